Background: an optimization exercise with open tools, aiming at small area. Do not read the settings as production practice.
Function was checked by simulation only, so behaviour that the tests miss may differ from the original.
Runs are listed by start time; runs that overlapped did not see each other's results, and the first one shown may already differ from the original design.
Not every run is shown, and edits may drop behaviour that the tests do not exercise.
Power is estimated from default activity; no workload was simulated.

`run.sh`:
```
#!/bin/bash
# synth_recipe.tcl (not shown) runs the flow's synth.tcl, then flattens the netlist and writes it again
# the make line also repeats each setting of config.mk as NAME=value (left out here)
make -C /OpenROAD-flow-scripts/flow DESIGN_CONFIG=/design/flow/config.mk WORK_HOME=/design/flow/orfs CLKGATE_MAP_FILE= SYNTH_SCRIPT=/design/flow/synth_recipe.tcl finish
```
`config.mk`:
```
export PLATFORM = sky130hd
export DESIGN_NAME = wildcard_word_match_unit
export DESIGN_NICKNAME = wildcard_word_match_unit
export VERILOG_FILES = /design/flow/design.v
export SDC_FILE = /design/flow/constraint.sdc
export NUM_CORES = 4
export LEC_CHECK = 0
export CAP_MARGIN = 20
export CELL_PAD_IN_SITES_DETAIL_PLACEMENT = 1
export CELL_PAD_IN_SITES_GLOBAL_PLACEMENT = 2
export CORE_MARGIN = 2
export CORE_UTILIZATION = 25
export PLACE_DENSITY = 0.4
export SLEW_MARGIN = 20
```
`constraint.sdc`:
```
create_clock -name core_clock -period 10.0 [get_ports {clk}]
set_input_delay 2.0000 -clock core_clock [delete_from_list [all_inputs] [get_ports {clk}]]
set_output_delay 2.0000 -clock core_clock [all_outputs]
set_load 0.01 [all_outputs]
```
`design.v`:
```
`default_nettype none
package wwm_pkg;
  localparam int MAX_PATTERN_DEFAULT = 32;
  localparam int COUNT_BITS_DEFAULT  = 24;
  localparam int CHAR_BITS      = 8;
  localparam int LEN_BITS       = 6;
  localparam int STAR_BITS      = 5;
  localparam int OUT_COUNT_BITS = 24;
  localparam int PAT_CHARS      = 32;
  localparam int PAT_BITS       = PAT_CHARS * CHAR_BITS;
  localparam int DATA_BITS = 64;
  localparam int ADDR_BITS = 6;
  localparam int REG_BITS  = ADDR_BITS - 3;
  localparam logic [REG_BITS-1:0] REG_PAT_A  = 3'd0;
  localparam logic [REG_BITS-1:0] REG_PAT_B  = 3'd1;
  localparam logic [REG_BITS-1:0] REG_PAT_C  = 3'd2;
  localparam logic [REG_BITS-1:0] REG_PAT_D  = 3'd3;
  localparam logic [REG_BITS-1:0] REG_LENGTH = 3'd4;
  localparam logic [REG_BITS-1:0] REG_MODE   = 3'd5;
  localparam logic [REG_BITS-1:0] REG_STAR   = 3'd6;
  localparam logic [CHAR_BITS-1:0] CHAR_QUESTION = 8'h3F;
  typedef struct packed {
    logic [PAT_BITS-1:0]  pattern_bytes;
    logic [LEN_BITS-1:0]  pattern_length;
    logic                 match_mode;
    logic [STAR_BITS-1:0] star_position;
  } cfg_t;
endpackage
`default_nettype wire
`default_nettype none
module wwm_cfg (
  input  wire logic                          clk,
  input  wire logic                          rst,
  input  wire logic                          psel,
  input  wire logic                          penable,
  input  wire logic                          pwrite,
  input  wire logic [wwm_pkg::ADDR_BITS-1:0] paddr,
  input  wire logic [wwm_pkg::DATA_BITS-1:0] pwdata,
  output logic      [wwm_pkg::DATA_BITS-1:0] prdata,
  output logic                               pready,
  output wwm_pkg::cfg_t                      cfg
);
  logic [wwm_pkg::REG_BITS-1:0]  reg_index;
  logic                          write_en;
  logic [wwm_pkg::DATA_BITS-1:0] wdata;
  logic [7:0]                    load;
  assign reg_index = paddr[wwm_pkg::ADDR_BITS-1:3];
  assign write_en  = psel & penable & pwrite;
  assign pready    = 1'b1;
  assign wdata = pwdata & {wwm_pkg::DATA_BITS{~rst}};
  for (genvar k = 0; k < 8; k++) begin : g_load
    assign load[k] = rst | (write_en & (reg_index == 3'(k)));
  end
  always_ff @(posedge clk) begin
    if (load[0]) cfg.pattern_bytes[0*64 +: 64] <= wdata;
    if (load[1]) cfg.pattern_bytes[1*64 +: 64] <= wdata;
    if (load[2]) cfg.pattern_bytes[2*64 +: 64] <= wdata;
    if (load[3]) cfg.pattern_bytes[3*64 +: 64] <= wdata;
    if (load[4]) cfg.pattern_length <= {wdata[wwm_pkg::LEN_BITS-1:1], wdata[0] | rst};
    if (load[5]) cfg.match_mode     <= wdata[0];
    if (load[6]) cfg.star_position  <= wdata[wwm_pkg::STAR_BITS-1:0];
  end
  always_comb begin
    case (reg_index)
      wwm_pkg::REG_PAT_A:  prdata = cfg.pattern_bytes[0*64 +: 64];
      wwm_pkg::REG_PAT_B:  prdata = cfg.pattern_bytes[1*64 +: 64];
      wwm_pkg::REG_PAT_C:  prdata = cfg.pattern_bytes[2*64 +: 64];
      wwm_pkg::REG_PAT_D:  prdata = cfg.pattern_bytes[3*64 +: 64];
      wwm_pkg::REG_LENGTH: prdata = wwm_pkg::DATA_BITS'(cfg.pattern_length);
      wwm_pkg::REG_MODE:   prdata = wwm_pkg::DATA_BITS'(cfg.match_mode);
      wwm_pkg::REG_STAR:   prdata = wwm_pkg::DATA_BITS'(cfg.star_position);
      default:             prdata = '0;
    endcase
  end
endmodule
`default_nettype wire
`default_nettype none
module wwm_cell (
  input  wire logic                          star_mode,
  input  wire logic [wwm_pkg::CHAR_BITS-1:0] word_char,
  input  wire logic [wwm_pkg::CHAR_BITS-1:0] pat_char,
  input  wire logic                          run_in,
  output logic                               run_out
);
  assign run_out = run_in & ((word_char == pat_char) |
                             (~star_mode & (pat_char == wwm_pkg::CHAR_QUESTION)));
endmodule
`default_nettype wire
`default_nettype none
module wildcard_word_match_unit #(
  parameter int MAX_PATTERN = wwm_pkg::MAX_PATTERN_DEFAULT,
  parameter int COUNT_BITS  = wwm_pkg::COUNT_BITS_DEFAULT
) (
  input  wire logic                               clk,
  input  wire logic                               rst,
  input  wire logic                               in_valid,
  output logic                                    in_ready,
  input  wire logic [wwm_pkg::CHAR_BITS-1:0]      word_char,
  input  wire logic                               end_of_word,
  output logic                                    out_valid,
  input  wire logic                               out_ready,
  output logic                                    matched,
  output logic      [wwm_pkg::OUT_COUNT_BITS-1:0] word_number,
  output logic      [wwm_pkg::OUT_COUNT_BITS-1:0] match_count,
  input  wire logic                               psel,
  input  wire logic                               penable,
  input  wire logic                               pwrite,
  input  wire logic [wwm_pkg::ADDR_BITS-1:0]      paddr,
  input  wire logic [wwm_pkg::DATA_BITS-1:0]      pwdata,
  output logic      [wwm_pkg::DATA_BITS-1:0]      prdata,
  output logic                                    pready
);
  localparam int LB = wwm_pkg::LEN_BITS;
  localparam int CB = wwm_pkg::CHAR_BITS;
  localparam int OB = wwm_pkg::OUT_COUNT_BITS;
  localparam int NP = wwm_pkg::PAT_CHARS;
  wwm_pkg::cfg_t cfg;
  wwm_cfg u_cfg (
    .clk     (clk),
    .rst     (rst),
    .psel    (psel),
    .penable (penable),
    .pwrite  (pwrite),
    .paddr   (paddr),
    .pwdata  (pwdata),
    .prdata  (prdata),
    .pready  (pready),
    .cfg     (cfg)
  );
  logic accept;
  logic push;
  logic pop;
  logic skid_valid;
  assign in_ready = ~skid_valid;
  assign accept   = in_valid & in_ready;
  assign push     = accept & end_of_word;
  assign pop      = out_valid & out_ready;
  logic [LB-1:0] eff_len;
  logic [LB-1:0] pre_len;
  logic          star_in;
  logic          suf_any;
  always_comb begin
    eff_len = cfg.pattern_length[LB-1] ? LB'(NP) : cfg.pattern_length;
    star_in = LB'(cfg.star_position) < eff_len;
    pre_len = star_in ? LB'(cfg.star_position) : eff_len;
    suf_any = LB'(cfg.star_position) + LB'(1) < eff_len;
  end
  logic          first;
  logic          pre_done;
  logic [NP-1:0] run;
  logic          pre_done_in;
  logic [NP-1:0] run_in;
  logic [NP-1:0] run_next;
  assign pre_done_in = pre_done | (pre_len == '0);
  for (genvar i = 0; i < NP; i++) begin : g_pos
    if (i == 0) begin : g_head
      assign run_in[i] = first;
    end else begin : g_link
      assign run_in[i] = (cfg.match_mode && cfg.star_position == 5'(i - 1)) ? pre_done_in
                                                                              : run[i-1];
    end
    wwm_cell u_cell (
      .star_mode (cfg.match_mode),
      .word_char (word_char),
      .pat_char  (cfg.pattern_bytes[i*CB +: CB]),
      .run_in    (run_in[i]),
      .run_out   (run_next[i])
    );
  end
  logic [4:0] end_idx;
  logic [4:0] pre_idx;
  logic       run_end;
  logic       pre_end;
  logic       pre_done_next;
  logic       hit;
  always_comb begin
    end_idx       = 5'(eff_len - LB'(1));
    pre_idx       = 5'(pre_len - LB'(1));
    run_end       = run_next[end_idx];
    pre_end       = run_next[pre_idx];
    pre_done_next = pre_done_in | pre_end;
    if (cfg.match_mode) begin
      hit = suf_any ? run_end : pre_done_next;
    end else begin
      hit = (eff_len != '0) & run_end;
    end
  end
  always_ff @(posedge clk) begin
    if (rst || (accept && end_of_word)) begin
      first    <= 1'b1;
      pre_done <= 1'b0;
      run      <= '0;
    end else if (accept) begin
      first    <= 1'b0;
      pre_done <= pre_done_next;
      run      <= run_next;
    end
  end
  logic out_matched;
  logic skid_matched;
  logic load_skid;
  logic load_new;
  logic load_out;
  logic load_matched;
  logic [OB-1:0] word_num;
  logic [OB-1:0] match_num;
  assign load_skid    = skid_valid & pop;
  assign load_new     = ~skid_valid & push & (~out_valid | pop);
  assign load_out     = load_skid | load_new;
  assign load_matched = skid_valid ? skid_matched : hit;
  always_ff @(posedge clk) begin
    if (rst) begin
      out_valid  <= 1'b0;
      skid_valid <= 1'b0;
    end else if (skid_valid) begin
      if (pop) begin
        skid_valid <= 1'b0;
      end
    end else if (push) begin
      if (!out_valid || pop) begin
        out_valid <= 1'b1;
      end else begin
        skid_valid <= 1'b1;
      end
    end else if (pop) begin
      out_valid <= 1'b0;
    end
  end
  always_ff @(posedge clk) begin
    if (load_out) begin
      out_matched <= load_matched;
    end
    if (~skid_valid & push) begin
      skid_matched <= hit;
    end
  end
  always_ff @(posedge clk) begin
    if (rst) begin
      word_num <= '0;
    end else if (pop) begin
      word_num <= word_num + OB'(1);
    end
  end
  always_ff @(posedge clk) begin
    if (rst) begin
      match_num <= '0;
    end else if (load_out && load_matched && match_num != {OB{1'b1}}) begin
      match_num <= match_num + OB'(1);
    end
  end
  assign matched     = out_matched;
  assign word_number = word_num;
  assign match_count = match_num;
endmodule
`default_nettype wire
```
==> out/metrics.cfg, run 1 <==
[finish]
nNetsFinal=2168
drive_gt1_share_pct=7.95
antenna_cells=0
area_growth_pct=23.3
final_util_pct=31.1
final_area_um2=24500

[routing]
drt-initial-drc-count=941
wl_per_cell_um=27.1
drc_errors=0
drt_first_pass_iters=5
vias_per_cell=5.06
finalWirelength_um=85300
ant_nets=0
vias=15900

[global_route]
track_usage_pct=20.6
grt_overflow=0
grt_first_pass_wirelength_um=123000
grt_pass1_vias=17000
grt_max_degree=96
antenna_found_initial=4

[logic_synthesis]
synth-edff-count=270
synth_top_cell_area_share_pct=40.9
yosysMostFrequentCell=edfxtp_1
postSynthCellCount=1897
yosysTopAreaCell=edfxtp_1
yosysWarnings=2
syn_area_um2=19800
synth_commonest_cells=edfxtp_1 (270), xor2_1 (246), nand2_1 (159), a22oi_1 (125), nor2_1 (123)
yosysUniqueCellTypes=84
synthFlopType=edfxtp_1
syn_area_per_cell_um2=10.5
synth_async_sr_flop_share_pct=0
synth-seq-cells=353
syn-num-nets=2001
synthTopCellsByArea=edfxtp_1 (41%), xor2_1 (11%), dfxtp_1 (8.4%)
ys_seq_area_share_pct=49.2

[cts]
cts-root-buf=clkbuf_16
postCtsSetupBuffers=0
cts_buffers=48
htreeDepth=2
clock-sinks=353
cts_tree=done
clock_path_buffers=3
clkLatencyLatePin_ns=0.60
post_cts_resized=0
path_clk_slew_ns=0.06
hold_buffers=0

[setup_path]
critPathBufInv=7
r2r_setup_slack_ns=2.21
path_delay_family=compound AO/OA/AOI/OAI gates
start_kind=flop
critPathMaxStageDelay_ns=0.71
regToRegEndpoint=match_num[20]
critical_path_required_ns=10.49
cp_common_cell=buf_4
cp-end-kind=flop
critPathMaxFanout=15
cp_slowest_cell=a221oi_4
reg2reg_depth=25
path_class=reg -> reg
cp_data_arrival_time_ns=8.28
r2r-start=u_cfg.cfg[11]

[power]
ir_drop_uv=116
power.density_nw_per_um2=169
p_leak_nw=8.37

[worst_hold_path]
hold_end=first
hold_depth=1
min-delay-start=first
holdCritPathClass=reg -> reg

[timing]
relSlewSlack_pct=23.1
skew_ns=0.0236
post-route-period-util_pct=77.9
rsz0062_at_grt=no
hold_viol_final=0
worst_slew_pin_slew_ns=1.15
setup_violations=0
min_period_ns=7.79
max_freq_mhz=128
finalSetupTns_ns=0
slew_viol_final=0

[floorplanning]
die-area_um2=81700
fp.dieW_um=286
start_util_pct=25.2
core_area_um2=78700
row_count=103
die_h_um=286
io_pins=202

[placed_design]
place.gp.congestion=0.805
hpwl_um=60000
port_buffers=197
postPlaceCellArea_um2=23000

[job]
drv_cap=0

[status]
status=no timing/DRC/antenna violations

[metrics by stage]
| stage | power (W) | instances | hold WS [ns] | setup slack (ns) |
|---|---|---|---|---|
| after floorplan | 0.00220 | 1897 | 0.418 | 4.18 |
| after global placement | 0.00253 | 3064 | 0.427 | 2.23 |
| after detailed placement | 0.00253 | 3064 | 0.435 | 2.20 |
| after CTS | 0.00421 | 3151 | 0.448 | 2.19 |
| after global routing | 0.00433 | 3151 | 0.463 | 1.59 |
| final | 0.00414 | 3151 | 0.444 | 2.21 |
[worst max path at each step]
stage                  start             to  slack, ns  depth (start not counted)
2_1_floorplan  u_cfg.cfg[11]  match_num[14]       4.18                         24
3_3_place_gp   u_cfg.cfg[11]  match_num[20]       2.23                         24
3_5_place_dp   u_cfg.cfg[11]   match_num[8]       2.20                         23
4_1_cts        u_cfg.cfg[11]  match_num[20]       2.19                         22
5_1_grt        u_cfg.cfg[11]  match_num[20]       1.59                         25
6_report       u_cfg.cfg[11]  match_num[20]       2.21                         25
[registers in the layout (all words and copies together) (netlist names)]
register	cells
u_cfg.cfg	268
run	31
match_num	24
word_num	24
first	1
out_matched	1
out_valid	1
pre_done	1
skid_matched	1
skid_valid	1
[worst reg2reg max path: stages (launching register included)]
cell	delay, ns
edfxtp_1	0.35
buf_4	0.21
inv_1	0.23
nand2_1	0.27
ha_1	0.41
a211oi_2	0.43
or2_2	0.20
a22oi_1	0.07
buf_4	0.21
inv_1	0.07
buf_4	0.21
ha_1	0.42
or4b_4	0.54
nand2_1	0.09
buf_4	0.20
a21boi_1	0.30
a211oi_1	0.69
nand2_1	0.12
a21o_1	0.18
a211o_1	0.29
a32oi_1	0.46
o21bai_1	0.28
a221oi_4	0.71
buf_4	0.26
nand4_1	0.11
mux2_1	0.34
[logic make-up (layout without fill, tap and decap cells)]
kind of cell / count (synthesis) / count (layout) / share of synthesized area [%]
compound gates: 336 / 336 / 12.1
flops: 353 / 353 / 49.2
fa+ha+maj: 18 / 18 / 1.13
buf+inv: 152 / 356 / 3.16
simple gates: 708 / 708 / 19.3
xor+xnor: 286 / 286 / 12.7
mux: 43 / 43 / 2.48
other cells: 1 / 1 / 0.0189
[layer usage]
metal / wire length, um / track usage, % / up-vias
met4: 1220 / 3.69 / 6
met5: 42 / 0 / -
li1: - / - / 7345
met1: 40900 / 28.7 / 8206
met3: 3120 / 2.99 / 81
met2: 40000 / 34.3 / 293
[report_power, final]
group | switching, W | internal (W) | total [W]
registers | 0.000119 | 0.00169 | 0.00181
clock network | 0.000699 | 0.000948 | 0.00165
logic | 0.000422 | 0.000259 | 0.000681
total | 0.00124 | 0.00290 | 0.00414
[layout by cell type (no fill, tap or decap), drive strengths merged, types with 27 or more instances in the layout]
| cell type | n |
|---|---|
| xor2 | 247 |
| nor2b | 96 |
| inv | 28 |
| nand4 | 50 |
| a21oi | 95 |
| edfxtp | 270 |
| nor4 | 89 |
| dfxtp | 83 |
| a22oi | 125 |
| nand2 | 159 |
| nor2 | 123 |
| xnor2 | 39 |
| nand3 | 42 |
| clkbuf | 60 |
| mux2 | 27 |
| buf | 53 |
| clkdlybuf4s50 | 188 |
| nor3 | 28 |
[area by class of cell]
cell class | count | area (um^2)
flip-flops and latches | 353 | 9770
fillers | 8705 | 54300
inverters | 28 | 105
multi-input cells | 1392 | 9530
well taps | 1050 | 1310
clock buffers | 60 | 1270
repair buffers | 241 | 2280
clock inverters | 27 | 206
==> inputs of run 2 (changes only) <==
--- a/design.v
+++ b/design.v
@@ -62,13 +62,12 @@
   end
+  logic [7:0] rsel;
+  assign rsel = 8'(1) << reg_index;
   always_comb begin
-    case (reg_index)
-      wwm_pkg::REG_PAT_A:  prdata = cfg.pattern_bytes[0*64 +: 64];
-      wwm_pkg::REG_PAT_B:  prdata = cfg.pattern_bytes[1*64 +: 64];
-      wwm_pkg::REG_PAT_C:  prdata = cfg.pattern_bytes[2*64 +: 64];
-      wwm_pkg::REG_PAT_D:  prdata = cfg.pattern_bytes[3*64 +: 64];
-      wwm_pkg::REG_LENGTH: prdata = wwm_pkg::DATA_BITS'(cfg.pattern_length);
-      wwm_pkg::REG_MODE:   prdata = wwm_pkg::DATA_BITS'(cfg.match_mode);
-      wwm_pkg::REG_STAR:   prdata = wwm_pkg::DATA_BITS'(cfg.star_position);
-      default:             prdata = '0;
-    endcase
+    prdata = ({64{rsel[0]}} & cfg.pattern_bytes[0*64 +: 64])
+           | ({64{rsel[1]}} & cfg.pattern_bytes[1*64 +: 64])
+           | ({64{rsel[2]}} & cfg.pattern_bytes[2*64 +: 64])
+           | ({64{rsel[3]}} & cfg.pattern_bytes[3*64 +: 64])
+           | ({64{rsel[4]}} & wwm_pkg::DATA_BITS'(cfg.pattern_length))
+           | ({64{rsel[5]}} & wwm_pkg::DATA_BITS'(cfg.match_mode))
+           | ({64{rsel[6]}} & wwm_pkg::DATA_BITS'(cfg.star_position));
   end
@@ -154,3 +153,5 @@
   assign pre_done_in = pre_done | (pre_len == '0);
+  logic [NP-1:0] star_at;
   for (genvar i = 0; i < NP; i++) begin : g_pos
+    assign star_at[i] = cfg.match_mode & (cfg.star_position == 5'(i));
     if (i == 0) begin : g_head
@@ -158,4 +159,3 @@
     end else begin : g_link
-      assign run_in[i] = (cfg.match_mode && cfg.star_position == 5'(i - 1)) ? pre_done_in
-                                                                              : run[i-1];
+      assign run_in[i] = run[i-1] | (star_at[i-1] & pre_done_in);
     end
@@ -187,12 +187,10 @@
   end
-  always_ff @(posedge clk) begin
-    if (rst || (accept && end_of_word)) begin
-      first    <= 1'b1;
-      pre_done <= 1'b0;
-      run      <= '0;
-    end else if (accept) begin
-      first    <= 1'b0;
-      pre_done <= pre_done_next;
-      run      <= run_next;
-    end
+  logic keep;
+  logic step;
+  assign keep = ~rst & ~accept;
+  assign step = ~rst & accept & ~end_of_word;
+  always_ff @(posedge clk) begin
+    first    <= ~step & (first | ~keep);
+    pre_done <= (keep & pre_done) | (step & pre_done_next);
+    run      <= ({NP{keep}} & run) | ({NP{step}} & run_next);
   end
==> config.mk (replaced) <==
export PLATFORM = sky130hd
export DESIGN_NAME = wildcard_word_match_unit
export DESIGN_NICKNAME = wildcard_word_match_unit
export VERILOG_FILES = /design/flow/design.v
export SDC_FILE = /design/flow/constraint.sdc
export NUM_CORES = 4
export LEC_CHECK = 0
export CAP_MARGIN = 0
export CORE_MARGIN = 2
export CORE_UTILIZATION = 50
export CTS_BUF_LIST = sky130_fd_sc_hd__clkbuf_4
export PLACE_DENSITY = 0.65
export SLEW_MARGIN = 0
==> run 2 against run 1 <==
Effect of this change: critical path type unchanged; critical path depth decreased by 3; final cell count decreased by 18%; still clean; global-route usage increased by 9.9 points; register-to-register slack improved by 0.39 ns; critical endpoint is now match_num[10].
==> out/metrics.cfg, run 2 <==
[placed_design]
place.gp.congestion=0.925  ; +15%
postPlaceCellArea_um2=21800  ; -5.3%
port_buffers=197  ; unchanged
dp_cells=2405  ; -22%
hpwl_um=41400  ; -31%

[routing]
dr_wl_met2_um=29500  ; -26%
drt-initial-drc-count=1795  ; +91%
drc_errors=0  ; unchanged
wl_per_cell_um=24.3  ; -10%
finalWirelength_um=62700  ; -26%
highest_layer=met5
met1_length_um=26300  ; -36%
ant_nets=0  ; unchanged
vias_per_cell=6.26  ; +24%
vias=16100  ; +1.3%
drt_first_pass_iters=7  ; +2
wl_met3_um=5020  ; +61%

[worst_hold_path]
hold_depth=2  ; +1
holdCritPathClass=reg -> reg

[global_route]
grt_pass1_vias=15900  ; -6.4%
grt_overflow=0  ; unchanged
antenna_found_initial=4  ; unchanged
grt_max_degree=67  ; -30%
track_usage_pct=30.5  ; +9.9 points
grt_first_pass_wirelength_um=94800  ; -23%

[finish]
finalNonFillerCells=2578  ; -18%
largest_reg_flops=268  ; unchanged
largest-register=u_cfg.cfg
final_util_pct=59.6  ; +29 points
reg_top3=u_cfg.cfg x268, run x31
final_common_cell=edfxtp_1
nNetsFinal=2085  ; -3.8%
final_area_um2=23000  ; -5.8%
area_growth_pct=18.0
layout_common_cells=edfxtp_1 (270), xnor2_1 (189), clkdlybuf4s50_1 (188), clkbuf_4 (138), nor2_1 (106)
fillCellCount=3259  ; -63%
drive_gt1_share_pct=11.4  ; +3.5 points

[logic_synthesis]
synth_async_sr_flop_share_pct=0  ; unchanged
yosysUniqueCellTypes=86  ; +2.4%
postSynthCellCount=1793  ; -5.5%
synthTopCellsByArea=edfxtp_1 (42%), dfxtp_1 (8.5%), xnor2_1 (8.5%)
syn-num-nets=1897  ; -5.2%
ys_seq_area_share_pct=50.0  ; +0.79 points
yosysWarnings=2  ; unchanged
synth-seq-cells=353  ; unchanged
yosysTopAreaCell=edfxtp_1
syn_area_per_cell_um2=10.9  ; +4.1%
synth_top_cell_area_share_pct=41.5  ; +0.65 points
yosysMostFrequentCell=edfxtp_1
synth_commonest_cells=edfxtp_1 (270), xnor2_1 (189), nor2_1 (107), xor2_1 (95), nand4_1 (87)
synth-edff-count=270  ; unchanged
syn_area_um2=19500  ; -1.6%
synthFlopType=edfxtp_1

[setup_path]
critical_path_required_ns=10.68  ; +0.19 ns
start_kind=flop
cp_data_arrival_time_ns=8.08  ; -0.20 ns
reg2reg_depth=22  ; -12%
cp-end-kind=flop
path_class=reg -> reg
critPathMaxFanout=42  ; +27

[job]
drv_cap=0  ; unchanged

[timing]
slew_viol_final=0  ; unchanged
hold_viol_final=0  ; unchanged
skew_ns=0.0526  ; +0.0290 ns
max_freq_mhz=135  ; +5.3%
rsz0062_at_grt=no
finalSetupTns_ns=0  ; unchanged
worst_slew_pin_slew_ns=1.19  ; +0.0391 ns
min_period_ns=7.40  ; -0.389 ns
relSlewSlack_pct=20.3  ; -2.8 points
post-route-period-util_pct=74.0  ; -3.9 points
setup_violations=0  ; unchanged

[cts]
cts_buffers=92  ; +92%
post_cts_resized=0  ; unchanged
clkLatencyLatePin_ns=0.84  ; +0.24 ns
postCtsSetupBuffers=0  ; unchanged
clock-sinks=353  ; unchanged
clock_path_buffers=3  ; unchanged
cts_tree=done
cts-root-buf=clkbuf_4
hold_buffers=0  ; unchanged
path_clk_slew_ns=0.06  ; about the same
htreeDepth=3  ; +1

[power]
ir_drop_uv=90.5  ; -22%
fin_total_pwr_w=0.00379  ; -8.5%
p_leak_nw=7.65  ; -8.6%
power.density_nw_per_um2=165  ; -2.8%

[floorplanning]
row_count=72  ; -30%
die_h_um=202  ; -29%
die-area_um2=40700  ; -50%
io_pins=202  ; unchanged
core_area_um2=38600  ; -51%
start_util_pct=50.5  ; +25 points
fp.dieW_um=202  ; -29%

[status]
status=no timing/DRC/antenna violations

==> run 2: cell count changes in the layout (fill, tap and decap cells not counted), sizes merged, moves of 22 or more <==
cell,delta
xor2,-152
a221o,+41
nor4,-58
a21oi,-38
a22oi,-80
nand4,+37
nand2,-76
clkbuf,+78
a22o,+59
xnor2,+150
o31ai,+22
o21ai,+22
==> run 2: cell type report <==
cell class	count	area (um^2)	share of cell area, %
Antenna cell	6	15.0	0.0652
Sequential cell	353	9770	42.4
Clock buffer	138	1040	4.50
Inverter	24	90.1	0.391
Timing Repair Buffer	225	2140	9.29
Multi-Input combinational cell	1285	9130	39.6
Clock inverter	29	210	0.912
Tap cell	518	648	2.81
==> run 2: kinds of logic after synthesis <==
logic type,Yosys count,synth area share [%]
other cells,1,0.0192
xor+xnor,284,12.7
buf+inv,155,3.39
simple gates,590,17.0
flops,353,50.0
mux,17,1.06
compound gates,375,14.6
fa+ha+maj,18,1.15
==> run 2: per-layer routing <==
| layer | up-vias | track usage (%) |
|---|---|---|
| met4 | 2 | 11.2 |
| met1 | 7996 | 41.3 |
| met2 | 750 | 49.1 |
| li1 | 7250 | - |
| met3 | 142 | 5.64 |
| met5 | - | 0 |
==> run 2: final timing paths <==
check	start	endpoint	slack, ns
setup reg to reg	u_cfg.cfg[11]	match_num[10]	2.60
hold reg to reg	run[8]	run[8]	0.46
hold / removal	run[8]	run[8]	0.46
setup / recovery	u_cfg.cfg[11]	match_num[10]	2.60
==> run 2: metrics by stage <==
stage	hold WS, ns	setup slack (ns)
after global placement	0.437	2.72
after detailed placement	0.444	2.73
final	0.462	2.60
after CTS	0.458	2.75
after floorplan	0.425	4.33
after global routing	0.480	2.33
==> run 2: critical path: stages (launching register included) <==
cell       delay (ns)
edfxtp_1         0.58
inv_1            0.29
nand2_1          0.21
ha_1             0.41
nand3_1          0.12
a21oi_1          0.53
nor2_1           0.21
a21o_2           0.39
inv_2            0.34
ha_1             0.35
or2_1            0.31
nand2_1          0.15
a2111oi_2        0.93
o21ai_0          0.24
a21oi_1          0.28
a211oi_1         0.13
nor4_1           0.39
a2111oi_2        0.12
a21oi_2          0.23
o21ai_2          0.08
buf_4            0.25
nor4_1           0.34
mux2_2           0.38
==> run 2: power by group <==
part | total [W] | leakage, nW | internal (W) | switching [W]
Sequential | 0.00180 | 3.28 | 0.00169 | 0.000111
Combinational | 0.000657 | 3.64 | 0.000272 | 0.000385
Clock | 0.00133 | 0.735 | 0.000711 | 0.000619
Total | 0.00379 | 7.65 | 0.00268 | 0.00112
==> inputs of run 3 (changes only) <==
==> flow/run.sh (new file) <==
#!/bin/bash
# Layout flow: the standard ORFS flow, with two changes that only affect
# buffer choice: port buffers use the smallest buffer cell, and the clock tree
# is built without dummy loads. Each tool's full output goes to a log here.
set -euo pipefail
bash standard.sh finish \
  "BUFFER_PORTS_ARGS=-buffer_cell sky130_fd_sc_hd__buf_1" \
  "CTS_ARGS=-sink_clustering_enable -repair_clock_nets -sink_clustering_size 20 -sink_clustering_max_diameter 50 -buf_list sky130_fd_sc_hd__clkbuf_8 -dont_use_dummy_load" \
  > make_finish.log 2>&1
==> standard.sh (new file) <==
#!/bin/bash
# synth_recipe.tcl (not shown) runs the flow's synth.tcl, then flattens the netlist and writes it again
# the make line also repeats each setting of config.mk as NAME=value (left out here)
make -C /OpenROAD-flow-scripts/flow DESIGN_CONFIG=/design/flow/config.mk WORK_HOME=/design/flow/orfs CLKGATE_MAP_FILE= SYNTH_SCRIPT=/design/flow/synth_recipe.tcl "${@:-finish}"
--- a/config.mk
+++ b/config.mk
@@ -10,3 +10,5 @@
 export CORE_UTILIZATION = 50
-export CTS_BUF_LIST = sky130_fd_sc_hd__clkbuf_4
+export CTS_BUF_LIST = sky130_fd_sc_hd__clkbuf_8
+export CTS_CLUSTER_DIAMETER = 50
+export CTS_CLUSTER_SIZE = 20
 export PLACE_DENSITY = 0.65
removed: run.sh
==> run 3 against run 2 <==
Effect of this change: still clean on timing, DRC and antenna; register-to-register slack improved by 0.33 ns; sequential share of layout area increased by 3.8 points; via count fell by 2.6%; setup slack better by 0.33 ns; utilization fell by 4.9 points; first-iteration DRC count fell by 31%; global-route usage down 0.97 points; clock power fell by 35%; count of clock-buffer cells in the layout is 96 lower.
==> out/metrics.cfg, run 3 <==
[placed_design]
postPlaceCellArea_um2=20600  ; -5.5%
port_buffers=197  ; unchanged
hpwl_um=39900  ; -3.5%
place.gp.congestion=0.966  ; +4.3%
dp_cells=2402  ; -0.12%

[logic_synthesis]
synth-seq-cells=353  ; unchanged
syn_area_um2=19500  ; unchanged
synthFlopType=edfxtp_1
synth_commonest_cells=edfxtp_1 (270), xnor2_1 (189), nor2_1 (107), xor2_1 (95), nand4_1 (87)
synth-edff-count=270  ; unchanged
muxShareOfSynthArea_pct=1.06  ; unchanged
postSynthCellCount=1793  ; unchanged
synth-simple-area-share_pct=17.0  ; unchanged
synthTopCellsByArea=edfxtp_1 (42%), dfxtp_1 (8.5%), xnor2_1 (8.5%)
synth_comb_area_leader=simple AND/OR/NAND/NOR gates
yosysUniqueCellTypes=86  ; unchanged
yosys.area_share.xor_xnor_pct=12.7  ; unchanged
synthAdderAreaFrac_pct=1.15  ; unchanged
yosysTopAreaCell=edfxtp_1
synth_compound_area_share_pct=14.6  ; unchanged
syn-num-nets=1897  ; unchanged
ys_seq_area_share_pct=50.0  ; unchanged
yosysWarnings=2  ; unchanged
yosysMostFrequentCell=edfxtp_1
synth_top_cell_area_share_pct=41.5  ; unchanged
syn_area_per_cell_um2=10.9  ; unchanged
synth_async_sr_flop_share_pct=0  ; unchanged

[power]
fin_total_pwr_w=0.00327  ; -14%
power.density_nw_per_um2=154  ; -6.2%
seqPwrFrac_pct=55.2  ; +7.6 points
ir_drop_uv=107  ; +18%
clkPwrFrac_pct=26.4  ; -8.7 points
internal_power_w=0.00228  ; -15%
swShare_pct=30.1  ; +0.66 points
comb_power_share_pct=18.4  ; +1.1 points
p_sw_w=0.000982  ; -12%
p_leak_nw=6.74  ; -12%

[routing]
wl_per_cell_um=24.8  ; +1.8%
finalWirelength_um=60500  ; -3.5%
vias=15700  ; -2.6%
drt-initial-drc-count=1244  ; -31%
drc_errors=0  ; unchanged
drt_first_pass_iters=5  ; -2
vias_per_cell=6.43  ; +2.7%
ant_nets=0  ; unchanged

[timing]
hold_viol_final=0  ; unchanged
post-route-period-util_pct=70.7  ; -3.3 points
setup_violations=0  ; unchanged
slew_viol_final=0  ; unchanged
finalSetupTns_ns=0  ; unchanged
max_freq_mhz=142  ; +4.7%
rsz0062_at_grt=no
relSlewSlack_pct=19.1  ; -1.2 points
skew_ns=0.0804  ; +0.0278 ns
min_period_ns=7.07  ; -0.334 ns
worst_slew_pin_slew_ns=1.21  ; +0.0179 ns

[global_route]
grt_util_met1_pct=40.4  ; -0.91 points
grt_pass1_vias=15500  ; -2.7%
grt_max_degree=70  ; +4.5%
antenna_found_initial=0  ; -4
met3_usage_pct=4.79  ; -0.84 points
grtUsageMet2_pct=47.6  ; -1.5 points
grt_first_pass_wirelength_um=92700  ; -2.2%
grt.busiest_layer=met2
track_usage_pct=29.5  ; -0.97 points
grt_overflow=0  ; unchanged

[finish]
layout_common_cells=edfxtp_1 (270), xnor2_1 (189), buf_1 (188), nor2_1 (106), xor2_1 (95)
final_common_cell=edfxtp_1
nNetsFinal=2032  ; -2.5%
reg_top3=u_cfg.cfg x268, run x31
final_area_um2=21200  ; -8.2%
drive_gt1_share_pct=6.49  ; -5.0 points
fillCellCount=3389  ; +4.0%
area_growth_pct=8.32
finalNonFillerCells=2444  ; -5.2%
largest_reg_flops=268  ; unchanged
largest-register=u_cfg.cfg
antenna_cells=0  ; -6

[floorplanning]
die_h_um=202  ; unchanged
io_pins=202  ; unchanged
core_area_um2=38600  ; unchanged
row_count=72  ; unchanged
fp.dieW_um=202  ; unchanged
die-area_um2=40700  ; unchanged
start_util_pct=50.5  ; unchanged

[setup_path]
cp_slowest_cell=a2111oi_2
reg2reg_depth=22  ; unchanged
cp_data_arrival_time_ns=7.55  ; -0.53 ns
path_class=reg -> reg
critPathMaxFanout=42  ; unchanged
critical_path_required_ns=10.49  ; -0.19 ns
cp-end-kind=flop
critPathMaxStageDelay_ns=0.68  ; -0.25 ns
start_kind=flop
crit_chain=inv_1 > nand2_1 > ha_1 > nand3_1 > a21oi_1 > nor2_1 > a21o_2 > inv_2 > ha_1 > or2_1 > nand2_1 > a2111oi_2 > o21ai_0 > a211oi_1 > nor4_1 > a211oi_1 > o21ai_0 > o21ai_2 > o21ai_2 > buf_4 > nor4_1 > mux2_2

[cts]
postCtsSetupBuffers=0  ; unchanged
cts-root-buf=clkbuf_8
hold_buffers=0  ; unchanged
path_clk_slew_ns=0.07  ; about the same
post_cts_resized=0  ; unchanged
clock_path_buffers=3  ; unchanged
htreeDepth=2  ; -1
clock-sinks=353  ; unchanged
cts_buffers=42  ; -54%
clkLatencyLatePin_ns=0.65  ; -0.19 ns
cts_tree=done

[worst_hold_path]
hold_depth=2  ; unchanged
holdCritPathClass=reg -> reg

[job]
drv_cap=0  ; unchanged

[status]
status=no timing/DRC/antenna violations

## run 3: cell counts after synthesis
No cell type changed its count.
## run 3: kinds of logic after synthesis
family	count (synthesis)
simple gates	590
mux	17
other cells	1
buf+inv	155
compound gates	375
fa+ha+maj	18
flops	353
xor+xnor	284
## run 3: worst paths after layout
path | to | slack, ns | from
hold reg to reg | run[22] | 0.46 | run[22]
setup / recovery | match_num[8] | 2.93 | u_cfg.cfg[11]
setup reg to reg | match_num[8] | 2.93 | u_cfg.cfg[11]
hold / removal | run[22] | 0.46 | run[22]
## run 3: per-layer routing
layer / share of wire (%) / wire, um / vias up
li1: - / - / 7030
met1: 43 / 25800 / 7889
met2: 47 / 28400 / 667
met3: 7.5 / 4510 / 127
met4: 3.1 / 1850 / 0
met5: 0 / 0 / -
## run 3: area by class of cell
cell class | instances | area, um^2 | share of cell area (%)
multi-input combinational | 1285 | 9130 | 43.2
tap | 518 | 648 | 3.06
clock buffer | 42 | 578 | 2.73
timing repair buffer | 222 | 941 | 4.45
sequential | 353 | 9770 | 46.2
inverter | 24 | 90.1 | 0.426
## run 3: power by group through the flow
stage	combinational [W]	clock (W)	sequential, W
global placement	0.000580	0	0.00183
detailed placement	0.000589	0	0.00183
finish	0.000600	0.000863	0.00180
floorplan	0.000435	0	0.00179
CTS	0.000592	0.000883	0.00180
global route	0.000645	0.000936	0.00181
## run 3: through the flow
step                utilization [%]  hold slack [ns]  setup slack, ns
floorplan                         -            0.425             4.33
finish                         54.7            0.464             2.93
detailed placement             53.3            0.447             3.08
CTS                            54.7            0.465             3.02
global route                   54.7            0.493             2.43
global placement               53.3            0.438             3.12
## run 3: worst max-delay path: cells and delay by family (launching register included)
kind	cells	cell delay, ns
adders and majority gates	2	0.74
and+or+nand+nor	7	1.33
AOI/OAI and AO/OA	9	3.05
muxes	1	0.37
DFF	1	0.57
buffers and inverters	3	0.84
==> inputs of run 4 (changes only) <==
--- a/flow/run.sh
+++ b/flow/run.sh
@@ -7,3 +7,3 @@
   "BUFFER_PORTS_ARGS=-buffer_cell sky130_fd_sc_hd__buf_1" \
-  "CTS_ARGS=-sink_clustering_enable -repair_clock_nets -sink_clustering_size 20 -sink_clustering_max_diameter 50 -buf_list sky130_fd_sc_hd__clkbuf_8 -dont_use_dummy_load" \
+  "CTS_ARGS=-sink_clustering_enable -repair_clock_nets -sink_clustering_size 10 -sink_clustering_max_diameter 40 -buf_list sky130_fd_sc_hd__clkbuf_4 -dont_use_dummy_load" \
   > make_finish.log 2>&1
--- a/config.mk
+++ b/config.mk
@@ -10,5 +10,5 @@
 export CORE_UTILIZATION = 50
-export CTS_BUF_LIST = sky130_fd_sc_hd__clkbuf_8
-export CTS_CLUSTER_DIAMETER = 50
-export CTS_CLUSTER_SIZE = 20
+export CTS_BUF_LIST = sky130_fd_sc_hd__clkbuf_4
+export CTS_CLUSTER_DIAMETER = 40
+export CTS_CLUSTER_SIZE = 10
 export PLACE_DENSITY = 0.65
==> run 4 against run 3 <==
Effect of this change: non-clock buffer count unchanged; largest power group unchanged; die area unchanged; sequential power about the same; wire length up 0.19%; largest cell class unchanged; flip-flop and latch count unchanged; critical endpoint is now match_num[10]; final cell count up 0.74%; area after synthesis unchanged; fmax down 0.93%; clock skew up 0.018 ns; power down 3.6%; global-route usage about the same; highest routed layer unchanged; cell area down 0.65%.
==> out/metrics.cfg, run 4 <==
[setup_path]
critPathBufInv=3  ; unchanged
cp-end-kind=flop
path_class=reg -> reg
critPathMaxStageDelay_ns=0.69  ; about the same
path_delay_family=compound AO/OA/AOI/OAI gates
critPathMaxFanout=42  ; unchanged
cp_slowest_cell=a2111oi_2
cp_data_arrival_time_ns=7.78  ; +0.23 ns
critical_path_required_ns=10.64  ; +0.15 ns
crit_chain=inv_1 > nand2_1 > ha_1 > nand3_1 > a21oi_1 > nor2_1 > a21o_2 > inv_2 > ha_1 > or2_1 > nand2_1 > a2111oi_2 > o21ai_0 > a211oi_1 > nor4_1 > a211oi_1 > o21ai_0 > o21ai_2 > o21ai_2 > buf_4 > nor4_1 > mux2_2
start_kind=flop
r2r_setup_slack_ns=2.87  ; -0.07 ns

[finish]
area_growth_pct=7.62
largest_reg_flops=268  ; unchanged
layout_common_cells=edfxtp_1 (270), xnor2_1 (189), buf_1 (188), nor2_1 (106), xor2_1 (95)
final_util_pct=54.4  ; -0.36 points
drive_gt1_share_pct=7.26  ; +0.77 points
multi_input_area_um2=9130  ; unchanged
nNetsFinal=2048  ; +0.79%
final_area_um2=21000  ; -0.65%
reg_top3=u_cfg.cfg x268, run x31
ff_latch_area_um2=9770  ; unchanged
fillCellCount=3437  ; +1.4%
largest-register=u_cfg.cfg
final_common_cell=edfxtp_1

[cts]
cts_tree=done
path_clk_slew_ns=0.08  ; about the same
hold_buffers=0  ; unchanged
clkLatencyLatePin_ns=0.84  ; +0.19 ns
post_cts_resized=0  ; unchanged
cts_buffers=58  ; +38%
clock-sinks=353  ; unchanged
clock_path_buffers=3  ; unchanged
htreeDepth=2  ; unchanged
postCtsSetupBuffers=0  ; unchanged
cts-root-buf=clkbuf_4

[routing]
ant_nets=0  ; unchanged
drc_errors=0  ; unchanged
drt-initial-drc-count=1415  ; +14%
vias_per_cell=6.42  ; -0.21%
wl_per_cell_um=24.6  ; -0.54%
vias=15800  ; +0.52%
drt_first_pass_iters=5  ; unchanged
finalWirelength_um=60600  ; +0.19%

[global_route]
antenna_found_initial=2  ; +2
grt_max_degree=70  ; unchanged
grt.busiest_layer=met2
met3_usage_pct=5.22  ; +0.42 points
track_usage_pct=29.6  ; +0.042 points
grt_first_pass_wirelength_um=93000  ; +0.33%
grt_pass1_vias=15600  ; +0.44%
grtUsageMet2_pct=47.5  ; -0.15 points
grt_overflow=0  ; unchanged
grt_util_met1_pct=40.4  ; about the same

[timing]
hold_viol_final=0  ; unchanged
hold_slack_ns=0.465  ; +0.00181 ns
rsz0062_at_grt=no
skew_ns=0.0984  ; +0.0180 ns
min_period_ns=7.13  ; +0.0665 ns
worst_slew_pin_slew_ns=1.19  ; -0.0240 ns
slew_viol_final=0  ; unchanged
max_freq_mhz=140  ; -0.93%
relSlewSlack_pct=20.7  ; +1.6 points
finalSetupTns_ns=0  ; unchanged
setup_violations=0  ; unchanged
post-route-period-util_pct=71.3  ; +0.66 points

[placed_design]
postPlaceCellArea_um2=20600  ; unchanged
hpwl_um=39900  ; unchanged
place.gp.congestion=0.966  ; unchanged
port_buffers=197  ; unchanged

[logic_synthesis]
synthFlopType=edfxtp_1
syn-num-nets=1897  ; unchanged
yosysWarnings=2  ; unchanged
synthTopCellsByArea=edfxtp_1 (42%), dfxtp_1 (8.5%), xnor2_1 (8.5%)
yosysUniqueCellTypes=86  ; unchanged
synth_top_cell_area_share_pct=41.5  ; unchanged
synth_async_sr_flop_share_pct=0  ; unchanged
yosysMostFrequentCell=edfxtp_1
syn_area_um2=19500  ; unchanged
ys_seq_area_share_pct=50.0  ; unchanged
synth-seq-cells=353  ; unchanged
synth-edff-count=270  ; unchanged
yosysTopAreaCell=edfxtp_1
syn_area_per_cell_um2=10.9  ; unchanged
synth_commonest_cells=edfxtp_1 (270), xnor2_1 (189), nor2_1 (107), xor2_1 (95), nand4_1 (87)
postSynthCellCount=1793  ; unchanged

[floorplanning]
fp.dieW_um=202  ; unchanged
die_h_um=202  ; unchanged
core_area_um2=38600  ; unchanged
io_pins=202  ; unchanged
die-area_um2=40700  ; unchanged
row_count=72  ; unchanged
start_util_pct=50.5  ; unchanged

[job]
drv_cap=0  ; unchanged

[status]
status=no timing/DRC/antenna violations

[power]
p_leak_nw=6.70  ; -0.52%
ir_drop_uv=90.7  ; -15%
power.density_nw_per_um2=150  ; -3.0%

[worst_hold_path]
holdCritPathClass=reg -> reg

[run 4: cell counts after synthesis]
No cell type changed its count.
[run 4: layout make-up]
cell class / count / area share (%)
clock buffers: 58 / 2.07
repair buffers: 222 / 4.48
well taps: 518 / 3.08
inverters: 24 / 0.429
multi-input cells: 1285 / 43.4
diodes: 2 / 0.0238
flip-flops and latches: 353 / 46.5
[run 4: cells by family after synthesis]
kind of cell | Yosys count | synth area share, %
adder cells (fa/ha/maj) | 18 | 1.15
flip-flops | 353 | 50.0
AND/OR/NAND/NOR | 590 | 17.0
XOR/XNOR | 284 | 12.7
multiplexers | 17 | 1.06
buffers and inverters | 155 | 3.39
other | 1 | 0.0192
AO/OA/AOI/OAI | 375 | 14.6
[run 4: layer usage]
metal  vias up  share of wire [%]  routed length, um
li1       7076                  -                  -
met1      7865                 42              25600
met2       712                 47              28400
met3       142                7.8               4730
met4         0                3.2               1910
met5         -                  0                  0
[run 4: worst register-to-register path: stages (launching register included)]
cell and delay, ns:
edfxtp_1 0.57, inv_1 0.26, nand2_1 0.17, ha_1 0.39
nand3_1 0.12, a21oi_1 0.54, nor2_1 0.19, a21o_2 0.38
inv_2 0.34, ha_1 0.36, or2_1 0.30, nand2_1 0.14
a2111oi_2 0.69, o21ai_0 0.26, a211oi_1 0.29, nor4_1 0.09
a211oi_1 0.30, o21ai_0 0.33, o21ai_2 0.22, o21ai_2 0.06
buf_4 0.25, nor4_1 0.34, mux2_2 0.37
[run 4: through the flow]
step / std cells / worst slack (ns) / total power (W)
final: 2462 / 2.87 / 0.00315
after global routing: 2462 / 2.40 / 0.00328
after CTS: 2460 / 2.98 / 0.00316
after detailed placement: 2402 / 3.08 / 0.00242
after global placement: 2402 / 3.12 / 0.00241
after floorplan: 1793 / 4.33 / 0.00223
[run 4: where the power goes]
group	switching [W]	internal, W	leakage, nW
registers	0.000109	0.00169	3.28
clock network	0.000484	0.000263	0.267
logic	0.000381	0.000218	3.15
total	0.000975	0.00217	6.70
[run 4: worst paths after layout]
path,startpoint,end,cells after the start
worst max register to register,u_cfg.cfg[11],match_num[10],22
worst min-delay path,run[30],run[30],2
worst max-delay path,u_cfg.cfg[11],match_num[10],22
worst min register to register,run[30],run[30],2
==> inputs of run 5 (changes only) <==
==> run.sh (new file) <==
#!/bin/bash
# synth_recipe.tcl (not shown) runs the flow's synth.tcl, then flattens the netlist and writes it again
# the make line also repeats each setting of config.mk as NAME=value (left out here)
make -C /OpenROAD-flow-scripts/flow DESIGN_CONFIG=/design/flow/config.mk WORK_HOME=/design/flow/orfs CLKGATE_MAP_FILE= SYNTH_SCRIPT=/design/flow/synth_recipe.tcl finish
removed: flow/run.sh
removed: standard.sh
==> run 5 against run 4 <==
Effect of this change: fmax is 3.7% lower; largest power group unchanged; still clean on timing, DRC and antenna; critical path depth stayed put; synthesized cell count stayed put; cell area is 8.1% higher; clock power is 54% higher; via count is 0.58% higher.
==> out/metrics.cfg, run 5 <==
[routing]
vias=15900  ; +0.58%
vias_per_cell=6.33  ; -1.4%
wl_per_cell_um=24.9  ; +0.92%
finalWirelength_um=62400  ; +2.9%
drt-initial-drc-count=1689  ; +19%
ant_nets=0  ; unchanged
drc_errors=0  ; unchanged
drt_first_pass_iters=5  ; unchanged

[logic_synthesis]
synth_async_sr_flop_share_pct=0  ; unchanged
synth_commonest_cells=edfxtp_1 (270), xnor2_1 (189), nor2_1 (107), xor2_1 (95), nand4_1 (87)
syn_area_um2=19500  ; unchanged
syn_area_per_cell_um2=10.9  ; unchanged
ys_seq_area_share_pct=50.0  ; unchanged
yosysMostFrequentCell=edfxtp_1
syn-num-nets=1897  ; unchanged
yosysWarnings=2  ; unchanged
postSynthCellCount=1793  ; unchanged
yosysUniqueCellTypes=86  ; unchanged
synthFlopType=edfxtp_1
yosysTopAreaCell=edfxtp_1
synth_top_cell_area_share_pct=41.5  ; unchanged
synth-seq-cells=353  ; unchanged
synthTopCellsByArea=edfxtp_1 (42%), dfxtp_1 (8.5%), xnor2_1 (8.5%)
synth-edff-count=270  ; unchanged

[timing]
worst_slew_pin_slew_ns=1.20  ; +0.00898 ns
post-route-period-util_pct=74.1  ; +2.8 points
max_freq_mhz=135  ; -3.7%
min_period_ns=7.41  ; +0.277 ns
rsz0062_at_grt=no
slew_viol_final=0  ; unchanged
setup_violations=0  ; unchanged
finalSetupTns_ns=0  ; unchanged
hold_viol_final=0  ; unchanged
relSlewSlack_pct=20.1  ; -0.60 points
skew_ns=0.0734  ; -0.0250 ns

[placed_design]
hpwl_um=41400  ; +3.6%
port_buffers=197  ; unchanged
postPlaceCellArea_um2=21800  ; +5.8%
place.gp.congestion=0.925  ; -4.2%

[floorplanning]
core_area_um2=38600  ; unchanged
fp.dieW_um=202  ; unchanged
start_util_pct=50.5  ; unchanged
row_count=72  ; unchanged
io_pins=202  ; unchanged
die-area_um2=40700  ; unchanged
die_h_um=202  ; unchanged

[cts]
post_cts_resized=0  ; unchanged
cts_buffers=57  ; -1.7%
cts-root-buf=clkbuf_4
clock-sinks=353  ; unchanged
path_clk_slew_ns=0.11  ; +0.03 ns
clkLatencyLatePin_ns=0.84  ; about the same
hold_buffers=0  ; unchanged
clock_path_buffers=3  ; unchanged
cts_tree=done
htreeDepth=2  ; unchanged
postCtsSetupBuffers=0  ; unchanged

[setup_path]
critPathMaxFanout=42  ; unchanged
start_kind=flop
cp-end-kind=flop
critPathBufInv=3  ; unchanged
critPathMaxStageDelay_ns=0.94  ; +0.25 ns
crit_chain=inv_1 > nand2_1 > ha_1 > nand3_1 > a21oi_1 > nor2_1 > a21o_2 > inv_2 > ha_1 > or2_1 > nand2_1 > a2111oi_2 > o21ai_0 > a211oi_1 > nor4_1 > a211oi_1 > o21ai_0 > o21ai_2 > o21ai_2 > buf_4 > nor4_1 > mux2_2
path_delay_family=compound AO/OA/AOI/OAI gates
path_class=reg -> reg
path_depth=22  ; unchanged
cp_data_arrival_time_ns=8.09  ; +0.31 ns
cp_slowest_cell=a2111oi_2
reg2reg_depth=22  ; unchanged
critical_path_required_ns=10.68  ; +0.04 ns

[finish]
final_area_um2=22700  ; +8.1%
area_growth_pct=16.4
largest-register=u_cfg.cfg
final_util_pct=58.8  ; +4.4 points
nNetsFinal=2050  ; +0.098%
final_common_cell=edfxtp_1
fillCellCount=3248  ; -5.5%
drive_gt1_share_pct=9.39  ; +2.1 points
reg_top3=u_cfg.cfg x268, run x31
largest_reg_flops=268  ; unchanged
layout_common_cells=edfxtp_1 (270), xnor2_1 (189), clkdlybuf4s50_1 (188), nor2_1 (106), xor2_1 (95)

[worst_hold_path]
holdCritPathClass=reg -> reg
hold_depth=2  ; unchanged

[power]
fin_total_pwr_w=0.00361  ; +15%
power.density_nw_per_um2=159  ; +6.0%
p_leak_nw=7.42  ; +11%
ir_drop_uv=90.0  ; -0.71%

[global_route]
antenna_found_initial=2  ; unchanged
grt_first_pass_wirelength_um=93800  ; +0.87%
grt_overflow=0  ; unchanged
track_usage_pct=30.3  ; +0.70 points
grt_max_degree=67  ; -4.3%
grt_pass1_vias=15600  ; +0.38%

[job]
drv_cap=0  ; unchanged

[status]
status=no timing/DRC/antenna violations

==> run 5: per-layer routing <==
metal	GRT usage [%]	wire length (um)	vias to the layer above
li1	-	-	7127
met1	40.6	26200	7896
met2	48.6	29200	724
met3	5.46	4880	139
met4	12.5	2120	0
met5	0	0	-
==> run 5: path summary, 6_finish.rpt <==
kind            startpoint      endpoint  slack (ns)
max          u_cfg.cfg[11]  match_num[8]        2.59
min                run[10]       run[10]        0.47
max reg2reg  u_cfg.cfg[11]  match_num[8]        2.59
min reg2reg        run[10]       run[10]        0.47
==> run 5: kinds of logic (layout without fill, tap and decap cells) <==
| family | count (synthesis) | after routing | share of synthesized area [%] |
|---|---|---|---|
| other | 1 | 3 | 0.0192 |
| buffers and inverters | 155 | 353 | 3.39 |
| DFF | 353 | 353 | 50.0 |
| muxes | 17 | 17 | 1.06 |
| AOI/OAI and AO/OA | 375 | 375 | 14.6 |
| and+or+nand+nor | 590 | 590 | 17.0 |
| adders and majority gates | 18 | 18 | 1.15 |
| xor gates and xnor gates | 284 | 284 | 12.7 |
==> run 5: tightest hold or removal path: stages, from the launching register on <==
cell     delay (ns)
dfxtp_1        0.32
nand2_1        0.05
o31ai_1        0.05
==> run 5: area by class of cell <==
class	count	area, um^2	area share (%)
clock inverter	35	432	1.90
multi-input combinational	1285	9130	40.2
sequential	353	9770	43.0
inverter	24	90.1	0.396
clock buffer	69	518	2.28
timing repair buffer	225	2140	9.41
antenna	2	5.00	0.0220
tap	518	648	2.85
==> run 5: metrics by stage <==
stage / hold slack [ns] / worst slack, ns / cells
detailed placement: 0.444 / 2.73 / 2405
finish: 0.469 / 2.59 / 2511
global placement: 0.437 / 2.72 / 2405
CTS: 0.466 / 2.74 / 2509
floorplan: 0.425 / 4.33 / 1793
global route: 0.486 / 2.31 / 2511
==> run 5: where the power goes <==
| part | internal (W) | total [W] | switching (W) |
|---|---|---|---|
| logic | 0.000272 | 0.000657 | 0.000385 |
| clock network | 0.000558 | 0.00115 | 0.000592 |
| registers | 0.00169 | 0.00180 | 0.000111 |
==> inputs of run 6 (changes only) <==
==> flow/run.sh (new file) <==
#!/bin/bash
# Layout flow: the standard ORFS flow with these changes:
#  - after the standard synthesis, the logic between registers is re-mapped
#    by ABC for area (registers keep their names, cells and connections);
#  - port buffers use the smallest buffer cell;
#  - the clock tree is built without dummy loads.
# Each tool's full output goes to a log file in this folder.
set -euo pipefail
here=$(pwd)
args=(
  "BUFFER_PORTS_ARGS=-buffer_cell sky130_fd_sc_hd__buf_1"
  "CTS_ARGS=-sink_clustering_enable -repair_clock_nets -sink_clustering_size 10 -sink_clustering_max_diameter 40 -buf_list sky130_fd_sc_hd__clkbuf_4 -dont_use_dummy_load"
)
bash standard.sh synth "${args[@]}" > make_synth.log 2>&1

res=$here/orfs/results/$FLOW_PLATFORM/wildcard_word_match_unit/base
cp "$res/1_2_yosys.v" "$here/standard_synth.v"
export RS_LIB=$FLOW_HOME/platforms/$FLOW_PLATFORM/lib/sky130_fd_sc_hd__tt_025C_1v80.lib
export RS_TOP=$FLOW_TOP
export RS_IN=$here/standard_synth.v
export RS_OUT=$here/resynth.v
export RS_SCRIPT=$here/flow/area.abc
export RS_FFS="$(grep -o 'sky130_fd_sc_hd__[a-z0-9]*df[a-z0-9_]*' "$RS_IN" | sort -u | tr '\n' ' ')"
export RS_DONTUSE="$(for c in $(sed -n '/DONT_USE_CELLS/,/^$/p' "$FLOW_HOME/platforms/$FLOW_PLATFORM/config.mk" | grep -o 'sky130_fd_sc_hd__[a-z0-9_]*'); do printf -- '-dont_use %s ' "$c"; done)"
yosys -c "$here/flow/resynth.tcl" > yosys_resynth.log 2>&1
yosys -c "$here/flow/check.tcl" > yosys_check.log 2>&1

cp "$RS_OUT" "$res/1_2_yosys.v"
rm -f "$res/1_synth.odb" "$res/1_synth.sdc"
bash standard.sh finish "${args[@]}" > make_finish.log 2>&1
==> flow/area.abc (new file) <==
&get -n
&st
&dch
&nf -R 1000 -p
&st
&syn2
&dch
&nf -R 1000 -p
&st
&syn2
&dch
&nf -R 1000 -p
&put
==> flow/check.tcl (new file) <==
# Check the re-mapped netlist on its own against the library cells.
yosys -import
read_liberty -lib $::env(RS_LIB)
read_verilog $::env(RS_OUT)
hierarchy -check -top $::env(RS_TOP)
check -assert -mapped
stat -liberty $::env(RS_LIB)
==> flow/resynth.tcl (new file) <==
# Re-map the combinational logic of the standard synthesis netlist for area.
# Every register instance keeps its name, library cell and connections: the
# register cells are read as black boxes, so only the logic between them, the
# ports and the tie cells is re-mapped by ABC.
yosys -import
set lib $::env(RS_LIB)
read_liberty -ignore_miss_func $lib
read_verilog -defer $::env(RS_IN)
hierarchy -top $::env(RS_TOP)
foreach c [split [string trim $::env(RS_FFS)] " "] { blackbox $c }
flatten
# names of wires inside the flattened library cells are not kept
yosys rename -hide {w:*.*}
opt_clean -purge
opt -full
abc -script $::env(RS_SCRIPT) -liberty $lib {*}$::env(RS_DONTUSE)
opt_clean -purge
splitnets
opt_clean -purge
hilomap -singleton -hicell sky130_fd_sc_hd__conb_1 HI -locell sky130_fd_sc_hd__conb_1 LO
insbuf -buf sky130_fd_sc_hd__buf_4 A X
check
stat -liberty $lib
# left out here: hide names made inside functions
write_verilog -noattr -nohex -nodec $::env(RS_OUT)
==> standard.sh (new file) <==
#!/bin/bash
# synth_recipe.tcl (not shown) runs the flow's synth.tcl, then flattens the netlist and writes it again
# the make line also repeats each setting of config.mk as NAME=value (left out here)
make -C /OpenROAD-flow-scripts/flow DESIGN_CONFIG=/design/flow/config.mk WORK_HOME=/design/flow/orfs CLKGATE_MAP_FILE= SYNTH_SCRIPT=/design/flow/synth_recipe.tcl "${@:-finish}"
removed: run.sh
==> run 6 against run 5 <==
Effect of this change: still clean; first-iteration DRC count rose by 10%; sequential share of layout area rose by 7.1 points; via count fell by 7.0%; wire length fell by 9.9%; synthesized cell count fell by 12%; count of clock-buffer cells in the layout fell by 17; clock power fell by about 40%; hold slack got worse by 0.024 ns; clock skew rose by 0.046 ns; largest power group unchanged; highest routed layer unchanged.
==> out/metrics.cfg, run 6 <==
[status]
status=no timing/DRC/antenna violations

[routing]
wl_met3_um=5740  ; +18%
met1_length_um=23100  ; -12%
vias=14800  ; -7.0%
drt_first_pass_iters=10  ; +5
drc_errors=0  ; unchanged
drt-initial-drc-count=1862  ; +10%
highest_layer=met4
vias_per_cell=6.40  ; +1.2%
ant_nets=0  ; unchanged
dr_wl_met2_um=25900  ; -11%
wl_per_cell_um=24.4  ; -1.8%
finalWirelength_um=56200  ; -9.9%

[logic_synthesis]
syn_area_um2=17600  ; -10%
yosysWarnings=2  ; unchanged
postSynthCellCount=1579  ; -12%
syn-num-nets=1665  ; -12%
syn_area_per_cell_um2=11.1  ; +2.2%

[timing]
relSlewSlack_pct=26.3  ; +6.2 points
rsz0062_at_grt=no
hold_viol_final=0  ; unchanged
max_freq_mhz=140  ; +3.9%
slew_viol_final=0  ; unchanged
timing.final.ws_setup_ns=2.87  ; +0.279 ns
worst_slew_pin_slew_ns=1.11  ; -0.0897 ns
skew_ns=0.119  ; +0.0456 ns
min_period_ns=7.13  ; -0.279 ns
post-route-period-util_pct=71.3  ; -2.8 points
finalSetupTns_ns=0  ; unchanged
setup_violations=0  ; unchanged

[setup_path]
path_class=reg -> reg
critPathMaxFanout=21  ; -50%
cp_data_arrival_time_ns=7.79  ; -0.30 ns
cp-end-kind=flop
start_kind=flop
critical_path_required_ns=10.66  ; -0.02 ns

[power]
comb_power_share_pct=15.3  ; -2.9 points
clkPwrFrac_pct=23.4  ; -8.5 points
ir_drop_uv=103  ; +15%
power.density_nw_per_um2=151  ; -4.6%
seqPwrFrac_pct=61.3  ; +11 points
internal_power_w=0.00209  ; -17%
p_sw_w=0.000861  ; -21%
p_leak_nw=6.47  ; -13%
swShare_pct=29.2  ; -0.99 points

[job]
drv_cap=0  ; unchanged

[placed_design]
place_ws_ns=2.71  ; -0.0215 ns
port_buffers=197  ; unchanged
place.gp.congestion=0.982  ; +6.1%
hpwl_um=37100  ; -10%

[global_route]
grt_pass1_vias=14300  ; -8.7%
antenna_found_initial=1  ; -1
grt_overflow=0  ; unchanged
grt_max_degree=69  ; +3.0%
grt_first_pass_wirelength_um=84700  ; -9.7%
track_usage_pct=30.7  ; +0.45 points

[floorplanning]
fp.dieW_um=192  ; -5.0%
row_count=68  ; -5.6%
start_util_pct=50.9  ; +0.35 points
core_area_um2=34500  ; -11%
die_h_um=192  ; -5.0%
io_pins=202  ; unchanged
die-area_um2=36700  ; -9.8%

[cts]
path_clk_slew_ns=0.10  ; about the same
postCtsSetupBuffers=0  ; unchanged
cts_tree=done
cts-root-buf=clkbuf_4
clock-sinks=353  ; unchanged
hold_buffers=0  ; unchanged
clock_path_buffers=3  ; unchanged
post_cts_resized=0  ; unchanged
htreeDepth=2  ; unchanged
cts_buffers=52  ; -8.8%
clkLatencyLatePin_ns=0.80  ; -0.04 ns

[finish]
drive_gt1_share_pct=5.19  ; -4.2 points
layout_common_cells=edfxtp_1 (270), buf_1 (188), nand2_1 (170), xor2_1 (137), a21oi_1 (88)
fillCellCount=3126  ; -3.8%
area_growth_pct=10.9
largest-register=u_cfg.cfg
nNetsFinal=1938  ; -5.5%
largest_reg_flops=268  ; unchanged
reg_top3=u_cfg.cfg x268, run x31
final_common_cell=edfxtp_1

[worst_hold_path]
holdCritPathClass=reg -> reg

[run 6: cell types whose count changed in the layout (fill, tap and decap cells not counted), sizes merged, moves of 32 or more]
cell / previous run / this run
a222oi: 0 / 69
a221o: 42 / 4
a22o: 60 / 23
xor2: 95 / 137
xnor2: 189 / 62
clkdlybuf4s50: 188 / 0
nand4: 87 / 40
buf: 37 / 212
a21oi: 57 / 89
nand2: 83 / 170
a22oi: 45 / 4
[run 6: per-stage QoR]
| step | instances | total power [W] | hold WS, ns | util (%) | cell area [um^2] |
|---|---|---|---|---|---|
| after global placement | 2253 | 0.00227 | 0.431 | 55.3 | 19100 |
| after CTS | 2305 | 0.00297 | 0.454 | 56.5 | 19500 |
| after detailed placement | 2253 | 0.00228 | 0.443 | 55.3 | 19100 |
| after floorplan | 1579 | 0.00208 | 0.417 | - | 17600 |
| after global routing | 2306 | 0.00308 | 0.480 | 56.5 | 19500 |
| final | 2306 | 0.00295 | 0.445 | 56.5 | 19500 |
[run 6: power groups by stage]
stage / Combinational (W) / Clock (W) / Sequential, W
floorplan: 0.000279 / 0 / 0.00180
detailed placement: 0.000446 / 0 / 0.00184
global route: 0.000492 / 0.000768 / 0.00182
CTS: 0.000448 / 0.000714 / 0.00180
finish: 0.000453 / 0.000691 / 0.00181
global placement: 0.000440 / 0 / 0.00183
[run 6: cell type report]
type | instances | area, um^2 | share of cell area, %
flip-flops and latches | 353 | 9770 | 50.1
well taps | 455 | 569 | 2.92
inverters | 40 | 150 | 0.770
repair buffers | 221 | 933 | 4.79
multi-input cells | 1184 | 7690 | 39.4
diodes | 1 | 2.50 | 0.0128
clock buffers | 52 | 390 | 2.00
[run 6: path summary, 6_finish.rpt]
path | startpoint | endpoint | slack (ns) | cells past startpoint
max | u_cfg.cfg[2] | match_num[12] | 2.87 | 25
min reg2reg | first | first | 0.45 | 2
max reg2reg | u_cfg.cfg[2] | match_num[12] | 2.87 | 25
min | first | first | 0.45 | 2
[run 6: metal layers]
| layer | global-route usage [%] | up-vias |
|---|---|---|
| li1 | - | 6703 |
| met1 | 42.0 | 7145 |
| met2 | 49.0 | 801 |
| met3 | 6.65 | 118 |
| met4 | 9.64 | 0 |
| met5 | 0 | - |
[run 6: worst max-delay path: stages (launching register included)]
cell       delay (ns)
edfxtp_1         0.80
clkinv_1         0.44
a2111oi_0        0.54
nand4_1          0.15
o21ai_1          0.11
buf_4            0.27
nand2_1          0.10
nand2_1          0.21
o21ai_0          0.16
nor3b_2          0.72
a21oi_1          0.36
a21oi_1          0.50
a31oi_1          0.15
a21oi_1          0.16
a221oi_1         0.07
nor3_1           0.17
a21oi_1          0.08
o211ai_1         0.11
a32oi_1          0.24
o21ai_0          0.30
and3_1           0.39
and2_0           0.33
nor2b_1          0.25
and2_0           0.18
nor2_1           0.06
a211oi_1         0.20
==> inputs of run 7 (changes only) <==
--- a/flow/run.sh
+++ b/flow/run.sh
@@ -11,3 +11,3 @@
   "BUFFER_PORTS_ARGS=-buffer_cell sky130_fd_sc_hd__buf_1"
-  "CTS_ARGS=-sink_clustering_enable -repair_clock_nets -sink_clustering_size 10 -sink_clustering_max_diameter 40 -buf_list sky130_fd_sc_hd__clkbuf_4 -dont_use_dummy_load"
+  "CTS_ARGS=-sink_clustering_enable -repair_clock_nets -sink_clustering_size 14 -sink_clustering_max_diameter 35 -buf_list sky130_fd_sc_hd__clkbuf_4 -dont_use_dummy_load"
 )
--- a/config.mk
+++ b/config.mk
@@ -11,4 +11,4 @@
 export CTS_BUF_LIST = sky130_fd_sc_hd__clkbuf_4
-export CTS_CLUSTER_DIAMETER = 40
-export CTS_CLUSTER_SIZE = 10
+export CTS_CLUSTER_DIAMETER = 35
+export CTS_CLUSTER_SIZE = 14
 export PLACE_DENSITY = 0.65
==> run 7 against run 6 <==
Effect of this change: still clean; synthesized cell count unchanged; combinational power hardly changed; via count is 0.16% higher; sequential power about the same; utilization grew 0.17 points; clock skew down 0.044 ns; count of clock-buffer cells in the layout rose by 7; largest cell class unchanged.
==> out/metrics.cfg, run 7 <==
[status]
status=no timing/DRC/antenna violations

[logic_synthesis]
postSynthCellCount=1579  ; unchanged
syn_area_um2=17600  ; unchanged
syn-num-nets=1665  ; unchanged
yosysWarnings=2  ; unchanged
syn_area_per_cell_um2=11.1  ; unchanged

[routing]
drc_errors=0  ; unchanged
wl_per_cell_um=24.3  ; -0.24%
vias=14800  ; +0.16%
finalWirelength_um=56300  ; +0.15%
drt_first_pass_iters=8  ; -2
vias_per_cell=6.39  ; -0.23%
drt-initial-drc-count=1809  ; -2.8%
ant_nets=0  ; unchanged

[setup_path]
path_class=reg -> reg
critPathMaxStageDelay_ns=0.82  ; +0.02 ns
cp-end-kind=flop
path_delay_family=compound AO/OA/AOI/OAI gates
start_kind=flop
cp_slowest_cell=edfxtp_1
critical_path_required_ns=10.70  ; +0.04 ns
cp_data_arrival_time_ns=7.71  ; -0.08 ns
critPathMaxFanout=21  ; unchanged
critPathBufInv=2  ; unchanged
r2r_setup_slack_ns=2.99  ; +0.12 ns
cp_common_cell=a21oi_1

[timing]
skew_ns=0.0753  ; -0.0437 ns
slew_viol_final=0  ; unchanged
hold_viol_final=0  ; unchanged
setup_violations=0  ; unchanged
min_period_ns=7.01  ; -0.125 ns
worst_slew_pin_slew_ns=1.10  ; -0.00226 ns
rsz0062_at_grt=no
finalSetupTns_ns=0  ; unchanged
max_freq_mhz=143  ; +1.8%
relSlewSlack_pct=26.4  ; +0.15 points
timing.final.ws_setup_ns=2.99  ; +0.125 ns
post-route-period-util_pct=70.1  ; -1.2 points

[floorplanning]
start_util_pct=50.9  ; unchanged
io_pins=202  ; unchanged
die-area_um2=36700  ; unchanged
row_count=68  ; unchanged
core_area_um2=34500  ; unchanged
fp.dieW_um=192  ; unchanged
die_h_um=192  ; unchanged

[cts]
path_clk_slew_ns=0.09  ; about the same
hold_buffers=0  ; unchanged
post_cts_resized=0  ; unchanged
clock-sinks=353  ; unchanged
clock_path_buffers=3  ; unchanged
cts_buffers=59  ; +13%
cts-root-buf=clkbuf_4
cts_tree=done
clkLatencyLatePin_ns=0.83  ; +0.03 ns
postCtsSetupBuffers=0  ; unchanged
htreeDepth=2  ; unchanged

[finish]
final_common_cell=edfxtp_1
largest-register=u_cfg.cfg
nNetsFinal=1945  ; +0.36%
layout_common_cells=edfxtp_1 (270), buf_1 (188), nand2_1 (170), xor2_1 (137), a21oi_1 (88)
reg_top3=u_cfg.cfg x268, run x31
fillCellCount=3131  ; +0.16%
largest_reg_flops=268  ; unchanged
area_growth_pct=11.3
drive_gt1_share_pct=5.55  ; +0.36 points

[placed_design]
hpwl_um=37100  ; unchanged
place.gp.congestion=0.982  ; unchanged
port_buffers=197  ; unchanged
place_ws_ns=2.71  ; unchanged

[global_route]
grt_first_pass_wirelength_um=84600  ; about the same
grt_overflow=0  ; unchanged
grt_max_degree=69  ; unchanged
grt_pass1_vias=14300  ; +0.36%
track_usage_pct=30.8  ; +0.097 points
antenna_found_initial=2  ; +1

[power]
p_leak_nw=6.50  ; +0.50%
power.density_nw_per_um2=153  ; +1.3%
ir_drop_uv=98.0  ; -5.3%

[worst_hold_path]
holdCritPathClass=reg -> reg

[job]
drv_cap=0  ; unchanged

[run 7: area by class of cell]
cell class / instances / area [um^2] / area share (%)
diodes: 3 / 7.51 / 0.0384
clock buffers: 59 / 443 / 2.26
inverters: 40 / 150 / 0.768
multi-input cells: 1184 / 7690 / 39.3
flip-flops and latches: 353 / 9770 / 49.9
well taps: 455 / 569 / 2.91
repair buffers: 221 / 933 / 4.77
[run 7: path summary, 6_finish.rpt]
path	startpoint	end	depth (start not counted)
setup / recovery	u_cfg.cfg[2]	match_num[12]	25
hold / removal	first	first	2
setup reg to reg	u_cfg.cfg[2]	match_num[12]	25
hold reg to reg	first	first	2
[run 7: routing by layer]
| metal | wire [um] | GRT usage (%) |
|---|---|---|
| met5 | 0 | 0 |
| met3 | 5780 | 7.56 |
| met2 | 25600 | 48.2 |
| met4 | 1880 | 11.8 |
| met1 | 23100 | 41.5 |
[run 7: tightest hold or removal path, cell delays in order (launching register included)]
cell	delay, ns
dfxtp_1	0.31
clkinv_1	0.04
a21oi_1	0.04
[run 7: stage by stage]
stage / area, um^2 / std cells / util, % / hold WS [ns] / power (W)
5_1_grt: 19600 / 2315 / 56.6 / 0.479 / 0.00313
6_report: 19600 / 2315 / 56.6 / 0.446 / 0.00300
3_5_place_dp: 19100 / 2253 / 55.3 / 0.443 / 0.00228
4_1_cts: 19600 / 2312 / 56.6 / 0.454 / 0.00301
2_1_floorplan: 17600 / 1579 / - / 0.417 / 0.00208
3_3_place_gp: 19100 / 2253 / 55.3 / 0.431 / 0.00227
[run 7: report_power, final]
part           switching [W]  internal (W)
Combinational       0.000289      0.000164
Sequential          0.000118       0.00169
Clock               0.000470      0.000267
==> inputs of run 8 (changes only) <==
--- a/flow/run.sh
+++ b/flow/run.sh
@@ -11,3 +11,3 @@
   "BUFFER_PORTS_ARGS=-buffer_cell sky130_fd_sc_hd__buf_1"
-  "CTS_ARGS=-sink_clustering_enable -repair_clock_nets -sink_clustering_size 14 -sink_clustering_max_diameter 35 -buf_list sky130_fd_sc_hd__clkbuf_4 -dont_use_dummy_load"
+  "CTS_ARGS=-sink_clustering_enable -repair_clock_nets -sink_clustering_size 10 -sink_clustering_max_diameter 40 -buf_list sky130_fd_sc_hd__clkbuf_4 -dont_use_dummy_load"
 )
--- a/config.mk
+++ b/config.mk
@@ -9,7 +9,7 @@
 export CORE_MARGIN = 2
-export CORE_UTILIZATION = 50
+export CORE_UTILIZATION = 65
 export CTS_BUF_LIST = sky130_fd_sc_hd__clkbuf_4
-export CTS_CLUSTER_DIAMETER = 35
-export CTS_CLUSTER_SIZE = 14
-export PLACE_DENSITY = 0.65
+export CTS_CLUSTER_DIAMETER = 40
+export CTS_CLUSTER_SIZE = 10
+export PLACE_DENSITY = 0.75
 export SLEW_MARGIN = 0
==> run 8 against run 7 <==
Effect of this change: fmax increased by 0.17%; via count increased by 3.8%; clock power decreased by 9.5%; highest routed layer unchanged; combinational power increased by 1%; global-route usage increased by 7.7 points; flip-flop and latch count unchanged.
==> out/metrics.cfg, run 8 <==
[global_route]
grt_max_degree=65  ; -5.8%
track_usage_pct=38.5  ; +7.7 points
grt_overflow=0  ; unchanged
grt_first_pass_wirelength_um=84100  ; -0.62%
grt_pass1_vias=15100  ; +5.0%
antenna_found_initial=1  ; -1

[finish]
layout_common_cells=edfxtp_1 (270), buf_1 (188), nand2_1 (170), xor2_1 (137), a21oi_1 (88)
area_growth_pct=9.94
final_common_cell=edfxtp_1
reg_top3=u_cfg.cfg x268, run x31
largest-register=u_cfg.cfg
drive_gt1_share_pct=4.93  ; -0.62 points
largest_reg_flops=268  ; unchanged
nNetsFinal=1934  ; -0.57%

[setup_path]
cp_data_arrival_time_ns=7.62  ; -0.09 ns
cp-end-kind=flop
r2r-start=u_cfg.cfg[6]
regToRegEndpoint=match_num[12]
reg2reg_depth=24  ; -4.0%
path_class=reg -> reg
critPathMaxFanout=21  ; unchanged
start_kind=flop
critical_path_required_ns=10.63  ; -0.07 ns
r2r_setup_slack_ns=3.01  ; about the same

[power]
internal_power_w=0.00207  ; -2.5%
p_leak_nw=6.45  ; -0.77%
power.density_nw_per_um2=152  ; -0.89%
p_sw_w=0.000866  ; -1.1%
ir_drop_uv=122  ; +25%
comb_power_share_pct=15.6  ; +0.5 points
swShare_pct=29.5  ; +0.28 points
seqPwrFrac_pct=61.6  ; +1.3 points
clkPwrFrac_pct=22.7  ; -1.9 points

[placed_design]
place.gp.congestion=1.02  ; +4.0%
port_buffers=197  ; unchanged
hpwl_um=37000  ; -0.25%

[logic_synthesis]
syn-num-nets=1665  ; unchanged
syn_area_um2=17600  ; unchanged
yosysWarnings=2  ; unchanged
syn_area_per_cell_um2=11.1  ; unchanged
postSynthCellCount=1579  ; unchanged

[cts]
hold_buffers=0  ; unchanged
clock-sinks=353  ; unchanged
postCtsSetupBuffers=0  ; unchanged
cts_buffers=47  ; -20%
cts_tree=done
clkLatencyLatePin_ns=0.72  ; -0.11 ns
post_cts_resized=0  ; unchanged
clock_path_buffers=3  ; unchanged
htreeDepth=2  ; unchanged
cts-root-buf=clkbuf_4
path_clk_slew_ns=0.11  ; +0.02 ns

[routing]
drt_first_pass_iters=9  ; +1
vias_per_cell=7.02  ; +9.9%
vias=15400  ; +3.8%
ant_nets=0  ; unchanged
finalWirelength_um=55200  ; -2.0%
drt-initial-drc-count=2518  ; +39%
wl_per_cell_um=25.2  ; +3.7%
drc_errors=0  ; unchanged

[timing]
hold_viol_final=0  ; unchanged
relSlewSlack_pct=24.4  ; -2.1 points
post-route-period-util_pct=69.9  ; -0.12 points
max_freq_mhz=143  ; +0.17%
finalSetupTns_ns=0  ; unchanged
setup_violations=0  ; unchanged
slew_viol_final=0  ; unchanged
min_period_ns=6.99  ; -0.0115 ns
worst_slew_pin_slew_ns=1.12  ; +0.0209 ns
skew_ns=0.0855  ; +0.0102 ns
hold_slack_ns=0.438  ; -0.00860 ns
rsz0062_at_grt=no

[floorplanning]
die-area_um2=28400  ; -23%
die_h_um=168  ; -12%
io_pins=202  ; unchanged
row_count=60  ; -12%
core_area_um2=26700  ; -23%
start_util_pct=65.8  ; +15 points
fp.dieW_um=168  ; -12%

[worst_hold_path]
holdCritPathClass=reg -> reg
min-delay-start=first
hold_depth=2  ; unchanged
hold_end=first

[status]
status=no timing/DRC/antenna violations

[job]
drv_cap=0  ; unchanged

## run 8: area by class of cell
| class | count | area (um^2) |
|---|---|---|
| multi-input cells | 1184 | 7680 |
| inverters | 40 | 150 |
| clock buffers | 47 | 353 |
| repair buffers | 222 | 941 |
| fillers | 1945 | 7400 |
| diodes | 1 | 2.50 |
| flip-flops and latches | 353 | 9770 |
| well taps | 341 | 427 |
## run 8: per-stage QoR
stage          total power [W]  instances  instance area [um^2]  util [%]  worst slack, ns
4_1_cts                0.00292       2187                 19300      72.3             3.20
3_3_place_gp           0.00227       2140                 19000      71.0             2.88
5_1_grt                0.00302       2188                 19300      72.3             2.50
2_1_floorplan          0.00208       1579                 17600         -             1.78
3_5_place_dp           0.00228       2140                 19000      71.0             2.65
6_report               0.00294       2188                 19300      72.3             3.01
## run 8: worst max-delay path by stage
stage | start | end | cells after the start
after CTS | u_cfg.cfg[6] | match_num[12] | 24
final | u_cfg.cfg[6] | match_num[12] | 24
after global routing | u_cfg.cfg[6] | match_num[12] | 26
after floorplan | paddr[4] | prdata[10] | 3
after global placement | word_char[1] | match_num[12] | 19
after detailed placement | word_char[1] | match_num[12] | 21
## run 8: worst max-delay path, cell delays in order (launching register included)
cell and delay, ns:
edfxtp_1 0.73, nor2b_1 0.81, o21ai_0 0.22, nand4_1 0.14, o21ai_1 0.07, buf_4 0.24, nand2b_1 0.21, nand2_1 0.28
o21ai_0 0.17, nor2_1 0.27, and2_0 0.46, a21oi_1 0.12, a21oi_1 0.33, o221ai_1 0.21, nor2_1 0.21, nor4b_1 0.07
a2111oi_0 0.40, a32oi_1 0.29, o21ai_0 0.28, and3_1 0.38, and2_0 0.30, nor2b_1 0.25, and2_0 0.19, nor2_1 0.06
a211oi_1 0.21
## run 8: power by group through the flow
stage               sequential (W)  clock, W  combinational [W]
floorplan                  0.00180         0           0.000279
global placement           0.00183         0           0.000434
detailed placement         0.00184         0           0.000445
CTS                        0.00180  0.000669           0.000448
global route               0.00182  0.000711           0.000492
finish                     0.00181  0.000667           0.000459
## run 8: layer usage
layer | global-route usage, % | part of all wire, % | wire (um)
met5 | 0 | 0 | 0
met4 | 18.6 | 5.0 | 2790
met3 | 8.00 | 12 | 6720
met2 | 59.9 | 45 | 24900
met1 | 52.4 | 38 | 20800
==> inputs of run 9 (changes only) <==
==> flow/area.abc (replaced) <==
&get -n
&st
&deepsyn -T 60
&dch -f
&nf -R 1000 -p -C 32
&put
==> run 9 against run 8 <==
Effect of this change: first-iteration DRC count shrank 0.91%; synthesized cell count is 3.9% lower; hold slack improved by 0.023 ns; largest power group unchanged; wire length shrank 0.65%; fmax is 16% lower.
==> out/metrics.cfg, run 9 <==
[routing]
ant_nets=0  ; unchanged
drc_errors=0  ; unchanged
drt-initial-drc-count=2495  ; -0.91%
vias_per_cell=7.18  ; +2.3%
drt_first_pass_iters=10  ; +1
finalWirelength_um=54900  ; -0.65%
vias=15300  ; -0.42%
met1_length_um=19900  ; -4.5%
dr_wl_met2_um=24800  ; -0.40%
highest_layer=met4
wl_per_cell_um=25.8  ; +2.1%
wl_met3_um=7290  ; +8.6%

[global_route]
grt_first_pass_wirelength_um=83000  ; -1.3%
grt_overflow=0  ; unchanged
antenna_found_initial=1  ; unchanged
track_usage_pct=38.5  ; -0.065 points
grt_max_degree=80  ; +23%
grt_pass1_vias=14800  ; -1.4%

[logic_synthesis]
syn_area_per_cell_um2=11.3  ; +1.3%
postSynthCellCount=1518  ; -3.9%
syn_area_um2=17100  ; -2.6%
syn-num-nets=1604  ; -3.7%
yosysWarnings=2  ; unchanged

[finish]
fillCellCount=1868  ; -4.0%
drive_gt1_share_pct=5.19  ; +0.26 points
final_common_cell=edfxtp_1
layout_common_cells=edfxtp_1 (270), buf_1 (192), nand2_1 (156), a21oi_1 (96), dfxtp_1 (83)
area_growth_pct=10.4
reg_top3=u_cfg.cfg x268, run x31
ff_latch_area_um2=9770  ; unchanged
multi_input_area_um2=7180  ; -6.5%
final_area_um2=18900  ; -2.2%
largest-register=u_cfg.cfg
nNetsFinal=1880  ; -2.8%
largest_reg_flops=268  ; unchanged

[setup_path]
r2r-start=u_cfg.cfg[0]
start_kind=input pin
path_class=in -> reg
critPathMaxFanout=21  ; unchanged
cp_slowest_cell=clkinv_1
cp-end-kind=flop
regToRegEndpoint=match_num[22]
r2r_setup_slack_ns=2.44  ; -0.57 ns
critPathMaxStageDelay_ns=0.63  ; -0.18 ns
cp-startpoint=word_char[4]
critical_path_required_ns=10.62  ; about the same
cp_data_arrival_time_ns=8.95  ; +1.33 ns
reg2reg_depth=24  ; unchanged

[worst_hold_path]
hold_depth=2  ; unchanged
min-delay-start=run[28]
holdCritPathClass=reg -> reg
hold_end=run[28]

[cts]
cts-root-buf=clkbuf_4
cts_buffers=47  ; unchanged
path_clk_slew_ns=0.10  ; about the same
clock_path_buffers=3  ; unchanged
postCtsSetupBuffers=0  ; unchanged
htreeDepth=2  ; unchanged
hold_buffers=0  ; unchanged
cts_tree=done
post_cts_resized=0  ; unchanged
clkLatencyLatePin_ns=0.71  ; about the same
clock-sinks=353  ; unchanged

[placed_design]
place.gp.congestion=1.03  ; +0.89%
postPlaceCellArea_um2=18500  ; -2.2%
hpwl_um=36500  ; -1.5%
port_buffers=197  ; unchanged

[floorplanning]
core_area_um2=26000  ; -2.8%
io_pins=202  ; unchanged
start_util_pct=65.9  ; +0.12 points
fp.dieW_um=166  ; -1.3%
die_h_um=166  ; -1.3%
row_count=59  ; -1.7%
die-area_um2=27700  ; -2.5%

[timing]
hold_viol_final=0  ; unchanged
max_freq_mhz=120  ; -16%
min_period_ns=8.33  ; +1.34 ns
setup_violations=0  ; unchanged
worst_slew_pin_slew_ns=1.06  ; -0.0612 ns
slew_viol_final=0  ; unchanged
post-route-period-util_pct=83.3  ; +13 points
relSlewSlack_pct=29.1  ; +4.8 points
rsz0062_at_grt=no
finalSetupTns_ns=0  ; unchanged
hold_slack_ns=0.461  ; +0.0228 ns
skew_ns=0.0700  ; -0.0155 ns

[power]
ir_drop_uv=148  ; +21%
power.density_nw_per_um2=153  ; +1.0%
p_leak_nw=6.19  ; -4.2%

[job]
drv_cap=0  ; unchanged

[status]
status=no timing/DRC/antenna violations

run 9: area by class of cell:
class / instances / area share [%]
clock buffers: 47 / 1.87
inverters: 51 / 1.01
multi-input cells: 1112 / 38.0
repair buffers: 229 / 5.23
diodes: 2 / 0.0265
well taps: 335 / 2.22
flip-flops and latches: 353 / 51.7
run 9: worst max-delay path by stage:
stage                     to  slack (ns)  cells past startpoint
5_1_grt        match_num[22]        1.11                     27
4_1_cts        match_num[22]        2.01                     27
3_5_place_dp   match_num[22]        1.27                     27
2_1_floorplan     prdata[11]        1.73                      3
3_3_place_gp   match_num[22]        1.47                     27
6_report       match_num[22]        1.67                     27
run 9: through the flow:
step	power [W]	utilization, %	worst slack [ns]	std cells
after detailed placement	0.00225	71.4	1.27	2080
final	0.00290	72.8	1.67	2129
after global routing	0.00300	72.8	1.11	2129
after floorplan	0.00205	-	1.73	1518
after CTS	0.00289	72.7	2.01	2127
after global placement	0.00223	71.4	1.47	2080
run 9: report_power, final:
part | leakage (nW) | internal (W) | switching, W
clock network | 0.216 | 0.000216 | 0.000452
registers | 3.28 | 0.00169 | 0.000124
logic | 2.69 | 0.000153 | 0.000268
total | 6.19 | 0.00206 | 0.000844
run 9: worst max-delay path, delay by kind of cell:
kind	cells	cell delay, ns
AOI/OAI and AO/OA	11	2.07
buffers and inverters	4	1.55
muxes	1	0.21
and+or+nand+nor	11	3.07
run 9: per-layer routing:
layer	GRT usage [%]	up-vias
li1	-	6656
met1	49.9	7145
met2	60.6	1231
met3	9.99	264
met4	19.2	0
met5	0	-
==> inputs of run 10 (changes only) <==
--- a/design.v
+++ b/design.v
@@ -169,13 +169,11 @@
   end
-  logic [4:0] end_idx;
-  logic [4:0] pre_idx;
-  logic       run_end;
-  logic       pre_end;
-  logic       pre_done_next;
-  logic       hit;
+  logic [NP:0] run_up;
+  logic        run_end;
+  logic        pre_end;
+  logic        pre_done_next;
+  logic        hit;
+  assign run_up = {run_next, 1'b0};
   always_comb begin
-    end_idx       = 5'(eff_len - LB'(1));
-    pre_idx       = 5'(pre_len - LB'(1));
-    run_end       = run_next[end_idx];
-    pre_end       = run_next[pre_idx];
+    run_end       = run_up[eff_len];
+    pre_end       = run_up[pre_len];
     pre_done_next = pre_done_in | pre_end;
@@ -184,3 +182,3 @@
     end else begin
-      hit = (eff_len != '0) & run_end;
+      hit = run_end;
     end
--- a/flow/run.sh
+++ b/flow/run.sh
@@ -3,3 +3,4 @@
 #  - after the standard synthesis, the logic between registers is re-mapped
-#    by ABC for area (registers keep their names, cells and connections);
+#    by ABC for area (registers keep their names, cells and connections),
+#    from four seeds, keeping the smallest result;
 #  - port buffers use the smallest buffer cell;
@@ -20,7 +21,22 @@
 export RS_IN=$here/standard_synth.v
-export RS_OUT=$here/resynth.v
-export RS_SCRIPT=$here/flow/area.abc
 export RS_FFS="$(grep -o 'sky130_fd_sc_hd__[a-z0-9]*df[a-z0-9_]*' "$RS_IN" | sort -u | tr '\n' ' ')"
 export RS_DONTUSE="$(for c in $(sed -n '/DONT_USE_CELLS/,/^$/p' "$FLOW_HOME/platforms/$FLOW_PLATFORM/config.mk" | grep -o 'sky130_fd_sc_hd__[a-z0-9_]*'); do printf -- '-dont_use %s ' "$c"; done)"
-yosys -c "$here/flow/resynth.tcl" > yosys_resynth.log 2>&1
+# ABC's resynthesis is run from four random seeds at once; the smallest
+# netlist is kept.
+for s in 0 1 2 3; do
+  RS_OUT=$here/resynth$s.v RS_SCRIPT=$here/flow/area$s.abc \
+    yosys -c "$here/flow/resynth.tcl" > yosys_resynth$s.log 2>&1 &
+done
+wait
+best=
+best_area=
+for s in 0 1 2 3; do
+  a=$(grep "Chip area for module" yosys_resynth$s.log | tail -1 | awk '{print $NF}')
+  if [[ -n "$a" && -s $here/resynth$s.v ]] && { [[ -z "$best" ]] || awk -v a="$a" -v b="$best_area" 'BEGIN{exit !(a < b)}'; }; then
+    best=$s
+    best_area=$a
+  fi
+done
+echo "resynthesis seeds: kept $best, area $best_area" > resynth_choice.log
+export RS_OUT=$here/resynth$best.v
 yosys -c "$here/flow/check.tcl" > yosys_check.log 2>&1
==> flow/area0.abc (new file) <==
&get -n
&st
&deepsyn -T 60 -S 1
&dch -f
&nf -R 1000 -p -C 32
&put
==> flow/area1.abc (new file) <==
&get -n
&st
&deepsyn -T 60 -S 18
&dch -f
&nf -R 1000 -p -C 32
&put
==> flow/area2.abc (new file) <==
&get -n
&st
&deepsyn -T 60 -S 35
&dch -f
&nf -R 1000 -p -C 32
&put
==> flow/area3.abc (new file) <==
&get -n
&st
&deepsyn -T 60 -S 52
&dch -f
&nf -R 1000 -p -C 32
&put
removed: flow/area.abc
==> run 10 against run 9 <==
Effect of this change: count of clock-buffer cells in the layout stayed put; highest routed layer unchanged; die area is 0.34% lower; fmax fell by 0.26%; wire length shrank 2.2%; largest power group unchanged; setup slack worse by 0.022 ns; clock power shrank 1%; combinational power is 4% lower; cell area fell by 0.21%; via count down 0.84%; sequential power hardly changed.
==> out/metrics.cfg, run 10 <==
[cts]
cts-root-buf=clkbuf_4
cts_tree=done
hold_buffers=0  ; unchanged
clock_path_buffers=3  ; unchanged
clkLatencyLatePin_ns=0.73  ; +0.02 ns
clock-sinks=353  ; unchanged
path_clk_slew_ns=0.10  ; about the same
cts_buffers=47  ; unchanged
postCtsSetupBuffers=0  ; unchanged
post_cts_resized=0  ; unchanged
htreeDepth=2  ; unchanged

[finish]
final_common_cell=edfxtp_1
finalNonFillerCells=2111  ; -0.85%
area_growth_pct=10.6
drive_gt1_share_pct=5.31  ; +0.12 points
fillCellCount=1855  ; -0.70%
layout_common_cells=edfxtp_1 (270), buf_1 (191), nand2_1 (168), xor2_1 (91), dfxtp_1 (83)
nNetsFinal=1859  ; -1.1%
largest-register=u_cfg.cfg
largest_reg_flops=268  ; unchanged
ff_latch_area_um2=9770  ; unchanged
multi_input_area_um2=7160  ; -0.31%
reg_top3=u_cfg.cfg x268, run x31

[power]
ir_drop_uv=109  ; -26%
fin_total_pwr_w=0.00287  ; -1.0%
power.density_nw_per_um2=152  ; -0.80%
p_leak_nw=6.18  ; about the same

[logic_synthesis]
postSynthCellCount=1497  ; -1.4%
syn_area_per_cell_um2=11.4  ; +1.0%
yosysWarnings=2  ; unchanged
syn_area_um2=17100  ; -0.35%
syn-num-nets=1583  ; -1.3%

[floorplanning]
io_pins=202  ; unchanged
die-area_um2=27600  ; -0.34%
fp.dieW_um=166  ; -0.17%
start_util_pct=65.9  ; about the same
die_h_um=166  ; -0.17%
row_count=59  ; unchanged
core_area_um2=25900  ; -0.28%

[timing]
setup_violations=0  ; unchanged
max_freq_mhz=120  ; -0.26%
finalSetupTns_ns=0  ; unchanged
hold_slack_ns=0.446  ; -0.0151 ns
skew_ns=0.115  ; +0.0451 ns
min_period_ns=8.35  ; +0.0219 ns
post-route-period-util_pct=83.5  ; +0.22 points
relSlewSlack_pct=29.3  ; +0.22 points
hold_viol_final=0  ; unchanged
worst_slew_pin_slew_ns=1.06  ; -0.00549 ns
rsz0062_at_grt=no
slew_viol_final=0  ; unchanged

[placed_design]
place.gp.congestion=0.998  ; -3.2%
hpwl_um=36100  ; -1.1%
port_buffers=197  ; unchanged
dp_cells=2059  ; -1.0%

[setup_path]
start_kind=input pin
cp_common_cell=and3_1
path_delay_family=simple AND/OR/NAND/NOR gates
critical_path_required_ns=10.65  ; +0.03 ns
cp_slowest_cell=clkinv_1
cp-end-kind=flop
critPathMaxStageDelay_ns=0.79  ; +0.16 ns
critPathBufInv=2  ; -2
critPathMaxFanout=13  ; -38%
cp_data_arrival_time_ns=9.00  ; +0.05 ns
path_class=in -> reg

[routing]
ant_nets=0  ; unchanged
finalWirelength_um=53700  ; -2.2%
drt-initial-drc-count=2570  ; +3.0%
drt_first_pass_iters=8  ; -2
vias_per_cell=7.18  ; about the same
wl_per_cell_um=25.4  ; -1.3%
drc_errors=0  ; unchanged
vias=15200  ; -0.84%

[global_route]
grt_pass1_vias=14500  ; -2.0%
grt_overflow=0  ; unchanged
antenna_found_initial=1  ; unchanged
track_usage_pct=37.6  ; -0.88 points
grt_first_pass_wirelength_um=81000  ; -2.5%
grt_max_degree=67  ; -16%

[status]
status=no timing/DRC/antenna violations

[worst_hold_path]
holdCritPathClass=reg -> reg

[job]
drv_cap=0  ; unchanged

[run 10: tightest hold or removal path, stage by stage (launching register included)]
cell and delay [ns]:
dfxtp_1 0.31, clkinv_1 0.05, a21oi_1 0.05
[run 10: worst paths after layout]
path / endpoint / slack, ns / from / cells after the start
max: match_num[22] / 1.65 / word_char[4] / 27
min: first / 0.45 / first / 2
max reg2reg: match_num[22] / 1.76 / u_cfg.cfg[0] / 31
min reg2reg: first / 0.45 / first / 2
[run 10: power breakdown]
part,switching (W),internal [W],total (W),leakage [nW]
registers,0.000119,0.00169,0.00181,3.28
logic,0.000260,0.000146,0.000406,2.68
clock network,0.000443,0.000215,0.000658,0.216
[run 10: per-layer routing]
layer | share of wire, % | routed length [um] | GRT usage (%)
met3 | 13 | 6890 | 7.84
met4 | 5.2 | 2770 | 18.1
met1 | 37 | 19800 | 50.5
met5 | 0 | 0 | 0
met2 | 45 | 24200 | 59.0
[run 10: final cells by class]
type | instances | area share, %
antenna | 5 | 0.0663
clock buffer | 47 | 1.87
inverter | 46 | 0.915
multi-input combinational | 1097 | 37.9
sequential | 353 | 51.8
tap | 335 | 2.22
timing repair buffer | 228 | 5.21
[run 10: stage by stage]
stage | setup WS, ns | area (um^2) | utilization [%]
floorplan | 1.81 | 17100 | -
global placement | 1.29 | 18500 | 71.4
detailed placement | 1.05 | 18500 | 71.4
CTS | 1.80 | 18900 | 72.8
global route | 1.21 | 18900 | 72.8
finish | 1.65 | 18900 | 72.8
==> inputs of run 11 (changes only) <==
--- a/flow/run.sh
+++ b/flow/run.sh
@@ -12,3 +12,3 @@
   "BUFFER_PORTS_ARGS=-buffer_cell sky130_fd_sc_hd__buf_1"
-  "CTS_ARGS=-sink_clustering_enable -repair_clock_nets -sink_clustering_size 10 -sink_clustering_max_diameter 40 -buf_list sky130_fd_sc_hd__clkbuf_4 -dont_use_dummy_load"
+  "CTS_ARGS=-sink_clustering_enable -repair_clock_nets -sink_clustering_size 20 -sink_clustering_max_diameter 50 -buf_list sky130_fd_sc_hd__clkbuf_8 -dont_use_dummy_load"
 )
--- a/config.mk
+++ b/config.mk
@@ -10,5 +10,5 @@
 export CORE_UTILIZATION = 65
-export CTS_BUF_LIST = sky130_fd_sc_hd__clkbuf_4
-export CTS_CLUSTER_DIAMETER = 40
-export CTS_CLUSTER_SIZE = 10
+export CTS_BUF_LIST = sky130_fd_sc_hd__clkbuf_8
+export CTS_CLUSTER_DIAMETER = 50
+export CTS_CLUSTER_SIZE = 20
 export PLACE_DENSITY = 0.75
==> run 11 against run 10 <==
Effect of this change: register-to-register slack better by 0.05 ns; largest power group unchanged; cell area up 0.33%; synthesized cell count unchanged; first-iteration DRC count down 5.8%; setup slack worse by 0.11 ns; largest cell class unchanged; sequential power about the same; global-route usage down 0.22 points; wire length down 0.28%; die area unchanged; via count down 1.1%.
==> out/metrics.cfg, run 11 <==
[floorplanning]
fp.dieW_um=166  ; unchanged
start_util_pct=65.9  ; unchanged
row_count=59  ; unchanged
die_h_um=166  ; unchanged
core_area_um2=25900  ; unchanged
die-area_um2=27600  ; unchanged
io_pins=202  ; unchanged

[routing]
drt_first_pass_iters=10  ; +2
ant_nets=0  ; unchanged
vias=15000  ; -1.1%
drt-initial-drc-count=2420  ; -5.8%
finalWirelength_um=53500  ; -0.28%
drc_errors=0  ; unchanged
vias_per_cell=7.18  ; about the same
wl_per_cell_um=25.6  ; +0.72%

[power]
power.density_nw_per_um2=155  ; +1.6%
p_leak_nw=6.19  ; +0.11%
fin_total_pwr_w=0.00293  ; +1.9%
ir_drop_uv=146  ; +34%

[global_route]
grt_pass1_vias=14400  ; -0.89%
grt_overflow=0  ; unchanged
antenna_found_initial=0  ; -1
grt_first_pass_wirelength_um=80700  ; -0.28%
track_usage_pct=37.4  ; -0.22 points
grt_max_degree=67  ; unchanged

[setup_path]
cp-end-kind=flop
critical_path_required_ns=10.54  ; -0.11 ns
path_class=in -> reg
critPathMaxFanout=13  ; unchanged
cp_data_arrival_time_ns=9.01  ; about the same
start_kind=input pin

[timing]
post-route-period-util_pct=84.7  ; +1.1 points
rsz0062_at_grt=no
skew_ns=0.0487  ; -0.0664 ns
min_period_ns=8.47  ; +0.112 ns
finalSetupTns_ns=0  ; unchanged
max_freq_mhz=118  ; -1.3%
setup_violations=0  ; unchanged
hold_viol_final=0  ; unchanged
worst_slew_pin_slew_ns=1.07  ; +0.0144 ns
timing.final.ws_setup_ns=1.53  ; -0.112 ns
slew_viol_final=0  ; unchanged
relSlewSlack_pct=28.5  ; -0.81 points

[cts]
clock_path_buffers=3  ; unchanged
htreeDepth=1  ; -1
post_cts_resized=0  ; unchanged
cts-root-buf=clkbuf_8
clock-sinks=353  ; unchanged
clkLatencyLatePin_ns=0.63  ; -0.10 ns
path_clk_slew_ns=0.08  ; -0.02 ns
hold_buffers=0  ; unchanged
cts_tree=done
cts_buffers=31  ; -34%
postCtsSetupBuffers=0  ; unchanged

[finish]
final_common_cell=edfxtp_1
drive_gt1_share_pct=4.44  ; -0.86 points
layout_common_cells=edfxtp_1 (270), buf_1 (191), nand2_1 (168), xor2_1 (91), dfxtp_1 (83)
final_area_um2=18900  ; +0.33%
antenna_cells=0  ; -5
largest-register=u_cfg.cfg
reg_top3=u_cfg.cfg x268, run x31
nNetsFinal=1843  ; -0.86%
largest_reg_flops=268  ; unchanged
area_growth_pct=10.9
finalNonFillerCells=2090  ; -0.99%

[placed_design]
dp_cells=2059  ; unchanged
hpwl_um=36100  ; unchanged
place_ws_ns=1.05  ; unchanged
postPlaceCellArea_um2=18500  ; unchanged
place.gp.congestion=0.998  ; unchanged
port_buffers=197  ; unchanged

[job]
drv_cap=0  ; unchanged

[logic_synthesis]
syn-num-nets=1583  ; unchanged
yosysWarnings=2  ; unchanged
syn_area_um2=17100  ; unchanged
postSynthCellCount=1497  ; unchanged
syn_area_per_cell_um2=11.4  ; unchanged

[worst_hold_path]
holdCritPathClass=reg -> reg

[status]
status=no timing/DRC/antenna violations

## run 11: final timing paths
path | from | endpoint | slack [ns] | cells past startpoint
worst max register to register | u_cfg.cfg[0] | match_num[22] | 1.81 | 31
worst max-delay path | word_char[4] | match_num[22] | 1.53 | 27
worst min register to register | first | first | 0.44 | 2
worst min-delay path | first | first | 0.44 | 2
## run 11: area by class of cell
class | count | area [um^2]
Sequential cell | 353 | 9770
Multi-Input combinational cell | 1097 | 7160
Fill cell | 1842 | 6980
Timing Repair Buffer | 228 | 982
Clock buffer | 31 | 427
Tap cell | 335 | 419
Inverter | 46 | 173
## run 11: critical path, cell delays in order
cell and delay (ns):
clkbuf_2 0.48, clkinv_1 0.78, o2bb2ai_1 0.33, nor4_1 0.33, nand4_1 0.15, a21oi_1 0.45, a22oi_1 0.16, nand3_1 0.14
a21oi_1 0.07, o31ai_1 0.23, a31oi_1 0.06, o21ai_0 0.25, o21ai_0 0.26, o21ai_0 0.27, and3_1 0.22, and3_1 0.24
nor2b_1 0.25, and2_0 0.28, and3_1 0.23, and2_0 0.28, and3_1 0.26, and4_1 0.30, and3_1 0.23, and3_1 0.26
nand4_1 0.16, nor2b_1 0.16, nor3_1 0.15
## run 11: layer usage
metal  GRT usage (%)  wire [um]  vias up
met2            59.9      24600     1175
met1            50.9      20000     7111
li1                -          -     6508
met3            6.74       6710      211
met4            15.3       2250        0
met5               0          0        -
## run 11: report_power, final
part           switching, W  leakage (nW)  internal [W]
Clock              0.000438         0.223      0.000274
Sequential         0.000118          3.28       0.00169
Combinational      0.000260          2.68      0.000146
Total              0.000817          6.19       0.00211
## run 11: stage by stage
step | utilization (%) | hold WS (ns)
final | 73.1 | 0.444
after floorplan | - | 0.421
after CTS | 73.1 | 0.443
after detailed placement | 71.4 | 0.432
after global placement | 71.4 | 0.431
after global routing | 73.1 | 0.460
==> inputs of run 12 (changes only) <==
--- a/design.v
+++ b/design.v
@@ -49,14 +49,21 @@
   assign pready    = 1'b1;
-  assign wdata = pwdata & {wwm_pkg::DATA_BITS{~rst}};
+  logic [7:0] take;
+  logic [7:0] keep;
   for (genvar k = 0; k < 8; k++) begin : g_load
     assign load[k] = rst | (write_en & (reg_index == 3'(k)));
-  end
-  always_ff @(posedge clk) begin
-    if (load[0]) cfg.pattern_bytes[0*64 +: 64] <= wdata;
-    if (load[1]) cfg.pattern_bytes[1*64 +: 64] <= wdata;
-    if (load[2]) cfg.pattern_bytes[2*64 +: 64] <= wdata;
-    if (load[3]) cfg.pattern_bytes[3*64 +: 64] <= wdata;
-    if (load[4]) cfg.pattern_length <= {wdata[wwm_pkg::LEN_BITS-1:1], wdata[0] | rst};
-    if (load[5]) cfg.match_mode     <= wdata[0];
-    if (load[6]) cfg.star_position  <= wdata[wwm_pkg::STAR_BITS-1:0];
+    assign take[k] = ~rst & write_en & (reg_index == 3'(k));
+    assign keep[k] = ~load[k];
+  end
+  assign wdata = pwdata;
+  always_ff @(posedge clk) begin
+    for (int k = 0; k < 4; k++) begin
+      cfg.pattern_bytes[k*64 +: 64] <= ({64{take[k]}} & wdata)
+                                     | ({64{keep[k]}} & cfg.pattern_bytes[k*64 +: 64]);
+    end
+    cfg.pattern_length <= ({wwm_pkg::LEN_BITS{take[4]}} & wdata[wwm_pkg::LEN_BITS-1:0])
+                        | ({wwm_pkg::LEN_BITS{keep[4]}} & cfg.pattern_length)
+                        | wwm_pkg::LEN_BITS'(rst);
+    cfg.match_mode     <= (take[5] & wdata[0]) | (keep[5] & cfg.match_mode);
+    cfg.star_position  <= ({wwm_pkg::STAR_BITS{take[6]}} & wdata[wwm_pkg::STAR_BITS-1:0])
+                        | ({wwm_pkg::STAR_BITS{keep[6]}} & cfg.star_position);
   end
--- a/flow/run.sh
+++ b/flow/run.sh
@@ -12,3 +12,3 @@
   "BUFFER_PORTS_ARGS=-buffer_cell sky130_fd_sc_hd__buf_1"
-  "CTS_ARGS=-sink_clustering_enable -repair_clock_nets -sink_clustering_size 20 -sink_clustering_max_diameter 50 -buf_list sky130_fd_sc_hd__clkbuf_8 -dont_use_dummy_load"
+  "CTS_ARGS=-sink_clustering_enable -repair_clock_nets -sink_clustering_size 10 -sink_clustering_max_diameter 40 -buf_list sky130_fd_sc_hd__clkbuf_4 -dont_use_dummy_load"
 )
--- a/config.mk
+++ b/config.mk
@@ -10,5 +10,5 @@
 export CORE_UTILIZATION = 65
-export CTS_BUF_LIST = sky130_fd_sc_hd__clkbuf_8
-export CTS_CLUSTER_DIAMETER = 50
-export CTS_CLUSTER_SIZE = 20
+export CTS_BUF_LIST = sky130_fd_sc_hd__clkbuf_4
+export CTS_CLUSTER_DIAMETER = 40
+export CTS_CLUSTER_SIZE = 10
 export PLACE_DENSITY = 0.75
==> run 12 against run 11 <==
Effect of this change: final cell count increased by 10%; first-iteration DRC count is 14% higher; critical path type unchanged; still clean; flip-flop and latch count stayed put; register-to-register slack improved by 0.64 ns; via count rose by 17%; area after synthesis decreased by 4.1%.
==> out/metrics.cfg, run 12 <==
[setup_path]
cp-end-kind=flop
critPathBufInv=2  ; unchanged
r2r_setup_slack_ns=2.45  ; +0.64 ns
cp_common_cell=and3_1
cp_slowest_cell=clkinv_1
reg2reg_depth=25  ; -19%
cp-startpoint=word_char[7]
path_class=in -> reg
regToRegEndpoint=match_num[22]
critical_path_required_ns=10.54  ; about the same
critPathMaxFanout=28  ; +15
path_delay_family=simple AND/OR/NAND/NOR gates
start_kind=input pin
r2r-start=u_cfg.cfg[6]
cp_data_arrival_time_ns=8.66  ; -0.35 ns
critPathMaxStageDelay_ns=0.85  ; +0.07 ns

[finish]
largest-register=u_cfg.cfg
fillCellCount=1967  ; +6.8%
drive_gt1_share_pct=5.11  ; +0.67 points
final_common_cell=dfxtp_1
layout_common_cells=dfxtp_1 (351), a22o_1 (298), buf_1 (191), nand2_1 (149), a21oi_1 (83)
reg_top3=u_cfg.cfg x268, run x31
area_growth_pct=11.4
largest_reg_flops=268  ; unchanged
nNetsFinal=2063  ; +12%
finalNonFillerCells=2308  ; +10%

[status]
status=no timing/DRC/antenna violations

[cts]
cts-root-buf=clkbuf_4
clock-sinks=353  ; unchanged
clock_path_buffers=3  ; unchanged
post_cts_resized=0  ; unchanged
cts_buffers=47  ; +52%
postCtsSetupBuffers=0  ; unchanged
hold_buffers=0  ; unchanged
clkLatencyLatePin_ns=0.72  ; +0.09 ns
htreeDepth=2  ; +1
path_clk_slew_ns=0.10  ; +0.02 ns
cts_tree=done

[timing]
setup_violations=0  ; unchanged
hold_viol_final=0  ; unchanged
finalSetupTns_ns=0  ; unchanged
timing.final.ws_setup_ns=1.88  ; +0.345 ns
min_period_ns=8.12  ; -0.345 ns
hold_slack_ns=0.462  ; +0.0181 ns
max_freq_mhz=123  ; +4.2%
post-route-period-util_pct=81.2  ; -3.5 points
relSlewSlack_pct=25.6  ; -3.0 points
rsz0062_at_grt=no
worst_slew_pin_slew_ns=1.11  ; +0.0418 ns
slew_viol_final=0  ; unchanged
skew_ns=0.0830  ; +0.0343 ns

[routing]
drt_first_pass_iters=9  ; -1
wl_per_cell_um=26.5  ; +3.3%
finalWirelength_um=61100  ; +14%
vias_per_cell=7.63  ; +6.3%
drt-initial-drc-count=2749  ; +14%
vias=17600  ; +17%
drc_errors=0  ; unchanged
ant_nets=0  ; unchanged

[logic_synthesis]
postSynthCellCount=1697  ; +13%
syn_area_per_cell_um2=9.64  ; -15%
syn-num-nets=1783  ; +13%
syn_area_um2=16400  ; -4.1%
yosysWarnings=2  ; unchanged

[global_route]
track_usage_pct=44.1  ; +6.7 points
grt_first_pass_wirelength_um=92000  ; +14%
antenna_found_initial=1  ; +1
grt_overflow=0  ; unchanged
grt_pass1_vias=16500  ; +14%
grt_max_degree=66  ; -1.5%

[worst_hold_path]
min-delay-start=run[27]
hold_end=run[27]
holdCritPathClass=reg -> reg
hold_depth=2  ; unchanged

[floorplanning]
core_area_um2=25000  ; -3.7%
die-area_um2=26500  ; -4.0%
die_h_um=163  ; -2.0%
start_util_pct=65.5  ; -0.33 points
fp.dieW_um=163  ; -2.0%
row_count=58  ; -1.7%
io_pins=202  ; unchanged

[placed_design]
place.gp.congestion=1.05  ; +5.7%
dp_cells=2258  ; +9.7%
port_buffers=197  ; unchanged
place_ws_ns=1.49  ; +0.438 ns
hpwl_um=39000  ; +8.2%

[job]
drv_cap=0  ; unchanged

[power]
power.density_nw_per_um2=128  ; -17%
ir_drop_uv=120  ; -18%
p_leak_nw=6.43  ; +4.0%

## run 12: report_power, final
group / switching (W) / internal (W)
logic: 0.000158 / 0.0000619
clock network: 0.000464 / 0.000215
registers: 0.0000144 / 0.00142
total: 0.000636 / 0.00169
## run 12: routing by layer
layer  part of all wire (%)  global-route usage [%]
met1                     37                    59.1
met2                     43                    68.0
met3                     15                    9.47
met4                    4.8                    21.3
met5                      0                       0
## run 12: stage by stage
step	area (um^2)	power [W]	util, %
finish	18200	0.00233	73.0
global route	18200	0.00239	73.0
CTS	18200	0.00231	73.0
detailed placement	17900	0.00167	71.5
global placement	17900	0.00167	71.5
floorplan	16400	0.00156	-
## run 12: final cells by class
type	instances	area, um^2	share of cell area, %
Antenna cell	3	7.51	0.0412
Clock buffer	47	353	1.94
Inverter	46	173	0.948
Multi-Input combinational cell	1297	9180	50.4
Sequential cell	353	7090	38.9
Tap cell	330	413	2.27
Timing Repair Buffer	232	1010	5.54
## run 12: worst max path at each step
stage	to	slack, ns	cells past startpoint
after floorplan	u_cfg.cfg[140]	1.06	5
after global placement	match_num[22]	1.70	25
after detailed placement	match_num[22]	1.49	24
after CTS	match_num[22]	2.16	24
after global routing	match_num[23]	1.42	26
final	match_num[22]	1.88	25
## run 12: tightest hold or removal path, stage by stage (launching register included)
cell and delay, ns:
dfxtp_1 0.33, nand2_1 0.05, o21ai_0 0.06
==> inputs of run 13 (changes only) <==
--- a/config.mk
+++ b/config.mk
@@ -9,3 +9,3 @@
 export CORE_MARGIN = 2
-export CORE_UTILIZATION = 65
+export CORE_UTILIZATION = 75
 export CTS_BUF_LIST = sky130_fd_sc_hd__clkbuf_4
@@ -13,3 +13,3 @@
 export CTS_CLUSTER_SIZE = 10
-export PLACE_DENSITY = 0.75
+export PLACE_DENSITY = 0.85
 export SLEW_MARGIN = 0
==> run 13 against run 12 <==
Effect of this change: critical endpoint unchanged; clock skew is 0.015 ns lower; utilization up 11 points; clock power is 2% lower; highest routed layer unchanged; via count up 1.9%; still clean; count of clock-buffer cells in the layout is 2 lower.
==> out/metrics.cfg, run 13 <==
[finish]
reg_top3=u_cfg.cfg x268, run x31
largest_reg_flops=268  ; unchanged
layout_common_cells=dfxtp_1 (351), a22o_1 (298), buf_1 (192), nand2_1 (149), a21oi_1 (83)
nNetsFinal=2061  ; -0.097%
largest-register=u_cfg.cfg
final_util_pct=83.9  ; +11 points
final_common_cell=dfxtp_1
fillCellCount=1259  ; -36%
area_growth_pct=10.9
drive_gt1_share_pct=4.97  ; -0.15 points

[timing]
rsz0062_at_grt=no
worst_slew_pin_slew_ns=1.01  ; -0.109 ns
skew_ns=0.0682  ; -0.0148 ns
finalSetupTns_ns=0  ; unchanged
setup_violations=0  ; unchanged
slew_viol_final=0  ; unchanged
hold_viol_final=0  ; unchanged
relSlewSlack_pct=33.0  ; +7.4 points
post-route-period-util_pct=82.2  ; +0.97 points
hold_slack_ns=0.467  ; +0.00484 ns
min_period_ns=8.22  ; +0.0966 ns
max_freq_mhz=122  ; -1.2%

[routing]
vias=17900  ; +1.9%
drc_errors=0  ; unchanged
ant_nets=0  ; unchanged
drt_first_pass_iters=17  ; +8
vias_per_cell=7.96  ; +4.3%
wl_per_cell_um=26.6  ; +0.60%
drt-initial-drc-count=2812  ; +2.3%
finalWirelength_um=60000  ; -1.7%
dr_wl_met2_um=25800  ; -2.7%
wl_met3_um=9770  ; +8.0%
met1_length_um=20500  ; -9.1%
highest_layer=met4

[status]
status=no timing/DRC/antenna violations

[setup_path]
cp-end-kind=flop
cp_common_cell=and3_1
critPathBufInv=4  ; +2
cp_slowest_cell=clkinv_1
path_class=in -> reg
cp_data_arrival_time_ns=8.76  ; +0.10 ns
critPathMaxFanout=20  ; -29%
path_depth=27  ; +8.0%
path_delay_family=simple AND/OR/NAND/NOR gates
start_kind=input pin
reg2reg_depth=27  ; +8.0%
critPathMaxStageDelay_ns=0.57  ; -0.28 ns
critical_path_required_ns=10.54  ; about the same

[floorplanning]
io_pins=202  ; unchanged
fp.dieW_um=152  ; -6.7%
core_area_um2=21600  ; -13%
die-area_um2=23000  ; -13%
row_count=54  ; -6.9%
die_h_um=152  ; -6.7%
start_util_pct=75.7  ; +10 points

[cts]
hold_buffers=0  ; unchanged
cts-root-buf=clkbuf_4
cts_buffers=45  ; -4.3%
cts_tree=done
clock-sinks=353  ; unchanged
path_clk_slew_ns=0.10  ; about the same
htreeDepth=2  ; unchanged
clock_path_buffers=3  ; unchanged
postCtsSetupBuffers=0  ; unchanged
clkLatencyLatePin_ns=0.71  ; about the same
post_cts_resized=0  ; unchanged

[logic_synthesis]
syn-num-nets=1783  ; unchanged
syn_area_um2=16400  ; unchanged
syn_area_per_cell_um2=9.64  ; unchanged
yosysWarnings=2  ; unchanged
postSynthCellCount=1697  ; unchanged

[job]
drv_cap=0  ; unchanged

[power]
p_leak_nw=6.42  ; -0.20%
seqPwrFrac_pct=61.8  ; +0.4 points
comb_power_share_pct=9.5  ; about the same
clkPwrFrac_pct=28.7  ; -0.5 points
power.density_nw_per_um2=128  ; -0.12%
internal_power_w=0.00169  ; -0.49%
ir_drop_uv=117  ; -2.9%
p_sw_w=0.000632  ; -0.75%
swShare_pct=27.3  ; -0.052 points

[placed_design]
port_buffers=197  ; unchanged
place.gp.congestion=1.10  ; +4.4%
hpwl_um=38100  ; -2.3%

[worst_hold_path]
hold_depth=2  ; unchanged
holdCritPathClass=reg -> reg

[global_route]
grt_max_degree=66  ; unchanged
grt_pass1_vias=17300  ; +5.1%
grt_overflow=0  ; unchanged
grt_first_pass_wirelength_um=91300  ; -0.80%
track_usage_pct=50.4  ; +6.3 points
antenna_found_initial=1  ; unchanged

run 13: worst paths after layout:
check          startpoint             to  slack [ns]
min               run[16]        run[16]        0.47
min reg2reg       run[16]        run[16]        0.47
max reg2reg  u_cfg.cfg[6]  match_num[22]        2.61
max          word_char[7]  match_num[22]        1.78
run 13: power by group through the flow:
stage | Combinational (W) | Clock (W) | Sequential [W]
2_1_floorplan | 0.0000989 | 0 | 0.00146
3_3_place_gp | 0.000198 | 0 | 0.00146
3_5_place_dp | 0.000204 | 0 | 0.00146
4_1_cts | 0.000205 | 0.000655 | 0.00143
5_1_grt | 0.000226 | 0.000703 | 0.00143
6_report | 0.000220 | 0.000666 | 0.00143
run 13: worst min-delay path, delay by kind of cell (launching register included):
| kind | cells | cell delay (ns) |
|---|---|---|
| AO/OA/AOI/OAI | 1 | 0.06 |
| AND/OR/NAND/NOR | 1 | 0.05 |
| flip-flops | 1 | 0.33 |
run 13: per-stage QoR:
step           total power (W)  setup slack (ns)  cell area (um^2)  cells
2_1_floorplan          0.00156              1.06             16400   1697
3_3_place_gp           0.00166              1.76             17800   2208
3_5_place_dp           0.00167              1.42             17800   2208
4_1_cts                0.00229              2.12             18100   2253
5_1_grt                0.00236              1.42             18100   2255
6_report               0.00232              1.78             18100   2255
run 13: layout make-up:
type                            instances  area (um^2)  share of cell area, %
Antenna cell                            2         5.00                 0.0276
Clock buffer                           45          338                   1.86
Inverter                               46          173                  0.952
Multi-Input combinational cell       1297         9180                   50.6
Sequential cell                       353         7090                   39.1
Tap cell                              280          350                   1.93
Timing Repair Buffer                  232         1010                   5.56
run 13: metal layers:
metal | GRT usage [%] | up-vias
li1 | - | 7466
met1 | 62.1 | 8194
met2 | 75.5 | 1827
met3 | 17.5 | 459
met4 | 31.6 | 0
met5 | 0 | -

==> static timing again, ports no longer ideal <==
No port has a modelled driver above. Below, the same layouts with a new extraction and two added sets of constraints. Step 1 assumes that a clkbuf_16 drives the clock port and a buf_2 every other input. Step 2 also shifts input and output timing later by t, the mid clock arrival at the registers, as if the neighbouring blocks saw the same clock. Slacks: ideal / step 1 / step 2; pairs: ideal / step 1.
| run | t (ns) | setup slack, ns | clock arrival spread, ns | slew at the worst register clock pin (ns) |
|---|---|---|---|---|
| run 1 | 0.657 | 2.211 / 2.211 / 2.211 | 0.024 / 0.024 | 0.06 / 0.06 |
| run 2 | 0.869 | 2.600 / 2.600 / 2.600 | 0.053 / 0.053 | 0.08 / 0.08 |
| run 3 | 0.657 | 2.934 / 2.934 / 2.934 | 0.088 / 0.087 | 0.10 / 0.10 |
| run 4 | 0.835 | 2.867 / 2.867 / 2.867 | 0.107 / 0.106 | 0.12 / 0.12 |
| run 5 | 0.863 | 2.590 / 2.590 / 2.590 | 0.073 / 0.073 | 0.11 / 0.11 |
| run 6 | 0.788 | 2.869 / 2.869 / 2.536 | 0.119 / 0.119 | 0.12 / 0.12 |
| run 7 | 0.842 | 2.994 / 2.994 / 2.550 | 0.077 / 0.077 | 0.11 / 0.11 |
| run 8 | 0.722 | 3.006 / 3.006 / 2.504 | 0.086 / 0.086 | 0.11 / 0.11 |
| run 9 | 0.731 | 1.668 / 1.691 / 0.960 | 0.075 / 0.076 | 0.11 / 0.11 |
| run 10 | 0.721 | 1.646 / 1.674 / 0.953 | 0.116 / 0.116 | 0.11 / 0.11 |
| run 11 | 0.651 | 1.533 / 1.560 / 0.910 | 0.049 / 0.049 | 0.11 / 0.11 |
| run 12 | 0.734 | 1.879 / 1.902 / 1.167 | 0.091 / 0.091 | 0.12 / 0.12 |
| run 13 | 0.728 | 1.782 / 1.808 / 1.080 | 0.070 / 0.070 | 0.11 / 0.11 |
After both steps every run listed still meets setup and hold. The setup slack of run 12, which loses most, moves by +0.023 ns with the drivers and by -0.712 ns with both steps.
